From an optimization exercise on the open Yosys and OpenROAD flow, aimed at small area; shortcuts taken in it are not production practice.
At most, simulation tests tie the RTL to the original design; equivalence was not proved.
The runs stand in the order in which they began. Some may have run side by side, so a run need not build on the results above it, and the first need not be the original design.
Some runs may be left out. An edit can pass the tests and still lose a function that they never use.
Only the layout flow was run in runs 7 and 8; the RTL was not checked for function there.
Power figures rest on the tool's default switching activity, not on a simulated workload.

## flow/config.mk

```make
export PLATFORM = sky130hd
export DESIGN_NAME = skinny_subcells_domd_ctrl
export DESIGN_NICKNAME = skinny_subcells_domd_ctrl
export VERILOG_FILES = /design/flow/design.v
export SDC_FILE = /design/flow/constraint.sdc
export NUM_CORES = 4
export LEC_CHECK = 0
export CAP_MARGIN = 20
export CORE_AREA = 5 5 455 455
export DIE_AREA = 0 0 460 460
export SLEW_MARGIN = 20
```

## flow/run.sh

```bash
#!/bin/bash
# synth_recipe.tcl (not shown) runs the flow's synth.tcl, then flattens the netlist and writes it again
# the make line also repeats each setting of config.mk as NAME=value (left out here)
make -C /OpenROAD-flow-scripts/flow DESIGN_CONFIG=/design/flow/config.mk WORK_HOME=/design/flow/orfs CLKGATE_MAP_FILE= SYNTH_SCRIPT=/design/flow/synth_recipe.tcl finish
```

## flow/constraint.sdc

```tcl
create_clock -name core_clock -period 4.0 [get_ports {clk}]
set_input_delay 0.8000 -clock core_clock [delete_from_list [all_inputs] [get_ports {clk}]]
set_output_delay 0.8000 -clock core_clock [all_outputs]
set_load 0.01 [all_outputs]
```

## flow/design.v

```verilog
package skinny_masked_pkg;
    typedef enum logic [1:0] {
        ST_IDLE = 2'd0,
        ST_CALC = 2'd1,
        ST_DONE = 2'd2,
        ST_HOLD = 2'd3
    } fsm_state_t;
    localparam int SB_LAT = 4;
    localparam int N_SBOX = 16;
    function automatic integer n_shares(input integer dd);
        n_shares = dd + 1;
    endfunction
    function automatic integer rnd_per_and(input integer dd);
        rnd_per_and = dd * (dd + 1) / 2;
    endfunction
    function automatic integer rnd_per_sbox(input integer dd);
        rnd_per_sbox = 8 * dd * (dd + 1) / 2;
    endfunction
endpackage
module skinny_share_byte_mux
#(
    parameter int d = 2
) (
    input  logic [128*(d+1)-1:0] state,
    output logic [128*(d+1)-1:0] sb_in,
    input  logic [128*(d+1)-1:0] sb_out,
    output logic [128*(d+1)-1:0] result
);
    localparam int NS = skinny_masked_pkg::n_shares(d);
    for (genvar k = 0; k < skinny_masked_pkg::N_SBOX; k++) begin : g_byte
        for (genvar j = 0; j < NS; j++) begin : g_share
            assign sb_in[k*8*NS + 8*j +: 8]  = state[128*j + 8*k +: 8];
            assign result[128*j + 8*k +: 8] = sb_out[k*8*NS + 8*j +: 8];
        end
    end
endmodule
module skinny_sbox8_domd_non_pipelined
#(
    parameter int d = 2
) (
    input  logic                      clk,
    input  logic                      rst,
    input  logic [8*(d+1)-1:0]        si,
    input  logic [skinny_masked_pkg::rnd_per_sbox(d)-1:0] rnd,
    output logic [8*(d+1)-1:0]        so
);
    localparam int NS = skinny_masked_pkg::n_shares(d);
    localparam int RA = skinny_masked_pkg::rnd_per_and(d);
    function automatic logic [NS-1:0] dom_and(input logic [NS-1:0] a,
                                              input logic [NS-1:0] b,
                                              input logic [RA-1:0] r);
        logic [NS-1:0] c;
        c = a & b;
        for (int i = 0; i < NS; i++) begin
            for (int j = i + 1; j < NS; j++) begin
                c[i] = c[i] ^ (a[i] & b[j]) ^ r[i*NS - i*(i+1)/2 + (j-i-1)];
                c[j] = c[j] ^ (a[j] & b[i]) ^ r[i*NS - i*(i+1)/2 + (j-i-1)];
            end
        end
        dom_and = c;
    endfunction
    function automatic logic [8*NS-1:0] perm_sh(input logic [8*NS-1:0] x);
        logic [8*NS-1:0] p;
        for (int i = 0; i < NS; i++) begin
            p[8*i +: 8] = {x[8*i+2], x[8*i+1], x[8*i+7], x[8*i+6],
                           x[8*i+4], x[8*i+0], x[8*i+3], x[8*i+5]};
        end
        perm_sh = p;
    endfunction
    function automatic logic [8*NS-1:0] swap_sh(input logic [8*NS-1:0] x);
        logic [8*NS-1:0] s;
        for (int i = 0; i < NS; i++) begin
            s[8*i +: 8] = {x[8*i+7 -: 5], x[8*i+1], x[8*i+2], x[8*i+0]};
        end
        swap_sh = s;
    endfunction
    for (genvar l = 0; l < skinny_masked_pkg::SB_LAT; l++) begin : g_layer
        logic [8*NS-1:0] x;
        logic [8*NS-1:0] y;
        logic [8*NS-1:0] q;
        logic [2*RA-1:0] r;
        logic [NS-1:0]   a_lo, b_lo, a_hi, b_hi, n_lo, n_hi;
        assign r = rnd[l*2*RA +: 2*RA];
        if (l == 0) begin : g_first
            assign x = si;
        end else begin : g_next
            assign x = perm_sh(g_layer[l-1].q);
        end
        always_comb begin
            for (int i = 0; i < NS; i++) begin
                a_lo[i] = x[8*i+2] ^ (i == 0);
                b_lo[i] = x[8*i+3] ^ (i == 0);
                a_hi[i] = x[8*i+6] ^ (i == 0);
                b_hi[i] = x[8*i+7] ^ (i == 0);
            end
            n_lo = dom_and(a_lo, b_lo, r[RA-1:0]);
            n_hi = dom_and(a_hi, b_hi, r[2*RA-1:RA]);
            y = x;
            for (int i = 0; i < NS; i++) begin
                y[8*i]   = x[8*i]   ^ n_lo[i];
                y[8*i+4] = x[8*i+4] ^ n_hi[i];
            end
        end
        always_ff @(posedge clk or posedge rst) begin
            if (rst) q <= '0;
            else     q <= y;
        end
    end
    assign so = swap_sh(g_layer[skinny_masked_pkg::SB_LAT-1].q);
endmodule
module skinny_subcells_domd_ctrl
#(
    parameter int d      = 2,
    parameter int SB_LAT = skinny_masked_pkg::SB_LAT
) (
    input  logic                      clk,
    input  logic                      rst,
    input  logic                      in_valid,
    output logic                      in_ready,
    input  logic [128*(d+1)-1:0]      in_state,
    input  logic [64*d*(d+1)-1:0]     rnd,
    input  logic                      rnd_valid,
    output logic                      rnd_req,
    output logic                      out_valid,
    input  logic                      out_ready,
    output logic [128*(d+1)-1:0]      out_state,
    output logic                      restart
);
    localparam int NS    = skinny_masked_pkg::n_shares(d);
    localparam int RPS   = skinny_masked_pkg::rnd_per_sbox(d);
    localparam int CNT_W = (SB_LAT > 1) ? $clog2(SB_LAT) : 1;
    skinny_masked_pkg::fsm_state_t           st;
    logic [CNT_W-1:0]     cnt;
    logic [128*NS-1:0]    state_q;
    logic [128*NS-1:0]    sb_in;
    logic [128*NS-1:0]    sb_out;
    logic [128*NS-1:0]    sb_result;
    skinny_share_byte_mux #(.d(d)) u_mux (
        .state  (state_q),
        .sb_in  (sb_in),
        .sb_out (sb_out),
        .result (sb_result)
    );
    for (genvar k = 0; k < skinny_masked_pkg::N_SBOX; k++) begin : g_sbox
        skinny_sbox8_domd_non_pipelined #(.d(d)) u_sbox (
            .clk (clk),
            .rst (rst),
            .si  (sb_in[k*8*NS +: 8*NS]),
            .rnd (rnd[k*RPS +: RPS]),
            .so  (sb_out[k*8*NS +: 8*NS])
        );
    end
    always_ff @(posedge clk or posedge rst) begin
        if (rst) begin
            st        <= skinny_masked_pkg::ST_IDLE;
            cnt       <= '0;
            state_q   <= '0;
            out_state <= '0;
            in_ready  <= 1'b1;
            out_valid <= 1'b0;
            rnd_req   <= 1'b0;
            restart   <= 1'b0;
        end else begin
            restart <= 1'b0;
            case (st)
                skinny_masked_pkg::ST_IDLE: begin
                    if (in_valid) begin
                        state_q  <= in_state;
                        cnt      <= '0;
                        in_ready <= 1'b0;
                        rnd_req  <= 1'b1;
                        st       <= skinny_masked_pkg::ST_CALC;
                    end
                end
                skinny_masked_pkg::ST_CALC: begin
                    if (rnd_valid) begin
                        if (cnt == CNT_W'(SB_LAT - 1)) begin
                            cnt     <= '0;
                            rnd_req <= 1'b0;
                            st      <= skinny_masked_pkg::ST_DONE;
                        end else begin
                            cnt <= cnt + CNT_W'(1);
                        end
                    end else begin
                        cnt     <= '0;
                        restart <= 1'b1;
                    end
                end
                skinny_masked_pkg::ST_DONE: begin
                    out_state <= sb_result;
                    out_valid <= 1'b1;
                    st        <= skinny_masked_pkg::ST_HOLD;
                end
                skinny_masked_pkg::ST_HOLD: begin
                    if (out_ready) begin
                        out_valid <= 1'b0;
                        in_ready  <= 1'b1;
                        st        <= skinny_masked_pkg::ST_IDLE;
                        state_q   <= state_q;
                        out_state <= out_state;
                    end
                end
                default: st <= skinny_masked_pkg::ST_IDLE;
            endcase
        end
    end
endmodule
```

==> reports/metrics.csv, run 1 <==
stage,metric,value,unit
logic_synthesis,Netlist cell types,21,
place,# port buffers,1160,
hold_path,HP Start,g_sbox[9].u_sbox.g_layer[1].q[15],
timing,clk_skew,48.1,ps
timing,f_max,351,MHz
clocking,clk latency of the worst-skew pair,870,ps
timing,setup violators final,0,
critical_path,CP top delay family,buffers and inverters,
clocking,CTS resizes,0,
global_route,total grt overflow,0,
logic_synthesis,Synth top cells by count,"dfrtp_1, xnor2_1, mux2_2, nand2_1, xor2_1",
critical_path,Worst Setup Path Type,reg2out,
hold_path,Hold WC Path Type,reg2reg,
global_route,antenna violations before repair,134,
logic_synthesis,number of synthesized flops with an enable pin,0,
cells_and_area,Register Area,0.0579,sq mm
logic_synthesis,synthesized area,0.0815,sq mm
critical_path,buffer and inverter count on the worst path,1,
cells_and_area,Final nets,7192,
critical_path,max incr delay on CP,620,ps
global_route,aggregate global-route resource usage,20.6,%
timing,Slew headroom,54.4,%
clocking,CTS max path bufs,3,
cells_and_area,final-layout fill cell count,16816,
clocking,post-CTS setup buffer count,0,
floorplanning,core footprint,0.202,sq mm
critical_path,Worst setup EP type,output port,
global_route,first-pass GRT wire length,314000,um
clocking,H-tree Lvls,4,
timing,Final Cycle Share,71.2,%
detailed_routing,Pre-Repair DR Iteration Count,5,
critical_path,CP max stage cell,clkdlybuf4s50_1,
critical_path,CP Data Required Time,3200,ps
logic_synthesis,top_reg_cell synth,dfrtp_1,
outcome,status,no timing/DRC/antenna violations,
logic_synthesis,largest area contributor in the netlist,dfrtp_1,
clocking,TritonCTS buffer count,230,
detailed_routing,remaining antenna violation count,0,
timing,unrepaired setup endpoints after global routing,false,
clocking,root buf cell,clkbuf_16,
timing,TNS Setup,0,ps
detailed_routing,Iter 0 DRT Violations,1947,
floorplanning,num ports,1161,
logic_synthesis,Cells after Synth,4996,
detailed_routing,via count,42045,
floorplanning,initial core utilization,40.4,%
clocking,"Hold-fix buffers, CTS",0,
detailed_routing,Vias/cell,4.51,
critical_path,worst setup path startpoint,out_state[318],
detailed_routing,Avg WL per Cell,23.3,um
power,Pleak,44.0,nW
logic_synthesis,Syn Nets,5776,
cells_and_area,area grow syn2layout,29.3,%
timing,Tightest Pin Transition,683,ps
place,HPWL after DPL,172000,um
cells_and_area,share of post-route cells with drive strength above 1,19.2,%
critical_path,R2R Setup Slk,1630,ps
power,Peak VDD IR,0.403,mV
place,Placer Congestion,0.851,
floorplanning,Die W,460,um
critical_path,CP Max Fanout,2,
floorplanning,Die H,460,um
detailed_routing,DR DRC count,0,
timing,fin. max-slew vios,0,
timing,"Hold Vio Cnt, Final",0,
global_route,via count of the first global-routing pass,45684,
cells_and_area,multi-input combinational cell area,0.0230,sq mm
critical_path,CP cell instances,clkdlybuf4s50_1,
logic_synthesis,Synth area leaders,"dfrtp_1, xnor2_1, mux2_2, xor2_1, nand2_1",
logic_synthesis,most frequent cell after synthesis,dfrtp_1,
floorplanning,FP Rows,165,
logic_synthesis,post-synth top area share,70.9,%
timing,min Tclk post-route,2850,ps
flow_run,Max-Cap Viols,0,
global_route,largest net degree at the start of global routing,102,
logic_synthesis,syn avg cell area,16.3,sq um
logic_synthesis,#FFs+latches synth,2312,
critical_path,Worst setup SP type,register,
logic_synthesis,async set-reset flop share out of synthesis,100,%
clocking,TritonCTS clock tree,done,
power,pwr dens,934,mW/mm^2
floorplanning,Die ar.,0.212,sq mm
logic_synthesis,yosys warns,2,
critical_path,worst r2r src,st[0],
cells_and_area,fin util,52.2,%
detailed_routing,"wirelength, routed",217000,um
critical_path,crit path DAT,2050,ps
clocking,clock transition at the registers of the reported paths,60,ps
clocking,clk sink count,2312,
logic_synthesis,"Seq/Total Area, Yosys",71.0,%
power breakdown:
part	internal (W)	leakage, nW	switching [W]
clock	0.0132	3.96	0.00918
combinational	0.0184	12.8	0.0150
sequential	0.0359	27.2	0.00679
total	0.0676	44.0	0.0309
cell type report:
cell class              instances  area share, %
repair buffers               1269           12.4
clock buffers                 327           6.26
well taps                    2672           3.17
inverters                       6         0.0249
clock inverters               107           1.38
diodes                         44          0.104
flip-flops and latches       2312           54.9
multi-input cells            2593           21.8
stage by stage:
step / cells / setup WS (ps) / total power [W] / hold WS (ps) / area (sq um)
2_1_floorplan: 4996 / -28930 / 0.0645 / 331 / 81500
3_3_place_gp: 8852 / 1180 / 0.0766 / 331 / 97300
3_5_place_dp: 8852 / 1170 / 0.0774 / 335 / 97300
4_1_cts: 9286 / 999 / 0.100 / 322 / 105000
5_1_grt: 9303 / 1040 / 0.104 / 348 / 105000
6_report: 9330 / 1150 / 0.0985 / 321 / 105000
layer usage:
layer  up-vias  GRT usage (%)  share of wire (%)
li1      19041              -                  -
met1     21339           23.5                 37
met2      1126           35.3                 50
met3       441           8.11                8.6
met4        98           6.76                3.1
met5         -              0               0.27
sequential cells by signal (all words and copies together), names as in the netlist:
register	count
out_state	384
cnt	2
g_sbox.u_sbox.g_layer.q	1536
state_q	384
st	2
restart	1
out_valid	1
in_ready	1
rnd_req	1
worst paths after layout:
path | endpoint | depth (start not counted)
setup / recovery | out_state[318] | 1
hold / removal | g_sbox[9].u_sbox.g_layer[2].q[13] | 0
setup reg to reg | state_q[141] | 6
hold reg to reg | g_sbox[9].u_sbox.g_layer[2].q[13] | 0
max in group asynchronous | g_sbox[13].u_sbox.g_layer[0].q[20] | 4
min in group asynchronous | g_sbox[15].u_sbox.g_layer[0].q[13] | 3
logic make-up after synthesis:
logic type               count (synthesis)  synth area share, %
adder cells (fa/ha/maj)                  7                0.107
AND/OR/NAND/NOR                        394                 2.22
AO/OA/AOI/OAI                           13               0.0875
buffers and inverters                   91                0.835
XOR/XNOR                              1408                 15.1
multiplexers                           771                 10.6
flip-flops                            2312                 71.0
placed cells by master (no fill, tap or decap), types with 26 or more instances in the layout:
cell                n
buf_12             48
buf_4              61
bufinv_16          26
clkbuf_1           49
clkbuf_16         230
clkbuf_8           48
clkdlybuf4s50_1  1160
clkinv_2           52
dfrtp_1          2311
diode_2            44
mux2_2            769
nand2_1           259
nor2b_1           128
xnor2_1          1152
xor2_1            256
==> run 2, diff against run 1 <==
==> flow/design.v (replaced) <==
package skinny_masked_pkg;
    typedef enum logic [1:0] {
        ST_IDLE = 2'd0,
        ST_CALC = 2'd1,
        ST_DONE = 2'd2,
        ST_HOLD = 2'd3
    } fsm_state_t;
    localparam int SB_LAT = 4;
    localparam int N_SBOX = 16;
    function automatic integer n_shares(input integer dd);
        n_shares = dd + 1;
    endfunction
    function automatic integer rnd_per_and(input integer dd);
        rnd_per_and = dd * (dd + 1) / 2;
    endfunction
    function automatic integer rnd_per_sbox(input integer dd);
        rnd_per_sbox = 8 * dd * (dd + 1) / 2;
    endfunction
endpackage
module skinny_share_byte_mux
#(
    parameter int d = 2
) (
    input  logic [128*(d+1)-1:0] state,
    output logic [128*(d+1)-1:0] sb_in,
    input  logic [128*(d+1)-1:0] sb_out,
    output logic [128*(d+1)-1:0] result
);
    localparam int NS = skinny_masked_pkg::n_shares(d);
    for (genvar k = 0; k < skinny_masked_pkg::N_SBOX; k++) begin : g_byte
        for (genvar j = 0; j < NS; j++) begin : g_share
            assign sb_in[k*8*NS + 8*j +: 8]  = state[128*j + 8*k +: 8];
            assign result[128*j + 8*k +: 8] = sb_out[k*8*NS + 8*j +: 8];
        end
    end
endmodule
module skinny_sbox8_domd_non_pipelined
#(
    parameter int d = 2
) (
    input  logic                      clk,
    input  logic                      ld,      
    input  logic                      en,      
    input  logic                      first,   
    input  logic [1:0]                lyr,     
    input  logic [8*(d+1)-1:0]        si,
    input  logic [skinny_masked_pkg::rnd_per_sbox(d)-1:0] rnd,
    output logic [8*(d+1)-1:0]        so
);
    localparam int NS = skinny_masked_pkg::n_shares(d);
    localparam int RA = skinny_masked_pkg::rnd_per_and(d);
    function automatic logic [NS-1:0] dom_and(input logic [NS-1:0] a,
                                              input logic [NS-1:0] b,
                                              input logic [RA-1:0] r);
        logic [NS-1:0] c;
        c = a & b;
        for (int i = 0; i < NS; i++) begin
            for (int j = i + 1; j < NS; j++) begin
                c[i] = c[i] ^ (a[i] & b[j]) ^ r[i*NS - i*(i+1)/2 + (j-i-1)];
                c[j] = c[j] ^ (a[j] & b[i]) ^ r[i*NS - i*(i+1)/2 + (j-i-1)];
            end
        end
        dom_and = c;
    endfunction
    function automatic logic [8*NS-1:0] perm_sh(input logic [8*NS-1:0] x);
        logic [8*NS-1:0] p;
        for (int i = 0; i < NS; i++) begin
            p[8*i +: 8] = {x[8*i+2], x[8*i+1], x[8*i+7], x[8*i+6],
                           x[8*i+4], x[8*i+0], x[8*i+3], x[8*i+5]};
        end
        perm_sh = p;
    endfunction
    function automatic logic [8*NS-1:0] unperm_swap_sh(input logic [8*NS-1:0] p);
        logic [8*NS-1:0] s;
        for (int i = 0; i < NS; i++) begin
            s[8*i +: 8] = {p[8*i+5], p[8*i+4], p[8*i+0], p[8*i+3],
                           p[8*i+1], p[8*i+6], p[8*i+7], p[8*i+2]};
        end
        unperm_swap_sh = s;
    endfunction
    logic [8*NS-1:0] x_q;
    logic [8*NS-1:0] w_q;
    logic [8*NS-1:0] x, y;
    logic [2*RA-1:0] r;
    logic [NS-1:0]   a_lo, b_lo, a_hi, b_hi, n_lo, n_hi;
    assign r = rnd[lyr*2*RA +: 2*RA];
    assign x = first ? x_q : w_q;
    always_comb begin
        for (int i = 0; i < NS; i++) begin
            a_lo[i] = x[8*i+2] ^ (i == 0);
            b_lo[i] = x[8*i+3] ^ (i == 0);
            a_hi[i] = x[8*i+6] ^ (i == 0);
            b_hi[i] = x[8*i+7] ^ (i == 0);
        end
        n_lo = dom_and(a_lo, b_lo, r[RA-1:0]);
        n_hi = dom_and(a_hi, b_hi, r[2*RA-1:RA]);
        y = x;
        for (int i = 0; i < NS; i++) begin
            y[8*i]   = x[8*i]   ^ n_lo[i];
            y[8*i+4] = x[8*i+4] ^ n_hi[i];
        end
    end
    always_ff @(posedge clk) begin
        if (ld) x_q <= si;
        if (en) w_q <= perm_sh(y);
    end
    assign so = unperm_swap_sh(w_q);
endmodule
module skinny_subcells_domd_ctrl
#(
    parameter int d      = 2,
    parameter int SB_LAT = skinny_masked_pkg::SB_LAT
) (
    input  logic                      clk,
    input  logic                      rst,
    input  logic                      in_valid,
    output logic                      in_ready,
    input  logic [128*(d+1)-1:0]      in_state,
    input  logic [64*d*(d+1)-1:0]     rnd,
    input  logic                      rnd_valid,
    output logic                      rnd_req,
    output logic                      out_valid,
    input  logic                      out_ready,
    output logic [128*(d+1)-1:0]      out_state,
    output logic                      restart
);
    localparam int NS    = skinny_masked_pkg::n_shares(d);
    localparam int RPS   = skinny_masked_pkg::rnd_per_sbox(d);
    logic [1:0]           cnt;
    logic                 done_q;
    logic [128*NS-1:0]    sb_in;
    logic [128*NS-1:0]    sb_out;
    skinny_share_byte_mux #(.d(d)) u_mux (
        .state  (in_state),
        .sb_in  (sb_in),
        .sb_out (sb_out),
        .result (out_state)
    );
    for (genvar k = 0; k < skinny_masked_pkg::N_SBOX; k++) begin : g_sbox
        skinny_sbox8_domd_non_pipelined #(.d(d)) u_sbox (
            .clk   (clk),
            .ld    (in_ready),
            .en    (rnd_req),
            .first (cnt == 2'd0),
            .lyr   (cnt),
            .si    (sb_in[k*8*NS +: 8*NS]),
            .rnd   (rnd[k*RPS +: RPS]),
            .so    (sb_out[k*8*NS +: 8*NS])
        );
    end
    always_ff @(posedge clk or posedge rst) begin
        if (rst) begin
            cnt       <= '0;
            in_ready  <= 1'b1;
            rnd_req   <= 1'b0;
            done_q    <= 1'b0;
            out_valid <= 1'b0;
            restart   <= 1'b0;
        end else begin
            restart <= rnd_req & ~rnd_valid;
            done_q  <= 1'b0;
            if (in_ready && in_valid) begin
                in_ready <= 1'b0;
                rnd_req  <= 1'b1;
            end
            if (rnd_req) begin
                if (rnd_valid) begin
                    cnt <= cnt + 2'd1;
                    if (cnt == 2'(SB_LAT - 1)) begin
                        rnd_req <= 1'b0;
                        done_q  <= 1'b1;
                    end
                end else begin
                    cnt <= '0;
                end
            end
            if (done_q) out_valid <= 1'b1;
            if (out_valid && out_ready) begin
                out_valid <= 1'b0;
                in_ready  <= 1'b1;
            end
        end
    end
endmodule
==> run 2 against run 1 <==
Final area shrank 48%. Hold slack gained 40 ps. Critical path depth grew 5. Wire length shrank 24%. Non-clock buffer count shrank 49. Critical path type is now reg2reg. Critical endpoint is now g_sbox[15].u_sbox.w_q[2]. Largest power group is now combinational cells.
==> reports/metrics.csv, run 2 <==
stage,metric,value,unit,change
outcome,status,no timing/DRC/antenna violations,,unchanged
timing,setup violators final,0,,unchanged
cells_and_area,Top Registers,"g_sbox.u_sbox.w_q (384), g_sbox.u_sbox.x_q (384), cnt (2)",,"was g_sbox.u_sbox.g_layer.q (1536), out_state (384), state_q (384)"
flow_run,Max-Cap Viols,0,,unchanged
global_route,aggregate global-route resource usage,14.8,%,was 20.6%
logic_synthesis,Synth top cells by count,"edfxtp_1, xnor2_1, mux2_2, xor2_1, mux2i_1",,"was dfrtp_1, xnor2_1, mux2_2, nand2_1, xor2_1"
logic_synthesis,"Seq/Total Area, Yosys",63.8,%,was 71.0%
clocking,clk sink count,775,,was 2312
floorplanning,FP Rows,165,,unchanged
detailed_routing,DR DRC count,0,,unchanged
detailed_routing,Pre-Repair DR Iteration Count,5,,unchanged
critical_path,Worst setup SP type,register,,unchanged
place,Placer Congestion,0.889,,was 0.851
clocking,post-CTS setup buffer count,0,,unchanged
place,# port buffers,1160,,unchanged
global_route,first-pass GRT wire length,218000,um,was 314000 um
logic_synthesis,number of synthesized flops with an enable pin,768,,was 0
logic_synthesis,syn avg cell area,16.1,sq um,was 16.3 sq um
cells_and_area,final instance area,0.0549,sq mm,was 0.105 sq mm
logic_synthesis,top_reg_cell synth,edfxtp_1,,was dfrtp_1
critical_path,Worst Setup Path Type,reg2reg,,was reg2out
place,placed inst area,0.0517,sq mm,was 0.0973 sq mm
clocking,CTS max path bufs,3,,unchanged
global_route,largest net degree at the start of global routing,123,,was 102
critical_path,crit path DAT,3560,ps,was 2050 ps
floorplanning,Die W,460,um,unchanged
clocking,root buf cell,clkbuf_16,,unchanged
cells_and_area,final-layout fill cell count,20699,,was 16816
logic_synthesis,Netlist cell types,25,,was 21
global_route,total grt overflow,0,,unchanged
place,HPWL after DPL,131000,um,was 172000 um
logic_synthesis,largest area contributor in the netlist,edfxtp_1,,was dfrtp_1
detailed_routing,Iter 0 DRT Violations,1808,,was 1947
power,Pleak,18.5,nW,was 44.0 nW
critical_path,CP Data Required Time,4450,ps,was 3200 ps
timing,fin. max-slew vios,0,,unchanged
timing,Tightest Pin Transition,1390,ps,was 683 ps
logic_synthesis,Cells after Synth,2260,,was 4996
power,Peak VDD IR,0.393,mV,was 0.403 mV
timing,Final Cycle Share,77.7,%,was 71.2%
detailed_routing,via count,24846,,was 42045
clocking,TritonCTS buffer count,96,,was 230
clocking,clk latency of the worst-skew pair,720,ps,was 870 ps
logic_synthesis,synthesized area,0.0364,sq mm,was 0.0815 sq mm
logic_synthesis,yosys warns,2,,unchanged
cells_and_area,Final nets,4266,,was 7192
detailed_routing,Avg WL per Cell,26.2,um,was 23.3 um
clocking,H-tree Lvls,3,,was 4
floorplanning,Die ar.,0.212,sq mm,unchanged
cells_and_area,area grow syn2layout,50.5,%,was 29.3%
global_route,antenna violations before repair,53,,was 134
cells_and_area,most frequent cells in the layout,"clkdlybuf4s50_1, edfxtp_1, xnor2_1, mux2_2, xor2_1",,"was dfrtp_1, clkdlybuf4s50_1, xnor2_1, mux2_2, nand2_1"
clocking,CTS resizes,0,,unchanged
timing,Slew headroom,7.46,%,was 54.4%
critical_path,CP Max Fanout,36,,was 2
logic_synthesis,#FFs+latches synth,775,,was 2312
timing,min Tclk post-route,3110,ps,was 2850 ps
floorplanning,num ports,1161,,unchanged
floorplanning,initial core utilization,18.0,%,was 40.4%
logic_synthesis,most frequent cell after synthesis,edfxtp_1,,was dfrtp_1
logic_synthesis,async set-reset flop share out of synthesis,0.903,%,was 100%
timing,"Hold Vio Cnt, Final",0,,unchanged
detailed_routing,"wirelength, routed",164000,um,was 217000 um
logic_synthesis,post-synth top area share,63.3,%,was 70.9%
critical_path,Worst setup EP type,register,,was output port
hold_path,Hold WC Path Type,in2async,,was reg2reg
clocking,clock transition at the registers of the reported paths,60,ps,about the same
detailed_routing,remaining antenna violation count,0,,unchanged
critical_path,CP cell instances,inv_1 > nor2_4 > buf_12 > a221oi_1 > xor2_1 > xnor2_1,,was clkdlybuf4s50_1
critical_path,CP max stage cell,a221oi_1,,was clkdlybuf4s50_1
cells_and_area,share of post-route cells with drive strength above 1,15.1,%,was 19.2%
timing,clk_skew,36.0,ps,was 48.1 ps
timing,f_max,322,MHz,was 351 MHz
logic_synthesis,Syn Nets,3035,,was 5776
timing,TNS Setup,0,ps,unchanged
floorplanning,Die H,460,um,unchanged
power,pwr dens,814,mW/mm^2,was 934 mW/mm^2
timing,unrepaired setup endpoints after global routing,false,,unchanged
detailed_routing,Vias/cell,3.97,,was 4.51
clocking,"Hold-fix buffers, CTS",0,,unchanged
logic_synthesis,Synth area leaders,"edfxtp_1, xnor2_1, mux2_2, xor2_1, mux2i_1",,"was dfrtp_1, xnor2_1, mux2_2, xor2_1, nand2_1"
global_route,via count of the first global-routing pass,26468,,was 45684
critical_path,max incr delay on CP,1200,ps,was 620 ps
clocking,TritonCTS clock tree,done,,unchanged
cells_and_area,"commonest non-fill, non-tap cell in the layout",clkdlybuf4s50_1,,was dfrtp_1
floorplanning,core footprint,0.202,sq mm,unchanged
## run 2: cell types whose count changed in the layout (fill, tap and decap cells not counted), moves of 40 or more
cell,before,now
dfrtp_1,2311,5
edfxtp_1,0,768
xnor2_1,1152,384
mux2_2,769,288
nand2_1,259,1
clkbuf_16,230,96
mux2i_1,2,129
nor2b_1,128,1
o22ai_1,0,96
nand2b_1,3,64
a221oi_1,0,56
clkbuf_8,48,0
a221oi_2,0,40
## run 2: path summary, 6_finish.rpt
check,from,endpoint,slack (ps),depth (start not counted)
worst max register to register,cnt[1],g_sbox[15].u_sbox.w_q[2],890,6
max in group asynchronous,rst,in_ready,3310,2
worst min-delay path,rst,cnt[0],360,2
worst min register to register,done_q,out_valid,520,2
worst max-delay path,cnt[1],g_sbox[15].u_sbox.w_q[2],890,6
min in group core_clock,done_q,out_valid,520,2
## run 2: kinds of logic (layout without fill, tap and decap cells)
logic type      Yosys count  count (layout)  synth area share [%]
compound gates          196             196                  4.70
xor+xnor                672             672                  16.2
fa+ha+maj                 2               2                0.0687
buf+inv                  92            1405                  1.30
flops                   775             775                  63.8
mux                     417             417                  12.4
other cells               0              16                     0
simple gates            106             106                  1.56
## run 2: layout make-up
cell class                 count  area, sq um  share of cell area [%]
antenna                       16         40.0                  0.0730
clock buffer                 109         2450                    4.47
clock inverter                71          684                    1.25
inverter                       5         18.8                  0.0342
multi-input combinational   1393        12800                    23.3
sequential                   775        23200                    42.4
tap                         2672         3340                    6.10
timing repair buffer        1220        12300                    22.4
## run 2: power by group
part | switching, W | internal, W | total [W]
clock network | 0.00380 | 0.00498 | 0.00878
logic | 0.0105 | 0.0101 | 0.0205
registers | 0.00205 | 0.0133 | 0.0153
total | 0.0163 | 0.0283 | 0.0446
## run 2: per-stage QoR
step	utilization [%]	power [W]	setup slack (ps)	cells	hold WS (ps)
CTS	27.1	0.0454	780	6244	270
global placement	25.6	0.0362	693	6064	491
finish	27.2	0.0446	894	6261	361
floorplan	-	0.0257	301	2260	474
detailed placement	25.6	0.0363	620	6064	502
global route	27.2	0.0468	737	6256	324
## run 2: layer usage
metal | vias up | GRT usage [%] | wire length (um)
met5 | - | 0 | 169
met4 | 24 | 5.16 | 5440
met3 | 256 | 4.99 | 14200
met2 | 1222 | 25.9 | 81600
met1 | 12317 | 16.8 | 62700
li1 | 11027 | - | -
## run 2: critical path: cells and delay by family (launching register included)
family                 cells  cell delay (ps)
buffers and inverters      2              450
XOR/XNOR                   2              380
AO/OA/AOI/OAI              1             1200
flip-flops                 1              470
AND/OR/NAND/NOR            1              190
==> run 3, diff against run 2 <==
--- a/flow/design.v
+++ b/flow/design.v
@@ -40,8 +40,9 @@
 ) (
     input  logic                      clk,
     input  logic                      ld,      
-    input  logic                      en,      
-    input  logic                      first,   
+    input  logic                      hold,    
+    input  logic                      sel_x,   
+    input  logic                      sel_w,   
     input  logic [1:0]                lyr,     
     input  logic [8*(d+1)-1:0]        si,
     input  logic [skinny_masked_pkg::rnd_per_sbox(d)-1:0] rnd,
@@ -84,7 +85,7 @@
     logic [2*RA-1:0] r;
     logic [NS-1:0]   a_lo, b_lo, a_hi, b_hi, n_lo, n_hi;
     assign r = rnd[lyr*2*RA +: 2*RA];
-    assign x = first ? x_q : w_q;
+    assign x = ({8*NS{sel_x}} & x_q) | ({8*NS{sel_w}} & w_q);
     always_comb begin
         for (int i = 0; i < NS; i++) begin
             a_lo[i] = x[8*i+2] ^ (i == 0);
@@ -100,9 +101,11 @@
             y[8*i+4] = x[8*i+4] ^ n_hi[i];
         end
     end
+    logic [8*NS-1:0] w_d;
+    assign w_d = ({8*NS{hold}} & w_q) | ({8*NS{sel_x | sel_w}} & perm_sh(y));
     always_ff @(posedge clk) begin
         if (ld) x_q <= si;
-        if (en) w_q <= perm_sh(y);
+        w_q <= w_d;
     end
     assign so = unperm_swap_sh(w_q);
 endmodule
@@ -128,6 +131,7 @@
     localparam int RPS   = skinny_masked_pkg::rnd_per_sbox(d);
     logic [1:0]           cnt;
     logic                 done_q;
+    logic                 calc0_q, calcn_q;
     logic [128*NS-1:0]    sb_in;
     logic [128*NS-1:0]    sb_out;
     skinny_share_byte_mux #(.d(d)) u_mux (
@@ -140,8 +144,9 @@
         skinny_sbox8_domd_non_pipelined #(.d(d)) u_sbox (
             .clk   (clk),
             .ld    (in_ready),
-            .en    (rnd_req),
-            .first (cnt == 2'd0),
+            .hold  (~rnd_req),
+            .sel_x (calc0_q),
+            .sel_w (calcn_q),
             .lyr   (cnt),
             .si    (sb_in[k*8*NS +: 8*NS]),
             .rnd   (rnd[k*RPS +: RPS]),
@@ -156,6 +161,8 @@
             done_q    <= 1'b0;
             out_valid <= 1'b0;
             restart   <= 1'b0;
+            calc0_q   <= 1'b0;
+            calcn_q   <= 1'b0;
         end else begin
             restart <= rnd_req & ~rnd_valid;
             done_q  <= 1'b0;
@@ -179,6 +186,8 @@
                 out_valid <= 1'b0;
                 in_ready  <= 1'b1;
             end
+            calc0_q <= (in_ready & in_valid) | (rnd_req & ~rnd_valid);
+            calcn_q <= rnd_req & rnd_valid & cnt != 2'(SB_LAT - 1);
         end
     end
 endmodule
==> run 3 against run 2 <==
Total power shrank 1.9%. Worst setup slack lost 310 ps. Final cell count grew 11%. Final area shrank 1.3%. Wire length grew 7.7%. Utilization shrank 0.34 points. Clock skew shrank 5.1 ps. Global-route usage grew 1.1 points. Area after synthesis shrank 1.4%. Sequential power shrank about 10%. Combinational power grew 2%. Clock-buffer cell count grew 17. Largest cell class unchanged.
==> reports/metrics.csv, run 3 <==
stage,metric,value,unit,change
timing,min Tclk post-route,3410,ps,was 3110 ps
clocking,clock transition at the registers of the reported paths,70,ps,was 60 ps
global_route,first-pass GRT wire length,239000,um,was 218000 um
critical_path,crit path DAT,3980,ps,was 3560 ps
detailed_routing,DR DRC count,0,,unchanged
critical_path,Worst setup EP type,register,,unchanged
detailed_routing,"wirelength, routed",177000,um,was 164000 um
logic_synthesis,post-synth top area share,32.1,%,was 63.3%
logic_synthesis,synthesized area,0.0359,sq mm,was 0.0364 sq mm
power,Comb pwr share,47.7,%,was 46.0%
logic_synthesis,async set-reset flop share out of synthesis,1.16,%,was 0.903%
critical_path,max incr delay on CP,740,ps,was 1200 ps
floorplanning,Die H,460,um,unchanged
floorplanning,FP Rows,165,,unchanged
timing,Tightest Pin Transition,1010,ps,was 1390 ps
timing,clk_skew,30.9,ps,was 36.0 ps
detailed_routing,max layer used,met5,,unchanged
critical_path,CP cell instances,buf_12 > buf_4 > o21ai_0 > a22o_1 > or3_1 > a21boi_1 > xnor2_1 > o2bb2ai_1,,was inv_1 > nor2_4 > buf_12 > a221oi_1 > xor2_1 > xnor2_1
critical_path,R2R Setup Slk,590,ps,was 890 ps
power,Pint,0.0261,W,was 0.0283 W
clocking,"Hold-fix buffers, CTS",0,,unchanged
detailed_routing,met1 WL,65500,um,was 62700 um
outcome,status,no timing/DRC/antenna violations,,unchanged
logic_synthesis,Netlist cell types,38,,was 25
clocking,CTS max path bufs,3,,unchanged
critical_path,Worst R2R End,g_sbox[1].u_sbox.w_q[2],,was g_sbox[15].u_sbox.w_q[2]
detailed_routing,WL met2,86700,um,was 81600 um
logic_synthesis,Cells after Synth,3032,,was 2260
flow_run,Max-Cap Viols,0,,unchanged
power,P_sw,0.0177,W,was 0.0163 W
power,Pleak,19.1,nW,was 18.5 nW
clocking,post-CTS setup buffer count,0,,unchanged
cells_and_area,most frequent cells in the layout,"clkdlybuf4s50_1, dfxtp_1, edfxtp_1, a22oi_1, o21ai_0",,"was clkdlybuf4s50_1, edfxtp_1, xnor2_1, mux2_2, xor2_1"
clocking,clk sink count,777,,was 775
critical_path,worst setup path startpoint,calcn_q,,was cnt[1]
detailed_routing,Iter 0 DRT Violations,2413,,was 1808
clocking,TritonCTS buffer count,94,,was 96
timing,f_max,293,MHz,was 322 MHz
cells_and_area,share of post-route cells with drive strength above 1,9.91,%,was 15.1%
detailed_routing,via count,30126,,was 24846
clocking,H-tree Lvls,3,,unchanged
logic_synthesis,top_reg_cell synth,edfxtp_1,,unchanged
critical_path,CP max stage cell,a21boi_1,,was a221oi_1
timing,Hold Worst Slack,415,ps,was 361 ps
timing,fin. max-slew vios,0,,unchanged
logic_synthesis,Syn Nets,3806,,was 3035
power,Clock power frac,20.9,%,was 19.7%
critical_path,cells on worst reg2reg path,8,,was 6
floorplanning,core footprint,0.202,sq mm,unchanged
logic_synthesis,number of synthesized flops with an enable pin,384,,was 768
logic_synthesis,yosys warns,2,,unchanged
detailed_routing,Pre-Repair DR Iteration Count,5,,unchanged
critical_path,worst r2r src,calcn_q,,was cnt[1]
global_route,antenna violations before repair,54,,was 53
floorplanning,num ports,1161,,unchanged
critical_path,CP Data Required Time,4570,ps,was 4450 ps
power,Peak VDD IR,0.560,mV,was 0.393 mV
clocking,root buf cell,clkbuf_16,,unchanged
cells_and_area,Top Registers,"g_sbox.u_sbox.w_q (384), g_sbox.u_sbox.x_q (384), cnt (2)",,unchanged
place,HPWL after DPL,140000,um,was 131000 um
floorplanning,initial core utilization,17.8,%,was 18.0%
logic_synthesis,#FFs+latches synth,777,,was 775
power,switching share of power,40.5,%,was 36.6%
timing,Final Cycle Share,85.3,%,was 77.7%
timing,unrepaired setup endpoints after global routing,false,,unchanged
detailed_routing,Avg WL per Cell,25.4,um,was 26.2 um
global_route,total grt overflow,0,,unchanged
detailed_routing,WL met3,15700,um,was 14200 um
global_route,aggregate global-route resource usage,15.9,%,was 14.8%
clocking,CTS resizes,0,,unchanged
critical_path,Worst Setup Path Type,reg2reg,,unchanged
timing,setup violators final,0,,unchanged
power,Reg power frac,31.4,%,was 34.3%
power,pwr dens,808,mW/mm^2,was 814 mW/mm^2
global_route,largest net degree at the start of global routing,122,,was 123
logic_synthesis,"Seq/Total Area, Yosys",54.1,%,was 63.8%
cells_and_area,Final nets,4961,,was 4266
logic_synthesis,Synth area leaders,"edfxtp_1, dfxtp_1, a22oi_1, xnor2_1, mux2i_2",,"was edfxtp_1, xnor2_1, mux2_2, xor2_1, mux2i_1"
clocking,TritonCTS clock tree,done,,unchanged
critical_path,worst setup path endpoint,g_sbox[1].u_sbox.w_q[2],,was g_sbox[15].u_sbox.w_q[2]
place,Placer Congestion,0.893,,was 0.889
cells_and_area,"commonest non-fill, non-tap cell in the layout",clkdlybuf4s50_1,,unchanged
detailed_routing,remaining antenna violation count,0,,unchanged
detailed_routing,Vias/cell,4.33,,was 3.97
power,Final Power,0.0438,W,was 0.0446 W
hold_path,Hold WC Path Type,in2async,,unchanged
critical_path,CP Max Fanout,58,,was 36
cells_and_area,area grow syn2layout,50.8,%,was 50.5%
logic_synthesis,syn avg cell area,11.8,sq um,was 16.1 sq um
global_route,via count of the first global-routing pass,30741,,was 26468
clocking,clk latency of the worst-skew pair,720,ps,about the same
logic_synthesis,Synth top cells by count,"dfxtp_1, edfxtp_1, a22oi_1, o21ai_0, xnor2_1",,"was edfxtp_1, xnor2_1, mux2_2, xor2_1, mux2i_1"
critical_path,Worst setup SP type,register,,unchanged
timing,TNS Setup,0,ps,unchanged
timing,Slew headroom,30.9,%,was 7.46%
floorplanning,Die W,460,um,unchanged
logic_synthesis,largest area contributor in the netlist,edfxtp_1,,unchanged
floorplanning,Die ar.,0.212,sq mm,unchanged
timing,"Hold Vio Cnt, Final",0,,unchanged
place,# port buffers,1160,,unchanged
-- run 3: kinds of logic (layout without fill, tap and decap cells) --
logic type / count (synthesis) / after routing / synth area share [%]
compound gates: 1028 / 1028 / 19.5
simple gates: 107 / 107 / 1.72
other cells: 0 / 22 / 0
mux: 289 / 289 / 9.82
fa+ha+maj: 1 / 1 / 0.0348
xor+xnor: 384 / 384 / 9.36
flops: 777 / 777 / 54.1
buf+inv: 446 / 1683 / 5.44
-- run 3: worst max-delay path, delay by kind of cell, from the launching register on --
kind,cells,cell delay (ps)
AOI/OAI and AO/OA,4,1180
DFF,1,720
buffers and inverters,2,690
and+or+nand+nor,1,390
xor gates and xnor gates,1,200
-- run 3: power groups by stage --
| stage | Clock (W) | Sequential, W | Combinational (W) |
|---|---|---|---|
| after detailed placement | 0 | 0.0139 | 0.0210 |
| after CTS | 0.00943 | 0.0137 | 0.0212 |
| final | 0.00915 | 0.0137 | 0.0209 |
| after floorplan | 0 | 0.0137 | 0.0106 |
| after global placement | 0 | 0.0138 | 0.0209 |
| after global routing | 0.00972 | 0.0140 | 0.0224 |
-- run 3: cell type report --
type                            count  area, sq um
Fill cell                       21003       148000
Inverter                          262          993
Clock inverter                     52          596
Clock buffer                      126         2720
Tap cell                         2672         3340
Multi-Input combinational cell   1809        14500
Sequential cell                   777        19500
Timing Repair Buffer             1243        12500
Antenna cell                       22         55.1
-- run 3: worst min-delay path by stage --
stage / to
finish: calcn_q
global placement: g_sbox[1].u_sbox.w_q[16]
detailed placement: g_sbox[0].u_sbox.w_q[8]
global route: calcn_q
CTS: calcn_q
floorplan: g_sbox[0].u_sbox.w_q[0]
-- run 3: metal layers --
metal  vias up  GRT usage [%]
met4        32           8.01
met2      1547           27.3
li1      13514              -
met3       293           5.14
met5         -              0
met1     14740           17.5
-- run 3: stage by stage --
step | worst slack (ps) | std cells | instance area [sq um] | util (%)
3_5_place_dp | 641 | 6763 | 50800 | 25.2
5_1_grt | 547 | 6957 | 54100 | 26.8
3_3_place_gp | 583 | 6762 | 50800 | 25.2
4_1_cts | 604 | 6941 | 54100 | 26.8
2_1_floorplan | 403 | 3032 | 35900 | -
6_report | 587 | 6963 | 54200 | 26.8
==> run 4, diff against run 3 <==
==> flow/flow/run.sh (new file) <==
#!/bin/bash
# Standard ORFS layout; the only change is the cell buffer_ports uses for the
# port buffers (the smallest buffer instead of the tool's default choice).
set -euo pipefail
bash standard.sh "BUFFER_PORTS_ARGS=-buffer_cell sky130_fd_sc_hd__buf_1" finish > orfs_flow.log 2>&1
==> flow/standard.sh (new file) <==
#!/bin/bash
# synth_recipe.tcl (not shown) runs the flow's synth.tcl, then flattens the netlist and writes it again
# the make line also repeats each setting of config.mk as NAME=value (left out here)
make -C /OpenROAD-flow-scripts/flow DESIGN_CONFIG=/design/flow/config.mk WORK_HOME=/design/flow/orfs CLKGATE_MAP_FILE= SYNTH_SCRIPT=/design/flow/synth_recipe.tcl "${@:-finish}"
--- a/flow/config.mk
+++ b/flow/config.mk
@@ -6,6 +6,7 @@
 export NUM_CORES = 4
 export LEC_CHECK = 0
 export CAP_MARGIN = 20
-export CORE_AREA = 5 5 455 455
-export DIE_AREA = 0 0 460 460
+export CORE_MARGIN = 2
+export CORE_UTILIZATION = 50
+export CTS_BUF_LIST = sky130_fd_sc_hd__clkbuf_4 sky130_fd_sc_hd__clkbuf_8
 export SLEW_MARGIN = 20
removed: flow/run.sh
==> run 4 against run 3 <==
Synthesized cell count is the same. The run now fails in I/O pin placement. Area after synthesis is the same.
==> reports/metrics.csv, run 4 <==
stage,metric,value,unit,change
logic_synthesis,#FFs+latches synth,777,,unchanged
logic_synthesis,yosys warns,2,,unchanged
logic_synthesis,largest area contributor in the netlist,edfxtp_1,,unchanged
logic_synthesis,syn avg cell area,11.8,sq um,unchanged
logic_synthesis,async set-reset flop share out of synthesis,1.16,%,unchanged
logic_synthesis,Synth top cells by count,"dfxtp_1, edfxtp_1, a22oi_1, o21ai_0, xnor2_1",,unchanged
logic_synthesis,synthesized area,0.0359,sq mm,unchanged
floorplanning,FP Rows,98,,was 165
outcome,status,did not finish,,was no timing/DRC/antenna violations
floorplanning,Die H,272,um,was 460 um
floorplanning,initial core utilization,50.4,%,was 17.8%
logic_synthesis,Syn Nets,3806,,unchanged
logic_synthesis,number of synthesized flops with an enable pin,384,,unchanged
outcome,tool error,[ERROR PPL-0024] Number of IO pins (1161) exceeds maximum number of available positions (980). Increase the die perimeter from 1088.02um to 1578.96um.,,
logic_synthesis,Netlist cell types,38,,unchanged
logic_synthesis,top_reg_cell synth,edfxtp_1,,unchanged
logic_synthesis,Cells after Synth,3032,,unchanged
logic_synthesis,Synth area leaders,"edfxtp_1, dfxtp_1, a22oi_1, xnor2_1, mux2i_2",,unchanged
logic_synthesis,post-synth top area share,32.1,%,unchanged
floorplanning,Die W,272,um,was 460 um
outcome,Last stage,I/O pin placement,,
logic_synthesis,"Seq/Total Area, Yosys",54.1,%,unchanged
[run 4: cell counts after synthesis]
Identical to the previous run, type by type.
[run 4: cells by family after synthesis]
kind of cell               share of synthesized area (%)
DFF                                                 54.1
xor gates and xnor gates                            9.36
muxes                                               9.82
AOI/OAI and AO/OA                                   19.5
adders and majority gates                         0.0348
buffers and inverters                               5.44
and+or+nand+nor                                     1.72
==> run 5, diff against run 4 <==
--- a/flow/config.mk
+++ b/flow/config.mk
@@ -6,7 +6,7 @@
 export NUM_CORES = 4
 export LEC_CHECK = 0
 export CAP_MARGIN = 20
-export CORE_MARGIN = 2
-export CORE_UTILIZATION = 50
+export CORE_AREA = 5 5 415 415
 export CTS_BUF_LIST = sky130_fd_sc_hd__clkbuf_4 sky130_fd_sc_hd__clkbuf_8
+export DIE_AREA = 0 0 420 420
 export SLEW_MARGIN = 20
==> run 5 against run 4 <==
Now clean on timing, DRC and antenna. Area after synthesis did not move. Synthesized cell count did not move.
==> reports/metrics.csv, run 5 <==
stage,metric,value,unit,change
detailed_routing,Iter 0 DRT Violations,2477,,
global_route,total grt overflow,0,,
flow_run,Max-Cap Viols,0,,
critical_path,crit path DAT,2060,ps,
logic_synthesis,post-synth top area share,32.1,%,unchanged
critical_path,Worst setup SP type,register,,
power,Peak VDD IR,0.446,mV,
timing,clk_skew,44.9,ps,
logic_synthesis,yosys warns,2,,unchanged
detailed_routing,remaining antenna violation count,0,,
clocking,CTS max path bufs,3,,
critical_path,buffer and inverter count on the worst path,1,,
clocking,H-tree Lvls,4,,
power,pwr dens,818,mW/mm^2,
critical_path,Worst Setup Path Type,reg2out,,
logic_synthesis,Netlist cell types,38,,unchanged
detailed_routing,Avg WL per Cell,23.6,um,
timing,fin. max-slew vios,0,,
logic_synthesis,syn avg cell area,11.8,sq um,unchanged
logic_synthesis,number of synthesized flops with an enable pin,384,,unchanged
global_route,largest net degree at the start of global routing,138,,
hold_path,Hold WC Path Type,in2reg,,
critical_path,CP cell instances,buf_1,,
logic_synthesis,async set-reset flop share out of synthesis,1.16,%,unchanged
global_route,via count of the first global-routing pass,31676,,
floorplanning,FP Rows,150,,was 98
detailed_routing,DR DRC count,0,,
power,Pleak,17.2,nW,
outcome,status,no timing/DRC/antenna violations,,was did not finish
detailed_routing,Vias/cell,4.61,,
cells_and_area,Final nets,5280,,
cells_and_area,most frequent cells in the layout,"buf_1, dfxtp_1, edfxtp_1, a22oi_1, o21ai_0",,
timing,TNS Setup,0,ps,
clocking,TritonCTS buffer count,147,,
critical_path,CP Data Required Time,3200,ps,
cells_and_area,share of post-route cells with drive strength above 1,10.8,%,
timing,Tightest Pin Transition,960,ps,
cells_and_area,final instance area,0.0490,sq mm,
detailed_routing,Pre-Repair DR Iteration Count,6,,
place,# port buffers,1160,,
logic_synthesis,Syn Nets,3806,,unchanged
floorplanning,Die ar.,0.176,sq mm,
global_route,aggregate global-route resource usage,17.4,%,
place,HPWL after DPL,122000,um,
detailed_routing,via count,31606,,
clocking,root buf cell,clkbuf_8,,
logic_synthesis,Synth area leaders,"edfxtp_1, dfxtp_1, a22oi_1, xnor2_1, mux2i_2",,unchanged
logic_synthesis,#FFs+latches synth,777,,unchanged
floorplanning,core footprint,0.167,sq mm,
clocking,clk latency of the worst-skew pair,870,ps,
cells_and_area,area grow syn2layout,36.4,%,
cells_and_area,Top Registers,"g_sbox.u_sbox.w_q (384), g_sbox.u_sbox.x_q (384), cnt (2)",,
timing,setup violators final,0,,
critical_path,CP top delay family,flip-flops,,
critical_path,Worst setup EP type,output port,,
cells_and_area,fin util,29.3,%,
floorplanning,num ports,1161,,
global_route,first-pass GRT wire length,223000,um,
timing,f_max,350,MHz,
timing,Slew headroom,36.0,%,
timing,"Hold Vio Cnt, Final",0,,
critical_path,CP Max Fanout,23,,
timing,Final Cycle Share,71.5,%,
detailed_routing,"wirelength, routed",162000,um,
logic_synthesis,Synth top cells by count,"dfxtp_1, edfxtp_1, a22oi_1, o21ai_0, xnor2_1",,unchanged
floorplanning,Die H,420,um,was 272 um
floorplanning,Die W,420,um,was 272 um
logic_synthesis,Cells after Synth,3032,,unchanged
clocking,clk sink count,777,,
place,Placer Congestion,0.950,,
global_route,antenna violations before repair,31,,
clocking,TritonCTS clock tree,done,,
floorplanning,initial core utilization,21.5,%,was 50.4%
clocking,clock transition at the registers of the reported paths,60,ps,
logic_synthesis,synthesized area,0.0359,sq mm,unchanged
timing,min Tclk post-route,2860,ps,
place,placed inst area,0.0427,sq mm,
critical_path,CP max stage cell,dfstp_4,,
logic_synthesis,largest area contributor in the netlist,edfxtp_1,,unchanged
timing,unrepaired setup endpoints after global routing,false,,
critical_path,max incr delay on CP,940,ps,
logic_synthesis,top_reg_cell synth,edfxtp_1,,unchanged
logic_synthesis,"Seq/Total Area, Yosys",54.1,%,unchanged
cells_and_area,"commonest non-fill, non-tap cell in the layout",buf_1,,
power,Final Power,0.0401,W,
run 5: cell counts after synthesis:
Identical to the previous run, type by type.
run 5: report_power, final:
part,internal (W),switching (W),leakage [nW]
clock network,0.00496,0.00380,1.72
registers,0.0110,0.00284,6.81
logic,0.00702,0.0105,8.64
run 5: final cells by class:
class / count / area [sq um]
antenna: 19 / 47.5
clock buffer: 220 / 2650
clock inverter: 54 / 618
fill: 17362 / 118000
inverter: 262 / 993
multi-input combinational: 1809 / 14500
sequential: 777 / 19500
tap: 2204 / 2760
timing repair buffer: 1509 / 7930
run 5: metrics by stage:
step	hold slack [ps]	setup slack [ps]	cells
6_report	116	1140	6854
3_5_place_dp	451	1050	6268
3_3_place_gp	441	630	6268
4_1_cts	0.144	932	6835
2_1_floorplan	437	403	3032
5_1_grt	0.205	941	6852
run 5: cells by family after synthesis:
family	after synthesis	share of synthesized area [%]
AO/OA/AOI/OAI	1028	19.5
flip-flops	777	54.1
buffers and inverters	446	5.44
XOR/XNOR	384	9.36
multiplexers	289	9.82
AND/OR/NAND/NOR	107	1.72
adder cells (fa/ha/maj)	1	0.0348
run 5: metal layers:
metal / wire length, um / vias up / GRT usage [%]
met5: 10 / - / 0.417
met4: 8070 / 2 / 8.66
met3: 12200 / 336 / 4.48
met2: 78500 / 1589 / 29.1
met1: 63200 / 15472 / 20.5
li1: - / 14207 / -
run 5: repair_timing:
item | CTS | global route
hold endpoints to repair | 300 | 0
resized for setup | 0 | 0
setup buffers | 0 | 0
hold buffers | 293 | 0
run 5: worst paths after layout:
check	startpoint	end	slack, ps	cells past startpoint
max	in_ready	in_ready	1140	1
min	in_state[343]	g_sbox[10].u_sbox.x_q[23]	120	1
max reg2reg	cnt[0]	g_sbox[8].u_sbox.w_q[11]	1200	8
min reg2reg	g_sbox[9].u_sbox.x_q[21]	g_sbox[9].u_sbox.w_q[16]	450	2
max in group asynchronous	rst	calc0_q	2970	3
min in group asynchronous	rst	cnt[0]	550	3
==> run 6, diff against run 5 <==
--- a/flow/config.mk
+++ b/flow/config.mk
@@ -7,6 +7,7 @@
 export LEC_CHECK = 0
 export CAP_MARGIN = 20
 export CORE_AREA = 5 5 415 415
-export CTS_BUF_LIST = sky130_fd_sc_hd__clkbuf_4 sky130_fd_sc_hd__clkbuf_8
+export CTS_CLUSTER_DIAMETER = 150
+export CTS_CLUSTER_SIZE = 24
 export DIE_AREA = 0 0 420 420
 export SLEW_MARGIN = 20
==> run 6 against run 5 <==
Global-route usage decreased by 0.69 points. Non-clock buffer count is 293 lower. Clock-buffer cell count is 153 lower. Critical path type is now reg2reg. Total power shrank 10%. Area after synthesis unchanged. Synthesized cell count unchanged. Worst setup slack improved by 61 ps. Utilization down 2.9 points.
==> reports/metrics.csv, run 6 <==
stage,metric,value,unit,change
logic_synthesis,Synth top cells by count,"dfxtp_1, edfxtp_1, a22oi_1, o21ai_0, xnor2_1",,unchanged
clocking,CTS max path bufs,3,,unchanged
critical_path,CP Data Required Time,4500,ps,was 3200 ps
global_route,antenna violations before repair,44,,was 31
logic_synthesis,yosys warns,2,,unchanged
floorplanning,core footprint,0.167,sq mm,unchanged
power,Peak VDD IR,0.412,mV,was 0.446 mV
logic_synthesis,Syn Nets,3806,,unchanged
place,Placer Congestion,0.950,,unchanged
global_route,most used routing layer,met2,,unchanged
detailed_routing,DR DRC count,0,,unchanged
logic_synthesis,mux share of post-synthesis cell area,9.82,%,unchanged
global_route,global-route met3 utilization,3.10,%,was 4.48%
detailed_routing,Iter 0 DRT Violations,2552,,was 2477
clocking,post-CTS setup buffer count,0,,unchanged
flow_run,Max-Cap Viols,0,,unchanged
timing,Tightest Pin Transition,918,ps,was 960 ps
global_route,largest net degree at the start of global routing,138,,unchanged
timing,Final Worst Setup Slack,1200,ps,was 1140 ps
floorplanning,num ports,1161,,unchanged
timing,Hold Worst Slack,210,ps,was 116 ps
detailed_routing,Avg WL per Cell,24.7,um,was 23.6 um
clocking,clock transition at the registers of the reported paths,100,ps,was 60 ps
cells_and_area,Top Registers,"g_sbox.u_sbox.w_q (384), g_sbox.u_sbox.x_q (384), cnt (2)",,unchanged
hold_path,Hold WC Path Type,in2async,,was in2reg
clocking,clk latency of the worst-skew pair,650,ps,was 870 ps
critical_path,Worst Setup Path Type,reg2reg,,was reg2out
detailed_routing,remaining antenna violation count,0,,unchanged
logic_synthesis,synthesized area,0.0359,sq mm,unchanged
logic_synthesis,#FFs+latches synth,777,,unchanged
timing,Slew headroom,38.8,%,was 36.0%
critical_path,Worst setup EP type,register,,was output port
logic_synthesis,async set-reset flop share out of synthesis,1.16,%,unchanged
cells_and_area,"commonest non-fill, non-tap cell in the layout",buf_1,,unchanged
timing,TNS Setup,0,ps,unchanged
detailed_routing,Vias/cell,4.64,,was 4.61
timing,fin. max-slew vios,0,,unchanged
critical_path,cells on worst reg2reg path,8,,unchanged
global_route,via count of the first global-routing pass,29016,,was 31676
logic_synthesis,syn avg cell area,11.8,sq um,unchanged
clocking,TritonCTS clock tree,done,,unchanged
logic_synthesis,Netlist cell types,38,,unchanged
place,HPWL after DPL,122000,um,unchanged
logic_synthesis,compound-cell area share of the yosys netlist,19.5,%,unchanged
place,Place WS,1050,ps,unchanged
floorplanning,FP Rows,150,,unchanged
cells_and_area,final-layout fill cell count,17759,,was 17362
timing,"Hold Vio Cnt, Final",0,,unchanged
cells_and_area,share of post-route cells with drive strength above 1,6.95,%,was 10.8%
logic_synthesis,simple logic cell fraction of the synthesized area,1.72,%,unchanged
floorplanning,Die W,420,um,unchanged
global_route,aggregate global-route resource usage,16.7,%,was 17.4%
logic_synthesis,number of synthesized flops with an enable pin,384,,unchanged
logic_synthesis,Synth area leaders,"edfxtp_1, dfxtp_1, a22oi_1, xnor2_1, mux2i_2",,unchanged
clocking,TritonCTS buffer count,42,,was 147
global_route,GR Util met2,28.6,%,was 29.1%
critical_path,CP Max Fanout,40,,was 23
timing,min Tclk post-route,2800,ps,was 2860 ps
critical_path,crit path DAT,3300,ps,was 2060 ps
floorplanning,Die ar.,0.176,sq mm,unchanged
logic_synthesis,main combinational cell family by area after synthesis,compound AO/OA/AOI/OAI gates,,unchanged
power,Pleak,14.8,nW,was 17.2 nW
place,# port buffers,1160,,unchanged
timing,Final Cycle Share,70.0,%,was 71.5%
cells_and_area,Final nets,4882,,was 5280
critical_path,R2R Setup Slk,1200,ps,about the same
critical_path,Worst setup SP type,register,,unchanged
critical_path,Worst R2R End,g_sbox[8].u_sbox.w_q[10],,was g_sbox[8].u_sbox.w_q[11]
floorplanning,initial core utilization,21.5,%,unchanged
timing,clk_skew,38.6,ps,was 44.9 ps
critical_path,worst r2r src,cnt[0],,unchanged
detailed_routing,"wirelength, routed",157000,um,was 162000 um
power,pwr dens,816,mW/mm^2,was 818 mW/mm^2
global_route,met1 Usage GRT,20.6,%,was 20.5%
logic_synthesis,Cells after Synth,3032,,unchanged
logic_synthesis,post-synth top area share,32.1,%,unchanged
logic_synthesis,XOR/XNOR Fraction of Synth Area,9.36,%,unchanged
timing,setup violators final,0,,unchanged
cells_and_area,most frequent cells in the layout,"buf_1, dfxtp_1, edfxtp_1, a22oi_1, o21ai_0",,unchanged
logic_synthesis,"Seq/Total Area, Yosys",54.1,%,unchanged
clocking,CTS resizes,0,,unchanged
clocking,H-tree Lvls,2,,was 4
global_route,first-pass GRT wire length,214000,um,was 223000 um
global_route,total grt overflow,0,,unchanged
timing,unrepaired setup endpoints after global routing,false,,unchanged
detailed_routing,Pre-Repair DR Iteration Count,6,,unchanged
logic_synthesis,Adder-Cell Fraction of Synth Area,0.0348,%,unchanged
outcome,status,no timing/DRC/antenna violations,,unchanged
clocking,clk sink count,777,,unchanged
logic_synthesis,top_reg_cell synth,edfxtp_1,,unchanged
clocking,root buf cell,clkbuf_16,,was clkbuf_8
logic_synthesis,largest area contributor in the netlist,edfxtp_1,,unchanged
detailed_routing,via count,29571,,was 31606
floorplanning,Die H,420,um,unchanged
clocking,"Hold-fix buffers, CTS",0,,was 293
timing,f_max,357,MHz,was 350 MHz
cells_and_area,area grow syn2layout,22.9,%,was 36.4%
-- run 6: cell count changes in the layout (fill, tap and decap cells not counted), moves of 2 or more --
cell           before  now
bufinv_16          10    0
clkbuf_1            0   25
clkbuf_16           0   42
clkbuf_4           60    0
clkbuf_8          160    0
clkinv_1           12    0
clkinv_16           0    2
clkinv_2           13    0
clkinvlp_4          5    0
diode_2            19   28
dlygate4sd3_1     293    0
inv_12              2    0
inv_16              0    2
inv_8               7    0
-- run 6: metal layers --
layer,share of wire [%],vias up
met2,50,1321
met3,6.8,229
met5,0.016,-
li1,-,13333
met1,40,14684
met4,4.0,4
-- run 6: worst max path at each step --
stage | slack [ps] | endpoint | depth (start not counted) | startpoint
3_3_place_gp | 630 | g_sbox[6].u_sbox.w_q[19] | 6 | calcn_q
5_1_grt | 1020 | g_sbox[6].u_sbox.w_q[11] | 6 | calcn_q
6_report | 1200 | g_sbox[8].u_sbox.w_q[10] | 8 | cnt[0]
3_5_place_dp | 1050 | g_sbox[6].u_sbox.w_q[11] | 6 | calcn_q
2_1_floorplan | 400 | in_ready | 0 | in_ready
4_1_cts | 1060 | g_sbox[6].u_sbox.w_q[11] | 6 | calcn_q
-- run 6: critical path, stage by stage, from the launching register on --
cell and delay, ps:
dfrtp_4 730, buf_12 300, buf_12 350, mux2i_1 350, xnor2_1 120, mux2i_1 180, xor2_1 300, xnor2_1 170
o2bb2ai_1 80
-- run 6: final cells by class --
class | instances | area (sq um) | area share, %
Sequential cell | 777 | 19500 | 44.1
Multi-Input combinational cell | 1809 | 14500 | 32.9
Timing Repair Buffer | 1216 | 5000 | 11.3
Tap cell | 2204 | 2760 | 6.25
Clock buffer | 67 | 1140 | 2.59
Inverter | 262 | 993 | 2.25
Clock inverter | 10 | 173 | 0.391
Antenna cell | 28 | 70.1 | 0.159
-- run 6: power by group --
group          leakage [nW]  internal [W]  switching, W
logic                  7.42       0.00684        0.0104
registers              6.81        0.0109       0.00284
clock network         0.624       0.00208       0.00294
total                  14.8        0.0198        0.0162
-- run 6: through the flow --
step                      instances  power (W)  utilization (%)  instance area [sq um]
final                          6373     0.0360             26.4                  44100
after global placement         6268     0.0309             25.6                  42700
after floorplan                3032     0.0243                -                  35900
after global routing           6369     0.0381             26.4                  44100
after detailed placement       6268     0.0312             25.6                  42700
after CTS                      6345     0.0363             26.3                  44100
-- run 6: kinds of logic (layout without fill, tap and decap cells) --
kind of cell | count (synthesis) | after routing
other cells | 0 | 28
flops | 777 | 777
compound gates | 1028 | 1028
mux | 289 | 289
buf+inv | 446 | 1555
simple gates | 107 | 107
fa+ha+maj | 1 | 1
xor+xnor | 384 | 384
==> run 7, diff against run 6 <==
--- a/flow/design.v
+++ b/flow/design.v
@@ -43,7 +43,7 @@
     input  logic                      hold,    
     input  logic                      sel_x,   
     input  logic                      sel_w,   
-    input  logic [1:0]                lyr,     
+    input  logic [skinny_masked_pkg::SB_LAT-1:0] lyr,  
     input  logic [8*(d+1)-1:0]        si,
     input  logic [skinny_masked_pkg::rnd_per_sbox(d)-1:0] rnd,
     output logic [8*(d+1)-1:0]        so
@@ -84,7 +84,11 @@
     logic [8*NS-1:0] x, y;
     logic [2*RA-1:0] r;
     logic [NS-1:0]   a_lo, b_lo, a_hi, b_hi, n_lo, n_hi;
-    assign r = rnd[lyr*2*RA +: 2*RA];
+    always_comb begin
+        r = '0;
+        for (int l = 0; l < skinny_masked_pkg::SB_LAT; l++)
+            r = r | ({2*RA{lyr[l]}} & rnd[l*2*RA +: 2*RA]);
+    end
     assign x = ({8*NS{sel_x}} & x_q) | ({8*NS{sel_w}} & w_q);
     always_comb begin
         for (int i = 0; i < NS; i++) begin
@@ -129,9 +133,9 @@
 );
     localparam int NS    = skinny_masked_pkg::n_shares(d);
     localparam int RPS   = skinny_masked_pkg::rnd_per_sbox(d);
-    logic [1:0]           cnt;
     logic                 done_q;
-    logic                 calc0_q, calcn_q;
+    logic [SB_LAT-1:0]    lyr_q;
+    logic                 calcn_q;
     logic [128*NS-1:0]    sb_in;
     logic [128*NS-1:0]    sb_out;
     skinny_share_byte_mux #(.d(d)) u_mux (
@@ -145,9 +149,9 @@
             .clk   (clk),
             .ld    (in_ready),
             .hold  (~rnd_req),
-            .sel_x (calc0_q),
+            .sel_x (lyr_q[0]),
             .sel_w (calcn_q),
-            .lyr   (cnt),
+            .lyr   (lyr_q),
             .si    (sb_in[k*8*NS +: 8*NS]),
             .rnd   (rnd[k*RPS +: RPS]),
             .so    (sb_out[k*8*NS +: 8*NS])
@@ -155,39 +159,29 @@
     end
     always_ff @(posedge clk or posedge rst) begin
         if (rst) begin
-            cnt       <= '0;
             in_ready  <= 1'b1;
             rnd_req   <= 1'b0;
             done_q    <= 1'b0;
             out_valid <= 1'b0;
             restart   <= 1'b0;
-            calc0_q   <= 1'b0;
+            lyr_q     <= '0;
             calcn_q   <= 1'b0;
         end else begin
             restart <= rnd_req & ~rnd_valid;
-            done_q  <= 1'b0;
+            lyr_q   <= {lyr_q[SB_LAT-2:0] & {(SB_LAT-1){rnd_valid}},
+                        (in_ready & in_valid) | (rnd_req & ~rnd_valid)};
+            calcn_q <= |lyr_q[SB_LAT-2:0] & rnd_valid;
+            done_q  <= lyr_q[SB_LAT-1] & rnd_valid;
             if (in_ready && in_valid) begin
                 in_ready <= 1'b0;
                 rnd_req  <= 1'b1;
             end
-            if (rnd_req) begin
-                if (rnd_valid) begin
-                    cnt <= cnt + 2'd1;
-                    if (cnt == 2'(SB_LAT - 1)) begin
-                        rnd_req <= 1'b0;
-                        done_q  <= 1'b1;
-                    end
-                end else begin
-                    cnt <= '0;
-                end
-            end
+            if (lyr_q[SB_LAT-1] && rnd_valid) rnd_req <= 1'b0;
             if (done_q) out_valid <= 1'b1;
             if (out_valid && out_ready) begin
                 out_valid <= 1'b0;
                 in_ready  <= 1'b1;
             end
-            calc0_q <= (in_ready & in_valid) | (rnd_req & ~rnd_valid);
-            calcn_q <= rnd_req & rnd_valid & cnt != 2'(SB_LAT - 1);
         end
     end
 endmodule
==> run 7 against run 6 <==
Sequential share of layout area down 0.22 points. Via count up 11%. Highest routed layer unchanged. Critical path depth unchanged. Final cell count down 1.3%. Register-to-register slack worse by 560 ps. Still clean. Worst setup slack worse by 560 ps. Clock-buffer cell count down 1. Hold slack better by 91 ps. Synthesized cell count down 3.2%.
==> reports/metrics.csv, run 7 <==
stage,metric,value,unit,change
critical_path,CP cell instances,buf_12 > buf_4 > a22o_1 > a221oi_2 > buf_4 > xnor3_1 > or3_1 > a32o_1,,was buf_12 > buf_12 > mux2i_1 > xnor2_1 > mux2i_1 > xor2_1 > xnor2_1 > o2bb2ai_1
logic_synthesis,compound-cell area share of the yosys netlist,30.3,%,was 19.5%
cells_and_area,multi-input combinational cell area,0.0146,sq mm,was 0.0145 sq mm
logic_synthesis,Adder-Cell Fraction of Synth Area,0,%,was 0.0348%
logic_synthesis,Synth area leaders,"edfxtp_1, dfxtp_1, a22oi_1, xnor3_1, o21ai_0",,"was edfxtp_1, dfxtp_1, a22oi_1, xnor2_1, mux2i_2"
logic_synthesis,post-synth top area share,32.0,%,was 32.1%
timing,TNS Setup,0,ps,unchanged
logic_synthesis,simple logic cell fraction of the synthesized area,4.22,%,was 1.72%
critical_path,CP max stage cell,dfrtp_4,,unchanged
place,Placer Congestion,1.03,,was 0.950
cells_and_area,area grow syn2layout,23.5,%,was 22.9%
global_route,largest net degree at the start of global routing,117,,was 138
timing,min Tclk post-route,3360,ps,was 2800 ps
detailed_routing,Pre-Repair DR Iteration Count,5,,was 6
flow_run,Max-Cap Viols,0,,unchanged
floorplanning,Die W,420,um,unchanged
floorplanning,core footprint,0.167,sq mm,unchanged
place,# port buffers,1160,,unchanged
power,Pleak,15.5,nW,was 14.8 nW
timing,f_max,298,MHz,was 357 MHz
cells_and_area,Final nets,4790,,was 4882
logic_synthesis,async set-reset flop share out of synthesis,1.29,%,was 1.16%
detailed_routing,Iter 0 DRT Violations,3559,,was 2552
critical_path,CP Max Fanout,27,,was 40
critical_path,Worst Setup Path Type,reg2reg,,unchanged
logic_synthesis,syn avg cell area,12.3,sq um,was 11.8 sq um
logic_synthesis,Netlist cell types,41,,was 38
logic_synthesis,main combinational cell family by area after synthesis,compound AO/OA/AOI/OAI gates,,unchanged
cells_and_area,Top Registers,"g_sbox.u_sbox.w_q (384), g_sbox.u_sbox.x_q (384), lyr_q (4)",,"was g_sbox.u_sbox.w_q (384), g_sbox.u_sbox.x_q (384), cnt (2)"
detailed_routing,via count,32866,,was 29571
floorplanning,Die ar.,0.176,sq mm,unchanged
clocking,clk sink count,778,,was 777
power,Final Power,0.0304,W,was 0.0360 W
logic_synthesis,largest area contributor in the netlist,edfxtp_1,,unchanged
cells_and_area,final-layout fill cell count,17667,,was 17759
hold_path,Hold WC Path Type,in2reg,,was in2async
detailed_routing,remaining antenna violation count,0,,unchanged
timing,Tightest Pin Transition,906,ps,was 918 ps
timing,unrepaired setup endpoints after global routing,false,,unchanged
clocking,clock transition at the registers of the reported paths,110,ps,was 100 ps
clocking,H-tree Lvls,2,,unchanged
detailed_routing,DR DRC count,0,,unchanged
floorplanning,Die H,420,um,unchanged
logic_synthesis,synthesized area,0.0360,sq mm,was 0.0359 sq mm
timing,Final Cycle Share,83.9,%,was 70.0%
global_route,first-pass GRT wire length,256000,um,was 214000 um
logic_synthesis,mux share of post-synthesis cell area,0.0278,%,was 9.82%
cells_and_area,most frequent cells in the layout,"buf_1, dfxtp_1, edfxtp_1, a22oi_1, o21ai_0",,unchanged
timing,clk_skew,45.7,ps,was 38.6 ps
logic_synthesis,Syn Nets,3707,,was 3806
critical_path,CP Data Required Time,4550,ps,was 4500 ps
critical_path,Worst setup EP type,register,,unchanged
logic_synthesis,yosys warns,2,,unchanged
global_route,aggregate global-route resource usage,20.6,%,was 16.7%
timing,setup violators final,0,,unchanged
clocking,TritonCTS buffer count,41,,was 42
clocking,TritonCTS clock tree,done,,unchanged
floorplanning,num ports,1161,,unchanged
timing,fin. max-slew vios,0,,unchanged
place,HPWL after DPL,154000,um,was 122000 um
logic_synthesis,top_reg_cell synth,edfxtp_1,,unchanged
outcome,status,no timing/DRC/antenna violations,,unchanged
logic_synthesis,Cells after Synth,2934,,was 3032
detailed_routing,Avg WL per Cell,30.9,um,was 24.7 um
clocking,"Hold-fix buffers, CTS",0,,unchanged
logic_synthesis,number of synthesized flops with an enable pin,384,,unchanged
clocking,CTS max path bufs,3,,unchanged
clocking,post-CTS setup buffer count,0,,unchanged
logic_synthesis,XOR/XNOR Fraction of Synth Area,6.01,%,was 9.36%
logic_synthesis,#FFs+latches synth,778,,was 777
clocking,root buf cell,clkbuf_16,,unchanged
clocking,clk latency of the worst-skew pair,660,ps,was 650 ps
power,Peak VDD IR,0.474,mV,was 0.412 mV
global_route,total grt overflow,0,,unchanged
clocking,CTS resizes,0,,unchanged
timing,Slew headroom,39.6,%,was 38.8%
logic_synthesis,Synth top cells by count,"dfxtp_1, edfxtp_1, a22oi_1, o21ai_0, inv_1",,"was dfxtp_1, edfxtp_1, a22oi_1, o21ai_0, xnor2_1"
global_route,antenna violations before repair,89,,was 44
timing,"Hold Vio Cnt, Final",0,,unchanged
cells_and_area,Register Area,0.0195,sq mm,about the same
cells_and_area,share of post-route cells with drive strength above 1,6.87,%,was 6.95%
detailed_routing,Vias/cell,5.23,,was 4.64
critical_path,crit path DAT,3900,ps,was 3300 ps
global_route,via count of the first global-routing pass,30638,,was 29016
detailed_routing,"wirelength, routed",194000,um,was 157000 um
cells_and_area,"commonest non-fill, non-tap cell in the layout",buf_1,,unchanged
floorplanning,initial core utilization,21.5,%,about the same
logic_synthesis,"Seq/Total Area, Yosys",54.1,%,about the same
floorplanning,FP Rows,150,,unchanged
power,pwr dens,685,mW/mm^2,was 816 mW/mm^2
critical_path,"most used cell, CP",buf_4,,
critical_path,Worst setup SP type,register,,unchanged
critical_path,max incr delay on CP,720,ps,was 730 ps
## run 7: changes by cell type after synthesis, moves of 92 or more
| cell | change |
|---|---|
| xnor3_1 | +96 |
| mux2i_1 | -119 |
| xnor2_1 | -320 |
| a221oi_2 | +92 |
| a32o_1 | +125 |
| a22o_1 | +159 |
| o2bb2ai_1 | -96 |
| mux2i_2 | -169 |
## run 7: cell families after synthesis
logic type                count (synthesis)
and+or+nand+nor                         239
AOI/OAI and AO/OA                      1378
xor gates and xnor gates                 96
buffers and inverters                   442
DFF                                     778
muxes                                     1
## run 7: power breakdown
| group | switching, W | internal (W) |
|---|---|---|
| Combinational | 0.00749 | 0.00495 |
| Clock | 0.00297 | 0.00208 |
| Sequential | 0.00260 | 0.0103 |
## run 7: final cells by class
class,instances,share of cell area (%)
multi-input cells,1714,32.9
inverters,230,1.95
clock buffers,66,2.62
flip-flops and latches,778,43.9
well taps,2204,6.21
diodes,36,0.203
repair buffers,1252,12.0
clock inverters,9,0.256
## run 7: path summary, 6_finish.rpt
path | start | endpoint | slack [ps] | cells after the start
min in group asynchronous | rst | restart | 320 | 2
max in group asynchronous | rst | calcn_q | 3130 | 2
max | lyr_q[0] | g_sbox[3].u_sbox.w_q[11] | 640 | 8
min | in_state[32] | g_sbox[4].u_sbox.x_q[0] | 300 | 1
min reg2reg | g_sbox[2].u_sbox.x_q[13] | g_sbox[2].u_sbox.w_q[8] | 470 | 2
max reg2reg | lyr_q[0] | g_sbox[3].u_sbox.w_q[11] | 640 | 8
## run 7: critical path, delay by kind of cell (launching register included)
kind | cells | cell delay, ps
AND/OR/NAND/NOR | 1 | 370
flip-flops | 1 | 720
AO/OA/AOI/OAI | 3 | 1110
XOR/XNOR | 1 | 230
buffers and inverters | 3 | 780
## run 7: stage by stage
stage	utilization (%)	instance area (sq um)	hold WS [ps]	setup WS, ps	instances
2_1_floorplan	-	36000	437	403	2934
3_3_place_gp	25.8	43100	442	640	6178
3_5_place_dp	25.8	43100	452	649	6178
4_1_cts	26.5	44300	235	664	6253
5_1_grt	26.6	44400	253	663	6283
6_report	26.6	44400	300	644	6289
## run 7: per-layer routing
| metal | global-route usage [%] | part of all wire (%) | vias to the layer above |
|---|---|---|---|
| li1 | - | - | 14129 |
| met1 | 25.3 | 38 | 16432 |
| met2 | 33.3 | 46 | 1903 |
| met3 | 5.48 | 9.6 | 372 |
| met4 | 10.7 | 5.7 | 30 |
| met5 | 0 | 0.10 | - |
==> run 8, diff against run 7 <==
==> flow/flow/run.sh (replaced) <==
#!/bin/bash
# Standard ORFS layout with two changes:
#  - synthesis maps the logic with an area-oriented ABC script (flow/abc_area.script)
#    in place of ORFS's delay-oriented one; everything else in synthesis is
#    the standard synthesis (synth_recipe.tcl), so the registers are the same;
#  - buffer_ports uses the smallest buffer for the port buffers.
set -euo pipefail
here=$(pwd)
rm -rf "$here/scripts_area"
cp -r "$FLOW_HOME/scripts" "$here/scripts_area"
cp "$here/flow/abc_area.script" "$here/scripts_area/abc_speed.script"
bash standard.sh "SCRIPTS_DIR=$here/scripts_area" \
  "BUFFER_PORTS_ARGS=-buffer_cell sky130_fd_sc_hd__buf_1" finish > orfs_flow.log 2>&1
==> flow/flow/abc_area.script (new file) <==
&get -n
&st
&dch -f
&nf -a -R 1000
&put
==> run 8 against run 7 <==
Still clean. Area after synthesis decreased by 14%. Critical path depth decreased by 1. Worst setup slack improved by 280 ps. Clock power decreased by 2%. Highest routed layer unchanged.
==> reports/metrics.csv, run 8 <==
stage,metric,value,unit,change
clocking,TritonCTS buffer count,41,,unchanged
clocking,clk sink count,778,,unchanged
critical_path,max incr delay on CP,1000,ps,was 720 ps
timing,Hold Worst Slack,89.6,ps,was 300 ps
detailed_routing,"wirelength, routed",153000,um,was 194000 um
detailed_routing,Avg WL per Cell,25.1,um,was 30.9 um
clocking,root buf cell,clkbuf_16,,unchanged
logic_synthesis,compound-cell area share of the yosys netlist,20.0,%,was 30.3%
cells_and_area,area grow syn2layout,29.7,%,was 23.5%
floorplanning,FP Rows,150,,unchanged
clocking,post-CTS setup buffer count,0,,unchanged
logic_synthesis,Syn Nets,3347,,was 3707
detailed_routing,Vias/cell,4.52,,was 5.23
cells_and_area,Final nets,4608,,was 4790
logic_synthesis,Synth area leaders,"edfxtp_1, dfxtp_1, a22oi_1, xnor2_1, o21ai_0",,"was edfxtp_1, dfxtp_1, a22oi_1, xnor3_1, o21ai_0"
logic_synthesis,#FFs+latches synth,778,,unchanged
logic_synthesis,yosys warns,2,,unchanged
cells_and_area,"commonest non-fill, non-tap cell in the layout",buf_1,,unchanged
detailed_routing,Iter 0 DRT Violations,3294,,was 3559
floorplanning,num ports,1161,,unchanged
critical_path,Worst setup EP type,register,,unchanged
detailed_routing,Pre-Repair DR Iteration Count,8,,was 5
power,Pint,0.0199,W,was 0.0174 W
detailed_routing,via count,27552,,was 32866
hold_path,Hold WC Path Type,in2async,,was in2reg
timing,unrepaired setup endpoints after global routing,false,,unchanged
global_route,first-pass GRT wire length,203000,um,was 256000 um
clocking,H-tree Lvls,2,,unchanged
logic_synthesis,top_reg_cell synth,edfxtp_1,,unchanged
logic_synthesis,post-synth top area share,37.2,%,was 32.0%
logic_synthesis,async set-reset flop share out of synthesis,1.29,%,unchanged
cells_and_area,share of post-route cells with drive strength above 1,3.02,%,was 6.87%
logic_synthesis,Synth top cells by count,"dfxtp_1, edfxtp_1, a22oi_1, clkinv_1, o21ai_0",,"was dfxtp_1, edfxtp_1, a22oi_1, o21ai_0, inv_1"
clocking,clock transition at the registers of the reported paths,110,ps,about the same
logic_synthesis,simple logic cell fraction of the synthesized area,3.86,%,was 4.22%
critical_path,crit path DAT,3610,ps,was 3900 ps
clocking,"Hold-fix buffers, CTS",0,,unchanged
floorplanning,initial core utilization,18.5,%,was 21.5%
logic_synthesis,synthesized area,0.0310,sq mm,was 0.0360 sq mm
place,Inst Count DP,5996,,was 6178
power,Pleak,12.9,nW,was 15.5 nW
floorplanning,Die H,420,um,unchanged
logic_synthesis,syn avg cell area,12.0,sq um,was 12.3 sq um
clocking,clk latency of the worst-skew pair,640,ps,was 660 ps
cells_and_area,multi-input combinational cell area,0.0105,sq mm,was 0.0146 sq mm
logic_synthesis,Cells after Synth,2574,,was 2934
critical_path,CP top delay family,flip-flops,,was compound AO/OA/AOI/OAI gates
power,Final Power,0.0361,W,was 0.0304 W
global_route,largest net degree at the start of global routing,165,,was 117
clocking,TritonCTS clock tree,done,,unchanged
cells_and_area,Top Registers,"g_sbox.u_sbox.w_q (384), g_sbox.u_sbox.x_q (384), lyr_q (4)",,unchanged
global_route,via count of the first global-routing pass,26410,,was 30638
timing,f_max,325,MHz,was 298 MHz
floorplanning,Die W,420,um,unchanged
critical_path,CP max stage cell,dfrtp_4,,unchanged
floorplanning,Die ar.,0.176,sq mm,unchanged
power,P_sw,0.0162,W,was 0.0130 W
power,switching share of power,44.9,%,was 42.9%
logic_synthesis,largest area contributor in the netlist,edfxtp_1,,unchanged
logic_synthesis,"Seq/Total Area, Yosys",62.8,%,was 54.1%
timing,"Hold Vio Cnt, Final",0,,unchanged
global_route,antenna violations before repair,41,,was 89
detailed_routing,remaining antenna violation count,0,,unchanged
critical_path,CP Data Required Time,4530,ps,was 4550 ps
cells_and_area,most frequent cells in the layout,"buf_1, dfxtp_1, edfxtp_1, a22oi_1",,"was buf_1, dfxtp_1, edfxtp_1, a22oi_1, o21ai_0"
global_route,aggregate global-route resource usage,16.1,%,was 20.6%
timing,TNS Setup,0,ps,unchanged
logic_synthesis,Netlist cell types,20,,was 41
clocking,CTS resizes,0,,unchanged
logic_synthesis,main combinational cell family by area after synthesis,compound AO/OA/AOI/OAI gates,,unchanged
outcome,status,no timing/DRC/antenna violations,,unchanged
power,Reg power frac,40.3,%,was 42.5%
timing,Final Cycle Share,76.9,%,was 83.9%
critical_path,Worst Setup Path Type,reg2reg,,unchanged
timing,clk_skew,31.3,ps,was 45.7 ps
timing,fin. max-slew vios,0,,unchanged
logic_synthesis,mux share of post-synthesis cell area,0,%,was 0.0278%
place,# port buffers,1160,,unchanged
logic_synthesis,Adder-Cell Fraction of Synth Area,0,%,unchanged
power,Comb pwr share,46.0,%,was 40.9%
critical_path,buffer and inverter count on the worst path,1,,was 3
power,Peak VDD IR,0.743,mV,was 0.474 mV
global_route,total grt overflow,0,,unchanged
cells_and_area,Post-Layout Cell Count,6091,,was 6289
critical_path,"most used cell, CP",xnor2_1,,was buf_4
timing,setup violators final,0,,unchanged
place,Placer Congestion,0.993,,was 1.03
power,Clock power frac,13.7,%,was 16.6%
timing,Tightest Pin Transition,1230,ps,was 906 ps
detailed_routing,DR DRC count,0,,unchanged
power,pwr dens,899,mW/mm^2,was 685 mW/mm^2
clocking,CTS max path bufs,3,,unchanged
timing,Slew headroom,18.1,%,was 39.6%
logic_synthesis,number of synthesized flops with an enable pin,384,,unchanged
critical_path,CP Max Fanout,68,,was 27
flow_run,Max-Cap Viols,0,,unchanged
timing,min Tclk post-route,3080,ps,was 3360 ps
critical_path,CP cell instances,buf_12 > a22oi_1 > xor2_1 > xnor2_1 > nand2b_1 > xnor2_1 > o2bb2ai_1,,was buf_12 > buf_4 > a22o_1 > a221oi_2 > buf_4 > xnor3_1 > or3_1 > a32o_1
cells_and_area,final-layout fill cell count,18030,,was 17667
cells_and_area,Register Area,0.0195,sq mm,unchanged
logic_synthesis,XOR/XNOR Fraction of Synth Area,9.95,%,was 6.01%
critical_path,Worst setup SP type,register,,unchanged
place,HPWL after DPL,119000,um,was 154000 um
floorplanning,core footprint,0.167,sq mm,unchanged
## run 8: cell count changes in the layout (fill, tap and decap cells not counted), sizes merged, moves of 125 or more
| cell | previous run | this run |
|---|---|---|
| a22o | 190 | 12 |
| nand2 | 4 | 213 |
| inv | 236 | 6 |
| a32o | 125 | 0 |
| clkinv | 3 | 282 |
| xnor2 | 0 | 277 |
## run 8: final cells by class
cell class	count	area share, %
Inverter	279	2.62
Tap cell	2204	6.86
Antenna cell	19	0.118
Clock inverter	9	0.355
Multi-Input combinational cell	1517	26.1
Sequential cell	778	48.5
Clock buffer	67	2.80
Timing Repair Buffer	1218	12.7
## run 8: kinds of logic after synthesis
family | Yosys count
AO/OA/AOI/OAI | 868
XOR/XNOR | 352
buffers and inverters | 279
flip-flops | 778
AND/OR/NAND/NOR | 297
## run 8: worst register-to-register path, cell delays in order, from the launching register on
cell and delay [ps]:
dfrtp_4 1000, buf_12 410, a22oi_1 300, xor2_1 200
xnor2_1 540, nand2b_1 300, xnor2_1 140, o2bb2ai_1 70
## run 8: power groups by stage
stage | Combinational [W] | Sequential (W) | Clock, W
global route | 0.0181 | 0.0148 | 0.00538
finish | 0.0166 | 0.0146 | 0.00496
global placement | 0.0165 | 0.0146 | 0
detailed placement | 0.0167 | 0.0147 | 0
floorplan | 0.00829 | 0.0155 | 0
CTS | 0.0168 | 0.0145 | 0.00513
## run 8: worst paths after layout
path / cells after the start / to / startpoint / slack (ps)
worst min-delay path: 2 / rnd_req / rst / 90
worst max-delay path: 7 / g_sbox[1].u_sbox.w_q[2] / calcn_q / 920
worst max register to register: 7 / g_sbox[1].u_sbox.w_q[2] / calcn_q / 920
max in group asynchronous: 2 / in_ready / rst / 3650
min in group core_clock: 1 / g_sbox[4].u_sbox.x_q[15] / in_state[167] / 310
worst min register to register: 1 / out_valid / done_q / 460
## run 8: through the flow
stage,instance area [sq um],setup WS [ps],util (%)
2_1_floorplan,31000,-1730,-
3_3_place_gp,38900,823,23.2
3_5_place_dp,38900,844,23.2
4_1_cts,40100,827,24.0
5_1_grt,40200,708,24.0
6_report,40200,923,24.0
## run 8: layer usage
metal	vias to the layer above	part of all wire, %	global-route usage [%]
met5	-	0.075	0
met4	16	4.5	7.05
met3	278	8.5	3.63
met2	1543	49	27.4
met1	13581	38	19.6
li1	12134	-	-
==> run 9, diff against run 8 <==
--- a/flow/design.v
+++ b/flow/design.v
@@ -40,6 +40,7 @@
 ) (
     input  logic                      clk,
     input  logic                      ld,      
+    input  logic                      keep,    
     input  logic                      hold,    
     input  logic                      sel_x,   
     input  logic                      sel_w,   
@@ -108,7 +109,7 @@
     logic [8*NS-1:0] w_d;
     assign w_d = ({8*NS{hold}} & w_q) | ({8*NS{sel_x | sel_w}} & perm_sh(y));
     always_ff @(posedge clk) begin
-        if (ld) x_q <= si;
+        x_q <= ({8*NS{ld}} & si) | ({8*NS{keep}} & x_q);
         w_q <= w_d;
     end
     assign so = unperm_swap_sh(w_q);
@@ -136,6 +137,7 @@
     logic                 done_q;
     logic [SB_LAT-1:0]    lyr_q;
     logic                 calcn_q;
+    logic                 keep_q, hold_q;
     logic [128*NS-1:0]    sb_in;
     logic [128*NS-1:0]    sb_out;
     skinny_share_byte_mux #(.d(d)) u_mux (
@@ -148,7 +150,8 @@
         skinny_sbox8_domd_non_pipelined #(.d(d)) u_sbox (
             .clk   (clk),
             .ld    (in_ready),
-            .hold  (~rnd_req),
+            .keep  (keep_q),
+            .hold  (hold_q),
             .sel_x (lyr_q[0]),
             .sel_w (calcn_q),
             .lyr   (lyr_q),
@@ -166,6 +169,8 @@
             restart   <= 1'b0;
             lyr_q     <= '0;
             calcn_q   <= 1'b0;
+            keep_q    <= 1'b0;
+            hold_q    <= 1'b1;
         end else begin
             restart <= rnd_req & ~rnd_valid;
             lyr_q   <= {lyr_q[SB_LAT-2:0] & {(SB_LAT-1){rnd_valid}},
@@ -174,13 +179,19 @@
             done_q  <= lyr_q[SB_LAT-1] & rnd_valid;
             if (in_ready && in_valid) begin
                 in_ready <= 1'b0;
+                keep_q   <= 1'b1;
                 rnd_req  <= 1'b1;
+                hold_q   <= 1'b0;
             end
-            if (lyr_q[SB_LAT-1] && rnd_valid) rnd_req <= 1'b0;
+            if (lyr_q[SB_LAT-1] && rnd_valid) begin
+                rnd_req <= 1'b0;
+                hold_q  <= 1'b1;
+            end
             if (done_q) out_valid <= 1'b1;
             if (out_valid && out_ready) begin
                 out_valid <= 1'b0;
                 in_ready  <= 1'b1;
+                keep_q    <= 1'b0;
             end
         end
     end
==> run 9 against run 8 <==
Final area fell by 2.0%. Maximum frequency down 1.3%. Still clean. Largest power group unchanged. Clock skew up 10 ps.
==> reports/metrics.csv, run 9 <==
stage,metric,value,unit,change
outcome,status,no timing/DRC/antenna violations,,unchanged
critical_path,max incr delay on CP,1040,ps,was 1000 ps
place,HPWL after DPL,127000,um,was 119000 um
floorplanning,num ports,1161,,unchanged
critical_path,CP Data Required Time,4480,ps,was 4530 ps
logic_synthesis,Synth area leaders,"dfxtp_1, a22o_1, nand2_1, a222oi_1, xnor2_1",,"was edfxtp_1, dfxtp_1, a22oi_1, xnor2_1, o21ai_0"
critical_path,cells on worst reg2reg path,7,,unchanged
power,Clock power frac,12.8,%,was 13.7%
logic_synthesis,Cells after Synth,2945,,was 2574
timing,TNS Setup,0,ps,unchanged
floorplanning,FP Rows,150,,unchanged
clocking,H-tree Lvls,2,,unchanged
critical_path,Worst R2R End,g_sbox[8].u_sbox.w_q[11],,was g_sbox[1].u_sbox.w_q[2]
power,switching share of power,45.6,%,was 44.9%
clocking,clock transition at the registers of the reported paths,100,ps,was 110 ps
power,Reg power frac,40.8,%,was 40.3%
detailed_routing,Pre-Repair DR Iteration Count,7,,was 8
detailed_routing,Vias/cell,4.79,,was 4.52
timing,setup violators final,0,,unchanged
logic_synthesis,Synth top cells by count,"dfxtp_1, nand2_1, a22o_1, a22oi_1, xnor2_1",,"was dfxtp_1, edfxtp_1, a22oi_1, clkinv_1, o21ai_0"
critical_path,"most used cell, CP",xnor2_1,,unchanged
clocking,CTS resizes,0,,unchanged
power,Peak VDD IR,0.454,mV,was 0.743 mV
place,Placer Congestion,1.01,,was 0.993
logic_synthesis,syn avg cell area,10.2,sq um,was 12.0 sq um
critical_path,worst setup path startpoint,lyr_q[0],,was calcn_q
logic_synthesis,most frequent cell after synthesis,dfxtp_1,,
logic_synthesis,"Seq/Total Area, Yosys",52.0,%,was 62.8%
cells_and_area,Final nets,4995,,was 4608
logic_synthesis,number of synthesized flops with an enable pin,0,,was 384
floorplanning,initial core utilization,18.0,%,was 18.5%
critical_path,Crit path depth,7,,unchanged
critical_path,worst r2r src,lyr_q[0],,was calcn_q
logic_synthesis,async set-reset flop share out of synthesis,1.54,%,was 1.29%
logic_synthesis,Netlist cell types,19,,was 20
timing,Final Cycle Share,77.9,%,was 76.9%
floorplanning,Die W,420,um,unchanged
critical_path,Worst setup SP type,register,,unchanged
detailed_routing,"wirelength, routed",165000,um,was 153000 um
critical_path,Worst Setup Path Type,reg2reg,,unchanged
global_route,aggregate global-route resource usage,17.3,%,was 16.1%
cells_and_area,most frequent cells in the layout,"buf_1, dfxtp_1, nand2_1, a22o_1, a22oi_1",,"was buf_1, dfxtp_1, edfxtp_1, a22oi_1"
power,Comb pwr share,46.4,%,was 46.0%
timing,"Hold Vio Cnt, Final",0,,unchanged
critical_path,CP max stage cell,dfrtp_4,,unchanged
timing,Tightest Pin Transition,958,ps,was 1230 ps
global_route,first-pass GRT wire length,221000,um,was 203000 um
timing,unrepaired setup endpoints after global routing,false,,unchanged
clocking,root buf cell,clkbuf_16,,unchanged
logic_synthesis,#FFs+latches synth,780,,was 778
detailed_routing,DR DRC count,0,,unchanged
logic_synthesis,top_reg_cell synth,dfxtp_1,,was edfxtp_1
cells_and_area,Top Registers,"g_sbox.u_sbox.w_q (384), g_sbox.u_sbox.x_q (384), lyr_q (4)",,unchanged
power,Pleak,14.4,nW,was 12.9 nW
critical_path,worst setup path endpoint,g_sbox[8].u_sbox.w_q[11],,was g_sbox[1].u_sbox.w_q[2]
critical_path,crit path DAT,3590,ps,was 3610 ps
timing,f_max,321,MHz,was 325 MHz
place,Place WS,982,ps,was 844 ps
critical_path,Worst setup EP type,register,,unchanged
hold_path,Hold WC Path Type,in2async,,unchanged
logic_synthesis,largest area contributor in the netlist,dfxtp_1,,was edfxtp_1
floorplanning,core footprint,0.167,sq mm,unchanged
detailed_routing,via count,30949,,was 27552
timing,clk_skew,41.5,ps,was 31.3 ps
power,Pint,0.0201,W,was 0.0199 W
timing,fin. max-slew vios,0,,unchanged
cells_and_area,fin util,23.5,%,was 24.0%
cells_and_area,multi-input combinational cell area,0.0140,sq mm,was 0.0105 sq mm
critical_path,R2R Setup Slk,880,ps,was 920 ps
timing,Slew headroom,36.1,%,was 18.1%
logic_synthesis,Syn Nets,3718,,was 3347
logic_synthesis,synthesized area,0.0302,sq mm,was 0.0310 sq mm
timing,Hold Worst Slack,258,ps,was 89.6 ps
timing,min Tclk post-route,3120,ps,was 3080 ps
power,P_sw,0.0169,W,was 0.0162 W
flow_run,Max-Cap Viols,0,,unchanged
timing,Final Worst Setup Slack,884,ps,was 923 ps
detailed_routing,remaining antenna violation count,0,,unchanged
power,pwr dens,941,mW/mm^2,was 899 mW/mm^2
cells_and_area,share of post-route cells with drive strength above 1,3.10,%,was 3.02%
place,# port buffers,1160,,unchanged
cells_and_area,area grow syn2layout,30.6,%,was 29.7%
global_route,antenna violations before repair,49,,was 41
critical_path,buffer and inverter count on the worst path,1,,unchanged
critical_path,CP top delay family,flip-flops,,unchanged
cells_and_area,Register Area,0.0157,sq mm,was 0.0195 sq mm
clocking,"Hold-fix buffers, CTS",0,,unchanged
global_route,via count of the first global-routing pass,28974,,was 26410
clocking,clk sink count,780,,was 778
clocking,post-CTS setup buffer count,0,,unchanged
cells_and_area,"commonest non-fill, non-tap cell in the layout",buf_1,,unchanged
floorplanning,Die H,420,um,unchanged
clocking,TritonCTS clock tree,done,,unchanged
global_route,largest net degree at the start of global routing,118,,was 165
logic_synthesis,yosys warns,2,,unchanged
detailed_routing,Avg WL per Cell,25.5,um,was 25.1 um
clocking,clk latency of the worst-skew pair,630,ps,was 640 ps
cells_and_area,final-layout fill cell count,18301,,was 18030
floorplanning,Die ar.,0.176,sq mm,unchanged
detailed_routing,Iter 0 DRT Violations,3974,,was 3294
critical_path,CP Max Fanout,104,,was 68
logic_synthesis,post-synth top area share,51.0,%,was 37.2%
global_route,total grt overflow,0,,unchanged
clocking,CTS max path bufs,3,,unchanged
power,Final Power,0.0370,W,was 0.0361 W
critical_path,CP cell instances,buf_12 > a222oi_1 > nand2_1 > xor2_1 > xnor2_1 > xnor2_1 > o21ai_0,,was buf_12 > a22oi_1 > xor2_1 > xnor2_1 > nand2b_1 > xnor2_1 > o2bb2ai_1
clocking,TritonCTS buffer count,40,,was 41
-- run 9: worst min-delay path by stage --
stage / from / endpoint / slack [ps] / depth (start not counted)
after floorplan: done_q / out_valid / 430 / 1
after global placement: done_q / out_valid / 430 / 1
after detailed placement: done_q / out_valid / 440 / 1
after CTS: rst / rnd_req / 190 / 2
after global routing: rst / lyr_q[3] / 210 / 2
final: rst / rnd_req / 260 / 2
-- run 9: through the flow --
step                      std cells  cell area [sq um]
after floorplan                2945              30200
after global placement         6384              38200
after detailed placement       6384              38200
after CTS                      6434              39300
after global routing           6457              39400
final                          6464              39400
-- run 9: routing by layer --
metal / vias to the layer above / wire (um) / track usage (%)
li1: 13803 / - / -
met1: 15175 / 66400 / 22.1
met2: 1712 / 78400 / 28.3
met3: 247 / 13000 / 3.37
met4: 12 / 6750 / 7.50
met5: - / 82 / 0
-- run 9: cells by family (layout without fill, tap and decap cells) --
logic type | Yosys count | count (layout) | share of synthesized area [%]
buffers and inverters | 132 | 1417 | 1.64
xor gates and xnor gates | 352 | 352 | 10.2
other | 0 | 30 | 0
AOI/OAI and AO/OA | 1001 | 1001 | 27.6
and+or+nand+nor | 680 | 680 | 8.51
DFF | 780 | 780 | 52.0
-- run 9: power groups by stage --
| stage | logic, W | clock network (W) | registers, W |
|---|---|---|---|
| 2_1_floorplan | 0.00887 | 0 | 0.0157 |
| 3_3_place_gp | 0.0170 | 0 | 0.0152 |
| 3_5_place_dp | 0.0172 | 0 | 0.0152 |
| 4_1_cts | 0.0173 | 0.00492 | 0.0150 |
| 5_1_grt | 0.0187 | 0.00514 | 0.0154 |
| 6_report | 0.0172 | 0.00473 | 0.0151 |
-- run 9: area by class of cell --
cell class	count	share of cell area (%)
antenna	30	0.191
clock buffer	44	2.63
clock inverter	6	0.226
inverter	132	1.26
multi-input combinational	2033	35.5
sequential	780	39.9
tap	2204	7.00
timing repair buffer	1235	13.3
-- run 9: worst register-to-register path, cell delays in order, from the launching register on --
cell	delay (ps)
dfrtp_4	1040
buf_12	550
a222oi_1	280
nand2_1	280
xor2_1	410
xnor2_1	190
xnor2_1	140
o21ai_0	90
==> run 10, diff against run 9 <==
--- a/flow/config.mk
+++ b/flow/config.mk
@@ -7,7 +7,8 @@
 export LEC_CHECK = 0
 export CAP_MARGIN = 20
 export CORE_AREA = 5 5 415 415
-export CTS_CLUSTER_DIAMETER = 150
-export CTS_CLUSTER_SIZE = 24
+export CTS_BUF_LIST = sky130_fd_sc_hd__clkbuf_8
+export CTS_CLUSTER_DIAMETER = 100
+export CTS_CLUSTER_SIZE = 12
 export DIE_AREA = 0 0 420 420
 export SLEW_MARGIN = 20
==> run 10 against run 9 <==
Still clean on timing, DRC and antenna. Clock-buffer cell count up 36. Die area unchanged. Final area up 0.32%. Hold slack worse by 13 ps. Clock power up 2%. Highest routed layer unchanged.
==> reports/metrics.csv, run 10 <==
stage,metric,value,unit,change
outcome,status,no timing/DRC/antenna violations,,unchanged
critical_path,CP max stage cell,dfrtp_4,,unchanged
logic_synthesis,largest area contributor in the netlist,dfxtp_1,,unchanged
place,Placer Congestion,1.01,,unchanged
global_route,total grt overflow,0,,unchanged
global_route,met1 Usage GRT,22.0,%,was 22.1%
logic_synthesis,synthesized area,0.0302,sq mm,unchanged
hold_path,WHS Endpoint,keep_q,,
logic_synthesis,async set-reset flop share out of synthesis,1.54,%,unchanged
global_route,first-pass GRT wire length,222000,um,was 221000 um
floorplanning,initial core utilization,18.0,%,unchanged
timing,min Tclk post-route,3120,ps,about the same
cells_and_area,area grow syn2layout,31.0,%,was 30.6%
detailed_routing,Pre-Repair DR Iteration Count,10,,was 7
critical_path,Worst R2R End,g_sbox[8].u_sbox.w_q[11],,unchanged
global_route,via count of the first global-routing pass,29349,,was 28974
cells_and_area,most frequent cells in the layout,"buf_1, dfxtp_1, nand2_1, a22o_1, a22oi_1",,unchanged
cells_and_area,"commonest non-fill, non-tap cell in the layout",buf_1,,unchanged
floorplanning,Die ar.,0.176,sq mm,unchanged
timing,unrepaired setup endpoints after global routing,false,,unchanged
power,Pint,0.0201,W,about the same
timing,f_max,320,MHz,was 321 MHz
clocking,TritonCTS clock tree,done,,unchanged
critical_path,"most used cell, CP",xnor2_1,,unchanged
global_route,global-route met3 utilization,3.83,%,was 3.37%
detailed_routing,Vias/cell,4.81,,was 4.79
clocking,clk sink count,780,,unchanged
detailed_routing,remaining antenna violation count,0,,unchanged
timing,fin. max-slew vios,0,,unchanged
critical_path,Worst setup EP type,register,,unchanged
power,P_sw,0.0171,W,was 0.0169 W
logic_synthesis,number of synthesized flops with an enable pin,0,,unchanged
critical_path,CP Data Required Time,4600,ps,was 4480 ps
logic_synthesis,Syn Nets,3718,,unchanged
clocking,clock transition at the registers of the reported paths,90,ps,was 100 ps
critical_path,R2R Setup Slk,880,ps,about the same
critical_path,buffer and inverter count on the worst path,1,,unchanged
timing,Tightest Pin Transition,965,ps,was 958 ps
logic_synthesis,"Seq/Total Area, Yosys",52.0,%,unchanged
cells_and_area,final-layout fill cell count,18331,,was 18301
power,Comb pwr share,46.2,%,was 46.4%
timing,setup violators final,0,,unchanged
global_route,largest net degree at the start of global routing,118,,unchanged
place,Place WS,982,ps,unchanged
global_route,aggregate global-route resource usage,17.4,%,was 17.3%
power,Pleak,14.5,nW,was 14.4 nW
timing,clk_skew,44.0,ps,was 41.5 ps
flow_run,Max-Cap Viols,0,,unchanged
critical_path,Worst setup SP type,register,,unchanged
logic_synthesis,post-synth top area share,51.0,%,unchanged
clocking,CTS resizes,0,,unchanged
power,Peak VDD IR,0.521,mV,was 0.454 mV
floorplanning,core footprint,0.167,sq mm,unchanged
critical_path,CP Max Fanout,104,,unchanged
timing,Final Worst Setup Slack,876,ps,was 884 ps
critical_path,max incr delay on CP,1040,ps,about the same
floorplanning,FP Rows,150,,unchanged
clocking,root buf cell,clkbuf_8,,was clkbuf_16
hold_path,Hold WC Path Type,in2reg,,was in2async
detailed_routing,Iter 0 DRT Violations,3891,,was 3974
place,HPWL after DPL,127000,um,unchanged
logic_synthesis,yosys warns,2,,unchanged
floorplanning,num ports,1161,,unchanged
timing,Slew headroom,35.7,%,was 36.1%
detailed_routing,Avg WL per Cell,25.4,um,was 25.5 um
global_route,antenna violations before repair,50,,was 49
timing,Hold Worst Slack,245,ps,was 258 ps
power,pwr dens,941,mW/mm^2,about the same
detailed_routing,"wirelength, routed",166000,um,was 165000 um
clocking,H-tree Lvls,3,,was 2
logic_synthesis,#FFs+latches synth,780,,unchanged
cells_and_area,Register Area,0.0157,sq mm,unchanged
cells_and_area,Top Registers,"g_sbox.u_sbox.w_q (384), g_sbox.u_sbox.x_q (384), lyr_q (4)",,unchanged
cells_and_area,share of post-route cells with drive strength above 1,4.14,%,was 3.10%
global_route,most used routing layer,met2,,unchanged
power,Clock power frac,13.0,%,was 12.8%
detailed_routing,DR DRC count,0,,unchanged
cells_and_area,multi-input combinational cell area,0.0140,sq mm,unchanged
power,switching share of power,45.9,%,was 45.6%
logic_synthesis,Synth top cells by count,"dfxtp_1, nand2_1, a22o_1, a22oi_1, xnor2_1",,unchanged
power,Reg power frac,40.7,%,was 40.8%
critical_path,CP top delay family,flip-flops,,unchanged
critical_path,worst r2r src,lyr_q[0],,unchanged
detailed_routing,via count,31324,,was 30949
logic_synthesis,syn avg cell area,10.2,sq um,unchanged
clocking,TritonCTS buffer count,78,,was 40
critical_path,crit path DAT,3720,ps,was 3590 ps
logic_synthesis,Netlist cell types,19,,unchanged
floorplanning,Die W,420,um,unchanged
cells_and_area,Final nets,5034,,was 4995
clocking,clk latency of the worst-skew pair,770,ps,was 630 ps
hold_path,WHS Path Cells,2,,
timing,Final Cycle Share,78.1,%,was 77.9%
logic_synthesis,Cells after Synth,2945,,unchanged
logic_synthesis,most frequent cell after synthesis,dfxtp_1,,unchanged
logic_synthesis,top_reg_cell synth,dfxtp_1,,unchanged
clocking,CTS max path bufs,3,,unchanged
place,# port buffers,1160,,unchanged
timing,"Hold Vio Cnt, Final",0,,unchanged
critical_path,cells on worst reg2reg path,7,,unchanged
floorplanning,Die H,420,um,unchanged
global_route,GR Util met2,28.4,%,was 28.3%
logic_synthesis,Synth area leaders,"dfxtp_1, a22o_1, nand2_1, a222oi_1, xnor2_1",,unchanged
hold_path,HP Start,out_ready,,
critical_path,Worst Setup Path Type,reg2reg,,unchanged
critical_path,CP cell instances,buf_12 > a222oi_1 > nand2_1 > xor2_1 > xnor2_1 > xnor2_1 > o21ai_0,,unchanged
run 10: area by class of cell:
type | count | area share [%]
flip-flops and latches | 780 | 39.8
multi-input cells | 2033 | 35.4
repair buffers | 1236 | 13.2
well taps | 2204 | 6.98
clock buffers | 80 | 2.79
inverters | 132 | 1.25
clock inverters | 17 | 0.323
diodes | 36 | 0.228
run 10: layer usage:
layer	vias up	wire length, um	part of all wire (%)
li1	13865	-	-
met1	15467	66600	40
met2	1716	77900	47
met3	272	13400	8.1
met4	4	7460	4.5
met5	-	25	0.015
run 10: power by group through the flow:
stage / Sequential (W) / Clock [W] / Combinational, W
2_1_floorplan: 0.0157 / 0 / 0.00887
3_3_place_gp: 0.0152 / 0 / 0.0170
4_1_cts: 0.0151 / 0.00506 / 0.0173
3_5_place_dp: 0.0152 / 0 / 0.0172
6_report: 0.0151 / 0.00484 / 0.0172
5_1_grt: 0.0154 / 0.00532 / 0.0186
run 10: cell families after synthesis:
group,after synthesis,synth area share (%)
buffers and inverters,132,1.64
AND/OR/NAND/NOR,680,8.51
flip-flops,780,52.0
XOR/XNOR,352,10.2
AO/OA/AOI/OAI,1001,27.6
run 10: what timing repair did:
item | CTS | global route
hold buffers | 1 | 0
setup buffers | 0 | 0
hold endpoints to repair | 10 | 0
run 10: through the flow:
step | cell area (sq um) | power, W | util, % | TNS [ps] | cells
after floorplan | 30200 | 0.0246 | - | -128070 | 2945
after global placement | 38200 | 0.0322 | 22.8 | 0 | 6384
after detailed placement | 38200 | 0.0324 | 22.8 | 0 | 6384
after CTS | 39400 | 0.0374 | 23.6 | 0 | 6482
after global routing | 39500 | 0.0394 | 23.6 | 0 | 6508
final | 39500 | 0.0372 | 23.6 | 0 | 6518
run 10: worst register-to-register path: stages, from the launching register on:
cell	delay, ps
dfrtp_4	1040
buf_12	540
a222oi_1	290
nand2_1	270
xor2_1	400
xnor2_1	190
xnor2_1	140
o21ai_0	90
run 10: how the worst max path moves through the flow:
stage	start	endpoint	slack, ps	cells past startpoint
3_3_place_gp	lyr_q[0]	g_sbox[10].u_sbox.w_q[3]	950	8
2_1_floorplan	lyr_q[0]	g_sbox[0].u_sbox.w_q[10]	-1330	2
4_1_cts	lyr_q[0]	g_sbox[13].u_sbox.w_q[3]	900	8
6_report	lyr_q[0]	g_sbox[8].u_sbox.w_q[11]	880	7
3_5_place_dp	lyr_q[0]	g_sbox[7].u_sbox.w_q[2]	980	8
5_1_grt	calcn_q	g_sbox[3].u_sbox.w_q[2]	690	8
==> run 11, diff against run 10 <==
--- a/flow/config.mk
+++ b/flow/config.mk
@@ -7,8 +7,7 @@
 export LEC_CHECK = 0
 export CAP_MARGIN = 20
 export CORE_AREA = 5 5 415 415
-export CTS_BUF_LIST = sky130_fd_sc_hd__clkbuf_8
 export CTS_CLUSTER_DIAMETER = 100
-export CTS_CLUSTER_SIZE = 12
+export CTS_CLUSTER_SIZE = 30
 export DIE_AREA = 0 0 420 420
 export SLEW_MARGIN = 20
==> run 11 against run 10 <==
Still clean. First-iteration DRC count increased by 1.1%. Worst setup slack improved by 6.7 ps. Flip-flop and latch count unchanged. Sequential share of layout area decreased by 0.15 points. Clock skew increased by 18 ps.
==> reports/metrics.csv, run 11 <==
stage,metric,value,unit,change
outcome,status,no timing/DRC/antenna violations,,unchanged
place,Place WS,982,ps,unchanged
clocking,clk latency of the worst-skew pair,650,ps,was 770 ps
power,pwr dens,947,mW/mm^2,was 941 mW/mm^2
power,Pleak,14.5,nW,about the same
critical_path,CP Data Required Time,4510,ps,was 4600 ps
timing,unrepaired setup endpoints after global routing,false,,unchanged
floorplanning,FP Rows,150,,unchanged
detailed_routing,remaining antenna violation count,0,,unchanged
cells_and_area,final instance area,0.0396,sq mm,was 0.0395 sq mm
logic_synthesis,synthesized area,0.0302,sq mm,unchanged
cells_and_area,Final nets,4995,,was 5034
logic_synthesis,"Seq/Total Area, Yosys",52.0,%,unchanged
floorplanning,core footprint,0.167,sq mm,unchanged
clocking,clock transition at the registers of the reported paths,120,ps,was 90 ps
floorplanning,Die H,420,um,unchanged
logic_synthesis,yosys warns,2,,unchanged
logic_synthesis,largest area contributor in the netlist,dfxtp_1,,unchanged
logic_synthesis,#FFs+latches synth,780,,unchanged
clocking,TritonCTS clock tree,done,,unchanged
detailed_routing,Iter 0 DRT Violations,3933,,was 3891
timing,Tightest Pin Transition,970,ps,was 965 ps
clocking,clk sink count,780,,unchanged
critical_path,Worst setup EP type,register,,unchanged
floorplanning,num ports,1161,,unchanged
critical_path,crit path DAT,3630,ps,was 3720 ps
cells_and_area,share of post-route cells with drive strength above 1,3.46,%,was 4.14%
clocking,H-tree Lvls,2,,was 3
timing,clk_skew,61.6,ps,was 44.0 ps
critical_path,CP cell instances,buf_12 > a222oi_1 > nand2_1 > xor2_1 > xnor2_1 > xnor2_1 > o21ai_0,,unchanged
logic_synthesis,top_reg_cell synth,dfxtp_1,,unchanged
hold_path,Hold WC Path Type,in2async,,was in2reg
power,Final Power,0.0375,W,was 0.0372 W
global_route,aggregate global-route resource usage,17.2,%,was 17.4%
detailed_routing,Vias/cell,4.81,,about the same
critical_path,Worst setup SP type,register,,unchanged
critical_path,CP max stage cell,dfrtp_4,,unchanged
critical_path,cells on worst reg2reg path,7,,unchanged
logic_synthesis,Netlist cell types,19,,unchanged
place,placed inst area,0.0382,sq mm,unchanged
cells_and_area,Top Registers,"g_sbox.u_sbox.w_q (384), g_sbox.u_sbox.x_q (384), lyr_q (4)",,unchanged
critical_path,"most used cell, CP",xnor2_1,,unchanged
power,Peak VDD IR,0.477,mV,was 0.521 mV
logic_synthesis,Synth top cells by count,"dfxtp_1, nand2_1, a22o_1, a22oi_1, xnor2_1",,unchanged
timing,Hold Worst Slack,218,ps,was 245 ps
clocking,"Hold-fix buffers, CTS",0,,was 1
flow_run,Max-Cap Viols,0,,unchanged
global_route,largest net degree at the start of global routing,118,,unchanged
detailed_routing,DR DRC count,0,,unchanged
logic_synthesis,post-synth top area share,51.0,%,unchanged
detailed_routing,Avg WL per Cell,25.3,um,was 25.4 um
place,# port buffers,1160,,unchanged
detailed_routing,via count,31174,,was 31324
logic_synthesis,number of synthesized flops with an enable pin,0,,unchanged
floorplanning,Die W,420,um,unchanged
critical_path,CP Max Fanout,104,,unchanged
cells_and_area,most frequent cells in the layout,"buf_1, dfxtp_1, nand2_1, a22o_1, a22oi_1",,unchanged
timing,setup violators final,0,,unchanged
floorplanning,initial core utilization,18.0,%,unchanged
global_route,via count of the first global-routing pass,29003,,was 29349
place,Placer Congestion,1.01,,unchanged
global_route,antenna violations before repair,48,,was 50
timing,fin. max-slew vios,0,,unchanged
logic_synthesis,most frequent cell after synthesis,dfxtp_1,,unchanged
floorplanning,Die ar.,0.176,sq mm,unchanged
timing,Slew headroom,35.4,%,was 35.7%
clocking,CTS max path bufs,3,,unchanged
critical_path,max incr delay on CP,1040,ps,about the same
cells_and_area,area grow syn2layout,31.5,%,was 31.0%
timing,min Tclk post-route,3120,ps,about the same
detailed_routing,Pre-Repair DR Iteration Count,9,,was 10
clocking,root buf cell,clkbuf_16,,was clkbuf_8
place,HPWL after DPL,127000,um,unchanged
cells_and_area,"commonest non-fill, non-tap cell in the layout",buf_1,,unchanged
logic_synthesis,Syn Nets,3718,,unchanged
detailed_routing,"wirelength, routed",164000,um,was 166000 um
clocking,CTS resizes,0,,unchanged
global_route,total grt overflow,0,,unchanged
timing,f_max,321,MHz,was 320 MHz
logic_synthesis,async set-reset flop share out of synthesis,1.54,%,unchanged
logic_synthesis,syn avg cell area,10.2,sq um,unchanged
timing,Final Cycle Share,77.9,%,was 78.1%
clocking,TritonCTS buffer count,40,,was 78
critical_path,Worst Setup Path Type,reg2reg,,unchanged
timing,TNS Setup,0,ps,unchanged
clocking,post-CTS setup buffer count,0,,unchanged
logic_synthesis,Cells after Synth,2945,,unchanged
global_route,first-pass GRT wire length,220000,um,was 222000 um
logic_synthesis,Synth area leaders,"dfxtp_1, a22o_1, nand2_1, a222oi_1, xnor2_1",,unchanged
cells_and_area,final-layout fill cell count,18280,,was 18331
timing,Final Worst Setup Slack,882,ps,was 876 ps
timing,"Hold Vio Cnt, Final",0,,unchanged
run 11: worst paths after layout:
check / start / end / slack [ps]
worst max-delay path: lyr_q[0] / g_sbox[8].u_sbox.w_q[11] / 880
worst min-delay path: rst / rnd_req / 220
worst max register to register: lyr_q[0] / g_sbox[8].u_sbox.w_q[11] / 880
worst min register to register: done_q / out_valid / 460
max in group asynchronous: rst / hold_q / 3490
min in group core_clock: out_ready / keep_q / 350
run 11: report_power, final:
part | internal, W | total (W) | switching, W
Combinational | 0.00689 | 0.0172 | 0.0103
Sequential | 0.0114 | 0.0151 | 0.00378
Clock | 0.00212 | 0.00522 | 0.00310
Total | 0.0204 | 0.0375 | 0.0172
run 11: critical path, delay by kind of cell (launching register included):
kind | cells | cell delay [ps]
buffers and inverters | 1 | 480
DFF | 1 | 1040
and+or+nand+nor | 1 | 270
AOI/OAI and AO/OA | 2 | 300
xor gates and xnor gates | 3 | 730
run 11: kinds of logic (layout without fill, tap and decap cells):
group / Yosys count / after routing / share of synthesized area (%)
compound gates: 1001 / 1001 / 27.6
buf+inv: 132 / 1433 / 1.64
flops: 780 / 780 / 52.0
other cells: 0 / 31 / 0
xor+xnor: 352 / 352 / 10.2
simple gates: 680 / 680 / 8.51
run 11: through the flow:
step / cells / util (%)
2_1_floorplan: 2945 / -
3_3_place_gp: 6384 / 22.8
3_5_place_dp: 6384 / 22.8
4_1_cts: 6450 / 23.7
5_1_grt: 6472 / 23.7
6_report: 6481 / 23.7
run 11: per-layer routing:
layer,vias up,share of wire [%],global-route usage [%]
met2,1710,47,28.4
met3,276,7.8,3.20
met5,-,0.042,0
met4,10,4.4,7.13
met1,15369,41,22.1
li1,13809,-,-
run 11: layout make-up:
class                           count  area (sq um)  area share [%]
Clock buffer                       44          1040            2.62
Clock inverter                     22           360           0.909
Sequential cell                   780         15700            39.6
Timing Repair Buffer             1235          5220            13.2
Tap cell                         2204          2760            6.96
Multi-Input combinational cell   2033         14000            35.3
Inverter                          132           495            1.25
Antenna cell                       31          77.6           0.196
==> run 12, diff against run 11 <==
--- a/flow/config.mk
+++ b/flow/config.mk
@@ -6,8 +6,8 @@
 export NUM_CORES = 4
 export LEC_CHECK = 0
 export CAP_MARGIN = 20
-export CORE_AREA = 5 5 415 415
-export CTS_CLUSTER_DIAMETER = 100
-export CTS_CLUSTER_SIZE = 30
-export DIE_AREA = 0 0 420 420
+export CORE_AREA = 5 5 395 395
+export CTS_CLUSTER_DIAMETER = 150
+export CTS_CLUSTER_SIZE = 24
+export DIE_AREA = 0 0 400 400
 export SLEW_MARGIN = 20
==> run 12 against run 11 <==
Utilization grew 2.3 points. Register-to-register slack is essentially flat. Flip-flop and latch count unchanged. Sequential share of layout area increased by 0.30 points. Wire length shrank 4.7%. Worst setup slack got worse by 6.2 ps. Final cell count decreased by 2.6%. Non-clock buffer count increased by 29. Clock-buffer cell count unchanged.
==> reports/metrics.csv, run 12 <==
stage,metric,value,unit,change
power,Pleak,14.5,nW,about the same
floorplanning,Die W,400,um,was 420 um
logic_synthesis,synthesized area,0.0302,sq mm,unchanged
logic_synthesis,most frequent cell after synthesis,dfxtp_1,,unchanged
floorplanning,core footprint,0.152,sq mm,was 0.167 sq mm
timing,Slew headroom,30.8,%,was 35.4%
hold_path,Hold WC Path Type,in2async,,unchanged
cells_and_area,share of post-route cells with drive strength above 1,3.78,%,was 3.46%
logic_synthesis,#FFs+latches synth,780,,unchanged
critical_path,CP cell instances,buf_4 > a222oi_1 > nand2_1 > xor2_1 > xnor2_1 > xnor2_1 > o21ai_0,,was buf_12 > a222oi_1 > nand2_1 > xor2_1 > xnor2_1 > xnor2_1 > o21ai_0
global_route,largest net degree at the start of global routing,98,,was 118
critical_path,CP Data Required Time,4480,ps,was 4510 ps
critical_path,CP max stage cell,dfrtp_4,,unchanged
logic_synthesis,Syn Nets,3718,,unchanged
detailed_routing,Avg WL per Cell,24.8,um,was 25.3 um
clocking,post-CTS setup buffer count,0,,unchanged
logic_synthesis,compound-cell area share of the yosys netlist,27.6,%,unchanged
detailed_routing,"wirelength, routed",157000,um,was 164000 um
clocking,TritonCTS buffer count,40,,unchanged
critical_path,Worst setup EP type,register,,unchanged
timing,Final Worst Setup Slack,876,ps,was 882 ps
logic_synthesis,mux share of post-synthesis cell area,0,%,unchanged
floorplanning,Die H,400,um,was 420 um
flow_run,Max-Cap Viols,0,,unchanged
detailed_routing,Iter 0 DRT Violations,3779,,was 3933
detailed_routing,Vias/cell,4.82,,was 4.81
cells_and_area,most frequent cells in the layout,"buf_1, dfxtp_1, nand2_1, a22o_1, a22oi_1",,unchanged
timing,clk_skew,33.9,ps,was 61.6 ps
logic_synthesis,main combinational cell family by area after synthesis,compound AO/OA/AOI/OAI gates,,unchanged
critical_path,crit path DAT,3600,ps,was 3630 ps
place,Placer Congestion,0.949,,was 1.01
logic_synthesis,Adder-Cell Fraction of Synth Area,0,%,unchanged
logic_synthesis,simple logic cell fraction of the synthesized area,8.51,%,unchanged
timing,min Tclk post-route,3120,ps,about the same
timing,Final Cycle Share,78.1,%,was 77.9%
clocking,"Hold-fix buffers, CTS",0,,unchanged
floorplanning,initial core utilization,19.9,%,was 18.0%
detailed_routing,remaining antenna violation count,0,,unchanged
clocking,CTS resizes,0,,unchanged
detailed_routing,via count,30424,,was 31174
place,HPWL after DPL,122000,um,was 127000 um
logic_synthesis,Synth area leaders,"dfxtp_1, a22o_1, nand2_1, a222oi_1, xnor2_1",,unchanged
logic_synthesis,Cells after Synth,2945,,unchanged
floorplanning,num ports,1161,,unchanged
logic_synthesis,post-synth top area share,51.0,%,unchanged
clocking,clk latency of the worst-skew pair,630,ps,was 650 ps
logic_synthesis,async set-reset flop share out of synthesis,1.54,%,unchanged
timing,unrepaired setup endpoints after global routing,false,,unchanged
power,Peak VDD IR,0.503,mV,was 0.477 mV
critical_path,R2R Setup Slk,880,ps,about the same
floorplanning,FP Rows,143,,was 150
global_route,aggregate global-route resource usage,18.1,%,was 17.2%
logic_synthesis,"Seq/Total Area, Yosys",52.0,%,unchanged
global_route,first-pass GRT wire length,212000,um,was 220000 um
timing,"Hold Vio Cnt, Final",0,,unchanged
critical_path,max incr delay on CP,800,ps,was 1040 ps
cells_and_area,area grow syn2layout,30.5,%,was 31.5%
outcome,status,no timing/DRC/antenna violations,,unchanged
global_route,total grt overflow,0,,unchanged
detailed_routing,DR DRC count,0,,unchanged
global_route,antenna violations before repair,42,,was 48
clocking,root buf cell,clkbuf_16,,unchanged
logic_synthesis,Synth top cells by count,"dfxtp_1, nand2_1, a22o_1, a22oi_1, xnor2_1",,unchanged
logic_synthesis,yosys warns,2,,unchanged
cells_and_area,"commonest non-fill, non-tap cell in the layout",buf_1,,unchanged
logic_synthesis,Netlist cell types,19,,unchanged
clocking,H-tree Lvls,2,,unchanged
global_route,via count of the first global-routing pass,28574,,was 29003
power,pwr dens,948,mW/mm^2,was 947 mW/mm^2
clocking,CTS max path bufs,3,,unchanged
critical_path,CP Max Fanout,58,,was 104
clocking,clk sink count,780,,unchanged
logic_synthesis,syn avg cell area,10.2,sq um,unchanged
logic_synthesis,largest area contributor in the netlist,dfxtp_1,,unchanged
floorplanning,Die ar.,0.160,sq mm,was 0.176 sq mm
cells_and_area,Top Registers,"g_sbox.u_sbox.w_q (384), g_sbox.u_sbox.x_q (384), lyr_q (4)",,unchanged
clocking,clock transition at the registers of the reported paths,100,ps,was 120 ps
critical_path,Worst setup SP type,register,,unchanged
timing,f_max,320,MHz,was 321 MHz
clocking,TritonCTS clock tree,done,,unchanged
critical_path,Worst Setup Path Type,reg2reg,,unchanged
critical_path,"most used cell, CP",xnor2_1,,unchanged
power,Final Power,0.0373,W,was 0.0375 W
timing,Tightest Pin Transition,1040,ps,was 970 ps
detailed_routing,Pre-Repair DR Iteration Count,10,,was 9
timing,setup violators final,0,,unchanged
logic_synthesis,top_reg_cell synth,dfxtp_1,,unchanged
cells_and_area,Final nets,5024,,was 4995
place,# port buffers,1160,,unchanged
timing,Hold Worst Slack,90.3,ps,was 218 ps
place,Place WS,957,ps,was 982 ps
logic_synthesis,number of synthesized flops with an enable pin,0,,unchanged
logic_synthesis,XOR/XNOR Fraction of Synth Area,10.2,%,unchanged
timing,fin. max-slew vios,0,,unchanged
-- run 12: cell counts after synthesis --
Identical to the previous run, type by type.
-- run 12: through the flow --
stage	util (%)	cell area [sq um]	instances	setup TNS, ps
6_report	26.0	39300	6310	0
3_3_place_gp	25.2	38200	6239	0
3_5_place_dp	25.2	38200	6239	0
2_1_floorplan	-	30200	2945	-128070
5_1_grt	25.9	39300	6296	0
4_1_cts	25.9	39300	6290	0
-- run 12: final timing paths --
check	startpoint	to	cells after the start
setup / recovery	lyr_q[1]	g_sbox[8].u_sbox.w_q[19]	7
hold / removal	rst	restart	2
setup reg to reg	lyr_q[1]	g_sbox[8].u_sbox.w_q[19]	7
hold reg to reg	done_q	out_valid	1
max in group asynchronous	rst	in_ready	2
min in group core_clock	out_ready	keep_q	2
-- run 12: worst max-delay path: cells and delay by family (launching register included) --
family	cells	cell delay, ps
AND/OR/NAND/NOR	1	370
XOR/XNOR	3	560
AO/OA/AOI/OAI	2	800
buffers and inverters	1	400
flip-flops	1	800
-- run 12: power breakdown --
part	leakage [nW]	internal, W	switching [W]
combinational	7.46	0.00705	0.0105
sequential	6.49	0.0114	0.00371
clock	0.552	0.00191	0.00276
total	14.5	0.0203	0.0170
-- run 12: cell families (layout without fill, tap and decap cells) --
| family | Yosys count | count (layout) |
|---|---|---|
| other | 0 | 20 |
| buffers and inverters | 132 | 1447 |
| AO/OA/AOI/OAI | 1001 | 1001 |
| XOR/XNOR | 352 | 352 |
| AND/OR/NAND/NOR | 680 | 680 |
| flip-flops | 780 | 780 |
-- run 12: cell type report --
class | count | area, sq um
Timing Repair Buffer | 1264 | 5420
Inverter | 132 | 495
Sequential cell | 780 | 15700
Tap cell | 2030 | 2540
Clock buffer | 44 | 1040
Antenna cell | 20 | 50.0
Multi-Input combinational cell | 2033 | 14000
Clock inverter | 7 | 97.6
Fill cell | 16473 | 112000
-- run 12: metal layers --
layer  routed length (um)  part of all wire (%)  GRT usage, %  vias up
li1                     -                     -             -    13845
met1                65400                    42          24.2    14814
met2                71700                    46          28.7     1556
met3                14800                   9.4          4.73      185
met4                 4470                   2.9          5.07       24
met5                  169                  0.11             0        -

## port drivers added, routing unchanged
The results above use ideal ports. As a check the final layouts listed here were re-extracted and re-timed, cells and wires unchanged.
Step 1 assumes that a clkbuf_16 drives the clock port and a buf_2 every other input.
Step 2, shift: input delay + t, output delay - t, t = (earliest + latest rising clock arrival at the registers) / 2. This alone moves slack from input paths to output paths.
a / b / c = ideal ports / drivers / drivers and shift; a / b = the first two.
run	shift t [ns]	slack for setup (ns)	clock arrival spread, ns	worst data-port slew with drivers (ns)	pins driven straight from the clock port
run 1	0.935	1.151 / 1.057 / 1.197	0.052 / 0.052	0.21	1
run 2	0.788	0.894 / 0.852 / 0.580	0.047 / 0.047	0.22	1
run 3	0.792	0.587 / 0.587 / 0.587	0.037 / 0.038	0.31	1
run 5	0.941	1.140 / 1.060 / 1.203	0.072 / 0.072	0.20	1
run 6	0.712	1.201 / 1.201 / 1.201	0.039 / 0.039	0.23	1
run 7	0.712	0.644 / 0.644 / 0.644	0.049 / 0.049	0.31	1
run 8	0.720	0.923 / 0.923 / 0.923	0.041 / 0.041	0.24	1
run 9	0.688	0.884 / 0.884 / 0.884	0.049 / 0.049	0.24	1
run 10	0.827	0.876 / 0.876 / 0.876	0.045 / 0.046	0.25	1
run 11	0.701	0.882 / 0.882 / 0.882	0.065 / 0.064	0.23	1
run 12	0.695	0.876 / 0.876 / 0.876	0.040 / 0.041	0.19	1
After both steps every run listed still meets setup and hold. The setup slack of run 2, which loses most, moves by -0.042 ns with the drivers and by -0.314 ns with both steps.
